This is an optimization exercise on Yosys and OpenROAD, whose aim is a short achievable clock period and few clock cycles per item, not a production implementation.
At most, simulation tests tie the RTL to the original design; equivalence was not proved.
Order is by start time. A run may have started before the one above it ended, and the first run may already hold edits.
The series may have gaps, and a smaller design here may also do less where the tests do not look.
The RTL of runs 1 and 2 was laid out without a check of its function.

<file path="run.sh">
#!/bin/bash
# synth_recipe.tcl (not shown) runs the flow's synth.tcl, then flattens the netlist and writes it again
# the make line also repeats each setting of config.mk as NAME=value (left out here)
make -C /OpenROAD-flow-scripts/flow DESIGN_CONFIG=/design/flow/config.mk WORK_HOME=/design/flow/orfs CLKGATE_MAP_FILE= SYNTH_SCRIPT=/design/flow/synth_recipe.tcl finish
</file>
<file path="config.mk">
export PLATFORM = sky130hd
export DESIGN_NAME = biquad_iir_filter
export DESIGN_NICKNAME = biquad_iir_filter
export VERILOG_FILES = /design/flow/design.v
export SDC_FILE = /design/flow/constraint.sdc
export NUM_CORES = 4
export LEC_CHECK = 0
export CAP_MARGIN = 20
export CORE_MARGIN = 2
export CORE_UTILIZATION = 40
export SETUP_SLACK_MARGIN = 5
export SLEW_MARGIN = 20
</file>
<file path="constraint.sdc">
create_clock -name core_clock -period 10.0 [get_ports {clk_i}]
set_input_delay 2.0000 -clock core_clock [delete_from_list [all_inputs] [get_ports {clk_i}]]
set_output_delay 2.0000 -clock core_clock [all_outputs]
set_load 0.01 [all_outputs]
</file>
<file path="design.v">
`default_nettype none
package bqf_pkg;
  localparam int SAMPLE_W   = 16;
  localparam int COEF_FRAC  = 15;
  localparam int COEF_W     = 18;
  localparam int INIT_W     = 32;
  localparam int CFG_DATA_W = 32;
  localparam int CFG_IDX_W  = 3;
  localparam int MULT_W     = COEF_W + 4;
  localparam int NTAB       = 17;
  localparam int NDIG       = 4;
  localparam int W          = 36;
  localparam logic signed [COEF_W-1:0] COEF_ONE =
    {{(COEF_W-COEF_FRAC-1){1'b0}}, 1'b1, {COEF_FRAC{1'b0}}};
  localparam int OQ_DEPTH   = 8;
  localparam int CREDITS    = 8;
endpackage
`default_nettype wire
`default_nettype none
module bqf_cfg (
  input  wire logic                                      clk_i,
  input  wire logic                                      rst_ni,
  input  wire logic                                      cfg_we_i,
  input  wire logic [bqf_pkg::CFG_IDX_W-1:0]             cfg_idx_i,
  input  wire logic [bqf_pkg::CFG_DATA_W-1:0]            cfg_wdata_i,
  output logic [bqf_pkg::NTAB-1:0][bqf_pkg::MULT_W-1:0]  tb0_o,
  output logic [bqf_pkg::NTAB-1:0][bqf_pkg::MULT_W-1:0]  tb1_o,
  output logic [bqf_pkg::NTAB-1:0][bqf_pkg::MULT_W-1:0]  tb2_o,
  output logic [bqf_pkg::NTAB-1:0][bqf_pkg::MULT_W-1:0]  ta1_o,
  output logic [bqf_pkg::NTAB-1:0][bqf_pkg::MULT_W-1:0]  ta2_o,
  output logic [bqf_pkg::W-1:0]                          init1h_o,
  output logic signed [bqf_pkg::INIT_W-1:0]              init2_o,
  output logic [bqf_pkg::W-1:0]                          ka1h_o,
  output logic [bqf_pkg::W-1:0]                          ka1l_o,
  output logic [bqf_pkg::W-1:0]                          ka2h_o,
  output logic [bqf_pkg::W-1:0]                          ka2l_o,
  output logic [5:0][bqf_pkg::W-1:0]                     ra1_o,
  output logic [5:0][bqf_pkg::W-1:0]                     ra2_o
);
  localparam int CW = bqf_pkg::COEF_W;
  localparam int MW = bqf_pkg::MULT_W;
  localparam int NT = bqf_pkg::NTAB;
  localparam int DW = bqf_pkg::W;
  localparam logic [DW-1:0] RND_HALF = DW'(1) << (bqf_pkg::COEF_FRAC - 1);
  localparam logic [DW-1:0] BIAS4 = (DW'(1) << (MW - 1)) + (DW'(1) << (MW + 3)) +
                                    (DW'(1) << (MW + 7)) + (DW'(1) << (MW + 11));
  logic signed [CW-1:0] b0_q, b1_q, b2_q, a1_q, a2_q;
  logic signed [bqf_pkg::INIT_W-1:0] init1_q, init2_q;
  always_ff @(posedge clk_i or negedge rst_ni) begin
    if (!rst_ni) begin
      b0_q    <= bqf_pkg::COEF_ONE;
      b1_q    <= '0;
      b2_q    <= '0;
      a1_q    <= '0;
      a2_q    <= '0;
      init1_q <= '0;
      init2_q <= '0;
    end else if (cfg_we_i) begin
      case (cfg_idx_i)
        3'd0: b0_q    <= cfg_wdata_i[CW-1:0];
        3'd1: b1_q    <= cfg_wdata_i[CW-1:0];
        3'd2: b2_q    <= cfg_wdata_i[CW-1:0];
        3'd3: a1_q    <= cfg_wdata_i[CW-1:0];
        3'd4: a2_q    <= cfg_wdata_i[CW-1:0];
        3'd5: init1_q <= cfg_wdata_i;
        3'd6: init2_q <= cfg_wdata_i;
        default: ;
      endcase
    end
  end
  assign init2_o = init2_q;
  logic [NT-1:0][MW-1:0] tb0_d, tb1_d, tb2_d, ta1_d, ta2_d;
  logic [NT-1:0][MW-1:0] tb0_q, tb1_q, tb2_q, ta1_q, ta2_q;
  logic [5:0][DW-1:0]    ra1_d, ra2_d, ra1_q, ra2_q;
  logic [DW-1:0]         a1w, a2w;
  assign a1w = DW'(a1_q);
  assign a2w = DW'(a2_q);
  always_comb begin
    for (int k = 0; k < NT; k++) begin
      tb0_d[k] = MW'((k - 8) * $signed({{(MW-CW){b0_q[CW-1]}}, b0_q})) ^ (MW'(1) << (MW - 1));
      tb1_d[k] = MW'((k - 8) * $signed({{(MW-CW){b1_q[CW-1]}}, b1_q})) ^ (MW'(1) << (MW - 1));
      tb2_d[k] = MW'((k - 8) * $signed({{(MW-CW){b2_q[CW-1]}}, b2_q})) ^ (MW'(1) << (MW - 1));
      ta1_d[k] = MW'((8 - k) * $signed({{(MW-CW){a1_q[CW-1]}}, a1_q})) ^ (MW'(1) << (MW - 1));
      ta2_d[k] = MW'((8 - k) * $signed({{(MW-CW){a2_q[CW-1]}}, a2_q})) ^ (MW'(1) << (MW - 1));
    end
    for (int m = 0; m < 3; m++) begin
      for (int ci = 0; ci < 2; ci++) begin
        ra1_d[2*m+ci] = DW'(m - 1) * (a1w << 16) - (ci != 0 ? a1w : '0) - BIAS4 - BIAS4;
        ra2_d[2*m+ci] = DW'(m - 1) * (a2w << 16) - (ci != 0 ? a2w : '0) - BIAS4 - BIAS4;
      end
    end
  end
  logic [DW-1:0] init1h_q, ka1h_q, ka1l_q, ka2h_q, ka2l_q;
  always_ff @(posedge clk_i) begin
    tb0_q    <= tb0_d;
    tb1_q    <= tb1_d;
    tb2_q    <= tb2_d;
    ta1_q    <= ta1_d;
    ta2_q    <= ta2_d;
    ra1_q    <= ra1_d;
    ra2_q    <= ra2_d;
    init1h_q <= DW'(init1_q) + RND_HALF;
    ka1h_q   <= a1w - (a1w << 15);
    ka1l_q   <= a1w << 15;
    ka2h_q   <= a2w - (a2w << 15);
    ka2l_q   <= a2w << 15;
  end
  assign tb0_o    = tb0_q;
  assign tb1_o    = tb1_q;
  assign tb2_o    = tb2_q;
  assign ta1_o    = ta1_q;
  assign ta2_o    = ta2_q;
  assign ra1_o    = ra1_q;
  assign ra2_o    = ra2_q;
  assign init1h_o = init1h_q;
  assign ka1h_o   = ka1h_q;
  assign ka1l_o   = ka1l_q;
  assign ka2h_o   = ka2h_q;
  assign ka2l_o   = ka2l_q;
endmodule
`default_nettype wire
`default_nettype none
module bqf_ctrl (
  input  wire logic                         clk_i,
  input  wire logic                         rst_ni,
  input  wire logic                         in_valid_i,
  output logic                              in_stall_o,
  output logic                              accept_o,
  input  wire logic                         y_valid_i,
  input  wire logic [bqf_pkg::SAMPLE_W-1:0] y_i,
  input  wire logic                         y_sat_i,
  output logic                              out_valid_o,
  input  wire logic                         out_stall_i,
  output logic [bqf_pkg::SAMPLE_W-1:0]      sample_out_o,
  output logic                              saturated_o
);
  localparam int D  = bqf_pkg::OQ_DEPTH;
  localparam int PW = $clog2(D);
  localparam int CR = bqf_pkg::CREDITS;
  localparam int CW = $clog2(CR + 1);
  localparam int EW = bqf_pkg::SAMPLE_W + 1;
  logic [CW-1:0] cnt_q, cnt_d;
  logic          stall_q, stall_d;
  logic          take;
  assign in_stall_o = stall_q;
  assign accept_o   = in_valid_i && !stall_q;
  assign take       = out_valid_o && !out_stall_i;
  always_comb begin
    cnt_d = cnt_q;
    if (accept_o && !take)      cnt_d = cnt_q + CW'(1);
    else if (!accept_o && take) cnt_d = cnt_q - CW'(1);
    stall_d = (cnt_d >= CW'(CR));
  end
  always_ff @(posedge clk_i or negedge rst_ni) begin
    if (!rst_ni) begin
      cnt_q   <= '0;
      stall_q <= 1'b0;
    end else begin
      cnt_q   <= cnt_d;
      stall_q <= stall_d;
    end
  end
  logic [D-1:0][EW-1:0] buf_q;
  logic [PW-1:0]        wp_q, rp_q;
  logic [PW:0]          bcnt_q;
  logic                 head_v_q;
  logic [EW-1:0]        head_q;
  logic                 head_free, bempty, pop, push;
  assign bempty    = (bcnt_q == '0);
  assign head_free = !head_v_q || !out_stall_i;
  assign pop       = head_free && !bempty;
  assign push      = y_valid_i && !(head_free && bempty);
  always_ff @(posedge clk_i) begin
    if (y_valid_i) buf_q[wp_q] <= {y_sat_i, y_i};
  end
  always_ff @(posedge clk_i) begin
    if (head_free) head_q <= bempty ? {y_sat_i, y_i} : buf_q[rp_q];
  end
  always_ff @(posedge clk_i or negedge rst_ni) begin
    if (!rst_ni) begin
      wp_q     <= '0;
      rp_q     <= '0;
      bcnt_q   <= '0;
      head_v_q <= 1'b0;
    end else begin
      if (push) wp_q <= wp_q + PW'(1);
      if (pop)  rp_q <= rp_q + PW'(1);
      if (push && !pop)      bcnt_q <= bcnt_q + (PW+1)'(1);
      else if (pop && !push) bcnt_q <= bcnt_q - (PW+1)'(1);
      if (head_free) head_v_q <= !bempty || y_valid_i;
    end
  end
  assign out_valid_o  = head_v_q;
  assign sample_out_o = head_q[bqf_pkg::SAMPLE_W-1:0];
  assign saturated_o  = head_q[bqf_pkg::SAMPLE_W];
endmodule
`default_nettype wire
`default_nettype none
module bqf_pp (
  input  wire logic [bqf_pkg::SAMPLE_W-1:0]                  y_i,
  input  wire logic                                          cin_i,
  input  wire logic [bqf_pkg::NTAB-1:0][bqf_pkg::MULT_W-1:0] tab_i,
  output logic [bqf_pkg::NDIG-1:0][bqf_pkg::W-1:0]           row_o
);
  localparam int MW = bqf_pkg::MULT_W;
  localparam int W  = bqf_pkg::W;
  logic [bqf_pkg::SAMPLE_W:0] yx;
  assign yx = {y_i, cin_i};
  always_comb begin
    for (int i = 0; i < bqf_pkg::NDIG; i++) begin
      logic [MW-1:0] m;
      case (yx[4*i +: 5])
        5'b00000: m = tab_i[8];
        5'b00001: m = tab_i[9];
        5'b00010: m = tab_i[9];
        5'b00011: m = tab_i[10];
        5'b00100: m = tab_i[10];
        5'b00101: m = tab_i[11];
        5'b00110: m = tab_i[11];
        5'b00111: m = tab_i[12];
        5'b01000: m = tab_i[12];
        5'b01001: m = tab_i[13];
        5'b01010: m = tab_i[13];
        5'b01011: m = tab_i[14];
        5'b01100: m = tab_i[14];
        5'b01101: m = tab_i[15];
        5'b01110: m = tab_i[15];
        5'b01111: m = tab_i[16];
        5'b10000: m = tab_i[0];
        5'b10001: m = tab_i[1];
        5'b10010: m = tab_i[1];
        5'b10011: m = tab_i[2];
        5'b10100: m = tab_i[2];
        5'b10101: m = tab_i[3];
        5'b10110: m = tab_i[3];
        5'b10111: m = tab_i[4];
        5'b11000: m = tab_i[4];
        5'b11001: m = tab_i[5];
        5'b11010: m = tab_i[5];
        5'b11011: m = tab_i[6];
        5'b11100: m = tab_i[6];
        5'b11101: m = tab_i[7];
        5'b11110: m = tab_i[7];
        5'b11111: m = tab_i[8];
        default: m = tab_i[8];
      endcase
      row_o[i] = W'(m) << (4 * i);
    end
  end
endmodule
module bqf_csa (
  input  wire logic [bqf_pkg::W-1:0] a_i,
  input  wire logic [bqf_pkg::W-1:0] b_i,
  input  wire logic [bqf_pkg::W-1:0] c_i,
  output logic [bqf_pkg::W-1:0]      s_o,
  output logic [bqf_pkg::W-1:0]      c_o
);
  logic [bqf_pkg::W-1:0] maj;
  assign s_o = a_i ^ b_i ^ c_i;
  assign maj = (a_i & b_i) | (a_i & c_i) | (b_i & c_i);
  assign c_o = {maj[bqf_pkg::W-2:0], 1'b0};
endmodule
module bqf_c42 (
  input  wire logic [3:0][bqf_pkg::W-1:0] r_i,
  output logic [bqf_pkg::W-1:0]           s_o,
  output logic [bqf_pkg::W-1:0]           c_o
);
  logic [bqf_pkg::W-1:0] s1, c1;
  bqf_csa u_a (.a_i(r_i[0]), .b_i(r_i[1]), .c_i(r_i[2]), .s_o(s1), .c_o(c1));
  bqf_csa u_b (.a_i(s1), .b_i(c1), .c_i(r_i[3]), .s_o(s_o), .c_o(c_o));
endmodule
module bqf_ltree (
  input  wire logic [bqf_pkg::NDIG-1:0][bqf_pkg::W-1:0] pa_i,
  input  wire logic [bqf_pkg::NDIG-1:0][bqf_pkg::W-1:0] pb_i,
  input  wire logic [bqf_pkg::W-1:0]                    ka_i,
  input  wire logic [bqf_pkg::W-1:0]                    kb_i,
  input  wire logic [bqf_pkg::W-1:0]                    late_i,
  output logic [bqf_pkg::W-1:0]                         s_o,
  output logic [bqf_pkg::W-1:0]                         c_o
);
  logic [bqf_pkg::W-1:0] s1, c1, s2, c2, s3, c3, s4, c4, s5, c5, s6, c6, s7, c7, s8, c8;
  bqf_csa u_l1a (.a_i(pa_i[0]), .b_i(pa_i[1]), .c_i(pa_i[2]), .s_o(s1), .c_o(c1));
  bqf_csa u_l1b (.a_i(pa_i[3]), .b_i(pb_i[0]), .c_i(pb_i[1]), .s_o(s2), .c_o(c2));
  bqf_csa u_l1c (.a_i(pb_i[2]), .b_i(pb_i[3]), .c_i(ka_i),    .s_o(s3), .c_o(c3));
  bqf_csa u_l2a (.a_i(s1), .b_i(c1), .c_i(s2), .s_o(s4), .c_o(c4));
  bqf_csa u_l2b (.a_i(c2), .b_i(s3), .c_i(c3), .s_o(s5), .c_o(c5));
  bqf_csa u_l3a (.a_i(s4), .b_i(c4), .c_i(s5),     .s_o(s6), .c_o(c6));
  bqf_csa u_l3b (.a_i(c5), .b_i(kb_i), .c_i(late_i), .s_o(s7), .c_o(c7));
  bqf_csa u_l4  (.a_i(s6), .b_i(c6), .c_i(s7), .s_o(s8), .c_o(c8));
  bqf_csa u_l5  (.a_i(s8), .b_i(c8), .c_i(c7), .s_o(s_o), .c_o(c_o));
endmodule
module bqf_datapath (
  input  wire logic                                          clk_i,
  input  wire logic                                          rst_ni,
  input  wire logic                                          accept_i,
  input  wire logic signed [bqf_pkg::SAMPLE_W-1:0]           sample_in_i,
  input  wire logic                                          start_block_i,
  input  wire logic [bqf_pkg::NTAB-1:0][bqf_pkg::MULT_W-1:0] tb0_i,
  input  wire logic [bqf_pkg::NTAB-1:0][bqf_pkg::MULT_W-1:0] tb1_i,
  input  wire logic [bqf_pkg::NTAB-1:0][bqf_pkg::MULT_W-1:0] tb2_i,
  input  wire logic [bqf_pkg::NTAB-1:0][bqf_pkg::MULT_W-1:0] ta1_i,
  input  wire logic [bqf_pkg::NTAB-1:0][bqf_pkg::MULT_W-1:0] ta2_i,
  input  wire logic [bqf_pkg::W-1:0]                         ka1h_i,
  input  wire logic [bqf_pkg::W-1:0]                         ka1l_i,
  input  wire logic [bqf_pkg::W-1:0]                         ka2h_i,
  input  wire logic [bqf_pkg::W-1:0]                         ka2l_i,
  input  wire logic [5:0][bqf_pkg::W-1:0]                   ra1_i,
  input  wire logic [5:0][bqf_pkg::W-1:0]                   ra2_i,
  input  wire logic [bqf_pkg::W-1:0]                         init1h_i,
  input  wire logic signed [bqf_pkg::INIT_W-1:0]             init2_i,
  output logic                                               y_valid_o,
  output logic [bqf_pkg::SAMPLE_W-1:0]                       y_o,
  output logic                                               y_sat_o
);
  localparam int W  = bqf_pkg::W;
  localparam int SW = bqf_pkg::SAMPLE_W;
  localparam int ND = bqf_pkg::NDIG;
  localparam int MW = bqf_pkg::MULT_W;
  localparam logic [W-1:0] RND_HALF = W'(1) << (bqf_pkg::COEF_FRAC - 1);
  localparam logic [W-1:0] BIAS4 = (W'(1) << (MW - 1)) + (W'(1) << (MW + 3)) +
                                   (W'(1) << (MW + 7)) + (W'(1) << (MW + 11));
  logic [SW-1:0] x_q;
  logic          x_sb_q;
  logic          x_v_q;
  always_ff @(posedge clk_i) begin
    x_q    <= sample_in_i;
    x_sb_q <= start_block_i;
  end
  always_ff @(posedge clk_i or negedge rst_ni) begin
    if (!rst_ni) x_v_q <= 1'b0;
    else         x_v_q <= accept_i;
  end
  logic [ND-1:0][W-1:0] r0, r1, r2;
  logic [W-1:0] p0s_d, p0c_d, p1s_d, p1c_d, p2s_d, p2c_d;
  bqf_pp u_pp0 (.y_i(x_q), .cin_i(1'b0), .tab_i(tb0_i), .row_o(r0));
  bqf_pp u_pp1 (.y_i(x_q), .cin_i(1'b0), .tab_i(tb1_i), .row_o(r1));
  bqf_pp u_pp2 (.y_i(x_q), .cin_i(1'b0), .tab_i(tb2_i), .row_o(r2));
  bqf_c42 u_m0 (.r_i(r0), .s_o(p0s_d), .c_o(p0c_d));
  bqf_c42 u_m1 (.r_i(r1), .s_o(p1s_d), .c_o(p1c_d));
  bqf_c42 u_m2 (.r_i(r2), .s_o(p2s_d), .c_o(p2c_d));
  logic [W-1:0] m_p0s_q, m_p0c_q, m_p1s_q, m_p1c_q, m_p2s_q, m_p2c_q;
  logic         m_sb_q;
  logic         m_v_q;
  always_ff @(posedge clk_i) begin
    m_p0s_q <= p0s_d;
    m_p0c_q <= p0c_d;
    m_p1s_q <= p1s_d;
    m_p1c_q <= p1c_d;
    m_p2s_q <= p2s_d;
    m_p2c_q <= p2c_d;
    m_sb_q  <= x_sb_q;
  end
  always_ff @(posedge clk_i or negedge rst_ni) begin
    if (!rst_ni) m_v_q <= 1'b0;
    else         m_v_q <= x_v_q;
  end
  logic [W-1:0] p_full, pi_full;
  logic [W-1:0] pis, pic;
  logic [W-1:0] init2_ext;
  assign init2_ext = W'(init2_i);
  assign p_full    = m_p0s_q + m_p0c_q + (RND_HALF - BIAS4);
  bqf_csa u_pi (.a_i(m_p0s_q), .b_i(m_p0c_q), .c_i(init1h_i - BIAS4), .s_o(pis), .c_o(pic));
  assign pi_full   = pis + pic;
  logic [W-1:0] a_p_q, a_pi_q, a_b1x_q, a_b2x_q;
  logic         a_sb_q;
  logic         a_v_q;
  always_ff @(posedge clk_i) begin
    a_p_q   <= m_v_q ? p_full : '0;
    a_pi_q  <= pi_full;
    a_b1x_q <= m_p1s_q + m_p1c_q - BIAS4;
    a_b2x_q <= m_p2s_q + m_p2c_q - BIAS4;
    a_sb_q  <= m_sb_q;
  end
  always_ff @(posedge clk_i or negedge rst_ni) begin
    if (!rst_ni) a_v_q <= 1'b0;
    else         a_v_q <= m_v_q;
  end
  logic [W-1:0] sa_q, sb_q, sa_d, sb_d;
  logic [W-1:0] d2a_q, d2b_q, d2a_d, d2b_d;
  logic [W-1:0] l_b1x_q, l_b2x_q;
  logic         l_full_q;
  logic [W-1:0]  s_sum;
  logic          sat_hi, sat_lo;
  logic [SW-1:0] y_cur;
  assign s_sum  = sa_q + sb_q;
  assign sat_hi = !s_sum[W-1] && (s_sum[W-2:30] != '0);
  assign sat_lo =  s_sum[W-1] && (s_sum[W-2:30] != '1);
  assign y_cur  = sat_hi ? 16'h7fff : sat_lo ? 16'h8000 : s_sum[30:15];
  logic [31:0] vsum;
  logic [15:0] lsum;
  logic        cin;
  logic        m_pos, m_neg;
  assign lsum  = {1'b0, sa_q[14:0]} + {1'b0, sb_q[14:0]};
  assign cin   = lsum[15];
  assign vsum  = {sa_q[30], sa_q[30:0]} + {sb_q[30], sb_q[30:0]};
  assign m_pos = !vsum[31] &&  vsum[30];
  assign m_neg =  vsum[31] && !vsum[30];
  logic [W-1:0] k1a, k1b;
  bqf_c42 u_k1 (.r_i({a_p_q, l_b1x_q, d2a_q, d2b_q}), .s_o(k1a), .c_o(k1b));
  logic [ND-1:0][W-1:0] pa1, pb1, pa2, pb2;
  bqf_pp u_pa1 (.y_i(sa_q[30:15]), .cin_i(1'b0), .tab_i(ta1_i), .row_o(pa1));
  bqf_pp u_pb1 (.y_i(sb_q[30:15]), .cin_i(1'b0), .tab_i(ta1_i), .row_o(pb1));
  bqf_pp u_pa2 (.y_i(sa_q[30:15]), .cin_i(1'b0), .tab_i(ta2_i), .row_o(pa2));
  bqf_pp u_pb2 (.y_i(sb_q[30:15]), .cin_i(1'b0), .tab_i(ta2_i), .row_o(pb2));
  logic [W-1:0] late1, late2;
  always_comb begin
    if (m_pos)      begin late1 = ra1_i[4 + 32'(cin)]; late2 = ra2_i[4 + 32'(cin)]; end
    else if (m_neg) begin late1 = ra1_i[0 + 32'(cin)]; late2 = ra2_i[0 + 32'(cin)]; end
    else            begin late1 = ra1_i[2 + 32'(cin)]; late2 = ra2_i[2 + 32'(cin)]; end
  end
  logic [W-1:0] t1a, t1b, t2a, t2b;
  bqf_ltree u_t1 (.pa_i(pa1), .pb_i(pb1), .ka_i(k1a), .kb_i(k1b), .late_i(late1),
                  .s_o(t1a), .c_o(t1b));
  bqf_ltree u_t2 (.pa_i(pa2), .pb_i(pb2), .ka_i(l_b2x_q), .kb_i('0), .late_i(late2),
                  .s_o(t2a), .c_o(t2b));
  logic [W-1:0] h1a, h1b, l1a, l1b;
  bqf_csa u_h1 (.a_i(k1a), .b_i(k1b), .c_i(ka1h_i), .s_o(h1a), .c_o(h1b));
  bqf_csa u_l1 (.a_i(k1a), .b_i(k1b), .c_i(ka1l_i), .s_o(l1a), .c_o(l1b));
  logic [W-1:0] fa, fb;
  bqf_csa u_fx (.a_i(sa_q), .b_i(sb_q), .c_i(a_p_q), .s_o(fa), .c_o(fb));
  always_comb begin
    sa_d  = sa_q;
    sb_d  = sb_q;
    d2a_d = d2a_q;
    d2b_d = d2b_q;
    if (l_full_q) begin
      if (sat_hi) begin
        sa_d  = h1a;     sb_d  = h1b;
        d2a_d = l_b2x_q; d2b_d = ka2h_i;
      end else if (sat_lo) begin
        sa_d  = l1a;     sb_d  = l1b;
        d2a_d = l_b2x_q; d2b_d = ka2l_i;
      end else begin
        sa_d  = t1a;     sb_d  = t1b;
        d2a_d = t2a;     d2b_d = t2b;
      end
    end else if (a_v_q) begin
      sa_d = fa;
      sb_d = fb;
    end
    if (a_v_q && a_sb_q) begin
      sa_d  = a_pi_q;    sb_d  = '0;
      d2a_d = init2_ext; d2b_d = '0;
    end
  end
  always_ff @(posedge clk_i or negedge rst_ni) begin
    if (!rst_ni) begin
      sa_q     <= '0;
      sb_q     <= '0;
      d2a_q    <= '0;
      d2b_q    <= '0;
      l_full_q <= 1'b0;
    end else begin
      sa_q     <= sa_d;
      sb_q     <= sb_d;
      d2a_q    <= d2a_d;
      d2b_q    <= d2b_d;
      l_full_q <= a_v_q;
    end
  end
  always_ff @(posedge clk_i) begin
    l_b1x_q <= a_b1x_q;
    l_b2x_q <= a_b2x_q;
  end
  logic [SW-1:0] y_q;
  logic          y_sat_q;
  logic          y_v_q;
  always_ff @(posedge clk_i) begin
    y_q     <= y_cur;
    y_sat_q <= sat_hi | sat_lo;
  end
  always_ff @(posedge clk_i or negedge rst_ni) begin
    if (!rst_ni) y_v_q <= 1'b0;
    else         y_v_q <= l_full_q;
  end
  assign y_valid_o = y_v_q;
  assign y_o       = y_q;
  assign y_sat_o   = y_sat_q;
endmodule
`default_nettype wire
`default_nettype none
module biquad_iir_filter (
  input  wire logic                                clk_i,
  input  wire logic                                rst_ni,
  input  wire logic                                cfg_we_i,
  input  wire logic [bqf_pkg::CFG_IDX_W-1:0]       cfg_idx_i,
  input  wire logic [bqf_pkg::CFG_DATA_W-1:0]      cfg_wdata_i,
  input  wire logic                                in_valid_i,
  output logic                                     in_stall_o,
  input  wire logic signed [bqf_pkg::SAMPLE_W-1:0] sample_in_i,
  input  wire logic                                start_block_i,
  output logic                                     out_valid_o,
  input  wire logic                                out_stall_i,
  output logic signed [bqf_pkg::SAMPLE_W-1:0]      sample_out_o,
  output logic                                     saturated_o
);
  logic [bqf_pkg::NTAB-1:0][bqf_pkg::MULT_W-1:0] tb0, tb1, tb2, ta1, ta2;
  logic [bqf_pkg::W-1:0]                         init1h;
  logic signed [bqf_pkg::INIT_W-1:0]             init2;
  logic [bqf_pkg::W-1:0]                         ka1h, ka1l, ka2h, ka2l;
  logic [5:0][bqf_pkg::W-1:0]                    ra1, ra2;
  logic                                          accept;
  logic                                          y_valid;
  logic [bqf_pkg::SAMPLE_W-1:0]                  y;
  logic                                          y_sat;
  logic [bqf_pkg::SAMPLE_W-1:0]                  sample_out;
  bqf_cfg u_cfg (
    .clk_i       (clk_i),
    .rst_ni      (rst_ni),
    .cfg_we_i    (cfg_we_i),
    .cfg_idx_i   (cfg_idx_i),
    .cfg_wdata_i (cfg_wdata_i),
    .tb0_o       (tb0),
    .tb1_o       (tb1),
    .tb2_o       (tb2),
    .ta1_o       (ta1),
    .ta2_o       (ta2),
    .init1h_o    (init1h),
    .init2_o     (init2),
    .ka1h_o      (ka1h),
    .ka1l_o      (ka1l),
    .ka2h_o      (ka2h),
    .ka2l_o      (ka2l),
    .ra1_o       (ra1),
    .ra2_o       (ra2)
  );
  bqf_ctrl u_ctrl (
    .clk_i        (clk_i),
    .rst_ni       (rst_ni),
    .in_valid_i   (in_valid_i),
    .in_stall_o   (in_stall_o),
    .accept_o     (accept),
    .y_valid_i    (y_valid),
    .y_i          (y),
    .y_sat_i      (y_sat),
    .out_valid_o  (out_valid_o),
    .out_stall_i  (out_stall_i),
    .sample_out_o (sample_out),
    .saturated_o  (saturated_o)
  );
  assign sample_out_o = sample_out;
  bqf_datapath u_datapath (
    .clk_i         (clk_i),
    .rst_ni        (rst_ni),
    .accept_i      (accept),
    .sample_in_i   (sample_in_i),
    .start_block_i (start_block_i),
    .tb0_i         (tb0),
    .tb1_i         (tb1),
    .tb2_i         (tb2),
    .ta1_i         (ta1),
    .ta2_i         (ta2),
    .ka1h_i        (ka1h),
    .ka1l_i        (ka1l),
    .ka2h_i        (ka2h),
    .ka2l_i        (ka2l),
    .ra1_i         (ra1),
    .ra2_i         (ra2),
    .init1h_i      (init1h),
    .init2_i       (init2),
    .y_valid_o     (y_valid),
    .y_o           (y),
    .y_sat_o       (y_sat)
  );
endmodule
`default_nettype wire
</file>
==> out/summary.txt, run 1 <==
FLOORPLAN
----------------------------------------------------------------------------
Effective utilization at floorplan ............................        40.2%
Count of standard-cell rows ...................................          247
# IOs .........................................................           76
Horizontal die dimension ......................................       678 um
Die height ....................................................       678 um

LOGIC SYNTHESIS
----------------------------------------------------------------------------
Synthesis Warnings ............................................            4
Post-synthesis sequential element count .......................         1924
Sequential fraction of the synthesis area .....................        22.9%
Mapped Avg Cell Area ..........................................     8.72 um2
Primary FF master, synth ......................................      dfxtp_1
Share of synthesized registers carrying an async set or reset .        16.5%
Number of synthesized flops with an enable pin ................          153
Number of distinct library cells after synthesis ..............          112
Post-Syn Area .................................................   182000 um2
Synthesized instance count ....................................        20900

PLACEMENT
----------------------------------------------------------------------------
Post-placement worst setup slack ..............................      2.04 ns
Placed instance area ..........................................   192000 um2
Hpwl dp .......................................................       874 mm
Placer congestion estimate ....................................         1.14
Number of I/O port buffers ....................................           75

RUN STATUS
----------------------------------------------------------------------------
Error message ................................................. [ERROR GRT-0232] Routing congestion too high. Check the congestion heatmap in the GUI.
Outcome ....................................................... stopped before the end
Stopping stage ................................................ global routing (5_1_grt)

CTS
----------------------------------------------------------------------------
H-tree depth reported by CTS ..................................            4
Maximum number of buffers from clock root to sink .............            4
Hold buffer count at CTS ......................................            0
Total number of clock tree sinks ..............................         1924
Root Buffer Master ............................................    clkbuf_16
Number of clock buffers inserted by TritonCTS .................          229

GLOBAL ROUTING
----------------------------------------------------------------------------
Pin count of the biggest net entering global routing ..........          103
Aggregate global routing overflow .............................            1
GRT Overall Usage .............................................        59.9%

==> stage by stage <==
stage | cells | utilization, %
CTS | 27300 | 48.4
detailed placement | 25900 | 42.4
global placement | 25900 | 42.4
floorplan | 20900 | -
==> layer usage <==
metal  track usage, %  GRT overflow
met2             73.5             0
met5             28.2             0
met3             45.7             1
met1             64.2             0
met4             49.9             0
==> worst max path at each step <==
stage / from / to / slack (ns) / depth (start not counted)
CTS: u_cfg.a2_q[3]$_DFFE_PN0P_ / u_cfg.ra2_q[70]$_DFF_P_ / 3.14 / 29
detailed placement: u_datapath.sb_q[16]$_DFFE_PN0P_ / u_datapath.sa_q[19]$_DFFE_PN0P_ / 2.04 / 17
global placement: u_datapath.sb_q[16]$_DFFE_PN0P_ / u_datapath.sa_q[35]$_DFFE_PN0P_ / 1.98 / 20
floorplan: u_cfg.a2_q[4]$_DFFE_PN0P_ / u_cfg.ra2_q[70]$_DFF_P_ / 3.23 / 29
==> synth_stat cells, types with 33 or more instances <==
master / n / area [um2]
inv_1: 1934 / 7260
ha_1: 1894 / 23700
clkbuf_1: 1550 / 5820
dfxtp_1: 1454 / 29100
nand2_1: 1424 / 5350
a21oi_1: 1146 / 5740
nor2_1: 1033 / 3880
fa_1: 965 / 19300
a22oi_1: 957 / 7180
o21ai_0: 932 / 4660
xnor2_1: 778 / 6810
a221oi_1: 754 / 6600
a222oi_1: 592 / 5930
mux2i_1: 434 / 4340
nand3_1: 416 / 2080
a22o_1: 357 / 3130
dfrtp_1: 316 / 7910
buf_1: 256 / 961
mux2_2: 256 / 2880
nor3_1: 250 / 1250
nand4_1: 223 / 1400
a21o_1: 207 / 1550
xor2_1: 199 / 1740
a221o_1: 176 / 1760
and3_1: 176 / 1100
o22ai_1: 169 / 1060
a31oi_1: 160 / 1000
edfxtp_1: 153 / 4590
nor2b_1: 145 / 907
o21bai_1: 142 / 1070
o21a_1: 119 / 893
nand2b_1: 99 / 619
o21ai_1: 95 / 475
o2111ai_1: 90 / 788
a211oi_1: 88 / 661
and2_1: 75 / 469
mux4_2: 72 / 1620
o211ai_1: 61 / 458
o22a_1: 47 / 412
buf_2: 42 / 210
or3_1: 42 / 263
a41oi_1: 36 / 315
or2_2: 34 / 213
a32oi_1: 33 / 289
==> kinds of logic after synthesis <==
kind of cell               after synthesis  share of synthesized area, %
AOI/OAI and AO/OA                     6492                          25.9
xor gates and xnor gates               979                          4.73
adders and majority gates             2859                          23.6
buffers and inverters                 3843                          8.02
DFF                                   1924                          22.9
muxes                                  763                          4.87
other                                    1                       0.00206
and+or+nand+nor                       4001                          9.99
==> what timing repair did <==
action	in CTS
setup buffers	875
endpoints found under the setup margin	392
cloned	47
pin swaps	757
resized for setup	2267
==> run 2: changes to the inputs <==
--- a/design.v
+++ b/design.v
@@ -23,9 +23,9 @@
   input  wire logic                                      cfg_we_i,
   input  wire logic [bqf_pkg::CFG_IDX_W-1:0]             cfg_idx_i,
   input  wire logic [bqf_pkg::CFG_DATA_W-1:0]            cfg_wdata_i,
-  output logic [bqf_pkg::NTAB-1:0][bqf_pkg::MULT_W-1:0]  tb0_o,
-  output logic [bqf_pkg::NTAB-1:0][bqf_pkg::MULT_W-1:0]  tb1_o,
-  output logic [bqf_pkg::NTAB-1:0][bqf_pkg::MULT_W-1:0]  tb2_o,
+  output logic [bqf_pkg::COEF_W-1:0]                     b0_o,
+  output logic [bqf_pkg::COEF_W-1:0]                     b1_o,
+  output logic [bqf_pkg::COEF_W-1:0]                     b2_o,
   output logic [bqf_pkg::NTAB-1:0][bqf_pkg::MULT_W-1:0]  ta1_o,
   output logic [bqf_pkg::NTAB-1:0][bqf_pkg::MULT_W-1:0]  ta2_o,
   output logic [bqf_pkg::W-1:0]                          init1h_o,
@@ -69,45 +69,79 @@
     end
   end
   assign init2_o = init2_q;
-  logic [NT-1:0][MW-1:0] tb0_d, tb1_d, tb2_d, ta1_d, ta2_d;
-  logic [NT-1:0][MW-1:0] tb0_q, tb1_q, tb2_q, ta1_q, ta2_q;
-  logic [5:0][DW-1:0]    ra1_d, ra2_d, ra1_q, ra2_q;
+  assign b0_o    = b0_q;
+  assign b1_o    = b1_q;
+  assign b2_o    = b2_q;
+  logic [NT-1:0][MW-1:0] ta1_q, ta2_q;
   logic [DW-1:0]         a1w, a2w;
+  logic [DW-1:0]         init1h_q, ka1h_q, ka1l_q, ka2h_q, ka2l_q;
   assign a1w = DW'(a1_q);
   assign a2w = DW'(a2_q);
-  always_comb begin
+  logic [MW-1:0] pa1_q, pa2_q;
+  logic [MW-1:0] na1_q, na2_q;
+  always_ff @(posedge clk_i) begin
+    pa1_q <= MW'(a1_q);
+    pa2_q <= MW'(a2_q);
+    na1_q <= ~(MW'(a1_q)) + MW'(1);
+    na2_q <= ~(MW'(a2_q)) + MW'(1);
+  end
+  function automatic logic [MW-1:0] mult(input logic [MW-1:0] w, input logic [MW-1:0] n,
+                                          input int d);
+    logic [MW-1:0] r;
+    case (d)
+      1:       r = w;
+      2:       r = w << 1;
+      3:       r = w + (w << 1);
+      4:       r = w << 2;
+      5:       r = w + (w << 2);
+      6:       r = (w << 1) + (w << 2);
+      7:       r = (w << 3) - w;
+      8:       r = w << 3;
+      -1:      r = n;
+      -2:      r = n << 1;
+      -3:      r = n + (n << 1);
+      -4:      r = n << 2;
+      -5:      r = n + (n << 2);
+      -6:      r = (n << 1) + (n << 2);
+      -7:      r = (n << 3) - n;
+      -8:      r = n << 3;
+      default: r = '0;
+    endcase
+    mult = r ^ (MW'(1) << (MW - 1));
+  endfunction
+  always_ff @(posedge clk_i) begin
     for (int k = 0; k < NT; k++) begin
-      tb0_d[k] = MW'((k - 8) * $signed({{(MW-CW){b0_q[CW-1]}}, b0_q})) ^ (MW'(1) << (MW - 1));
-      tb1_d[k] = MW'((k - 8) * $signed({{(MW-CW){b1_q[CW-1]}}, b1_q})) ^ (MW'(1) << (MW - 1));
-      tb2_d[k] = MW'((k - 8) * $signed({{(MW-CW){b2_q[CW-1]}}, b2_q})) ^ (MW'(1) << (MW - 1));
-      ta1_d[k] = MW'((8 - k) * $signed({{(MW-CW){a1_q[CW-1]}}, a1_q})) ^ (MW'(1) << (MW - 1));
-      ta2_d[k] = MW'((8 - k) * $signed({{(MW-CW){a2_q[CW-1]}}, a2_q})) ^ (MW'(1) << (MW - 1));
+      ta1_q[k] <= mult(pa1_q, na1_q, 8 - k);
+      ta2_q[k] <= mult(pa2_q, na2_q, 8 - k);
     end
-    for (int m = 0; m < 3; m++) begin
-      for (int ci = 0; ci < 2; ci++) begin
-        ra1_d[2*m+ci] = DW'(m - 1) * (a1w << 16) - (ci != 0 ? a1w : '0) - BIAS4 - BIAS4;
-        ra2_d[2*m+ci] = DW'(m - 1) * (a2w << 16) - (ci != 0 ? a2w : '0) - BIAS4 - BIAS4;
-      end
-    end
-  end
-  logic [DW-1:0] init1h_q, ka1h_q, ka1l_q, ka2h_q, ka2l_q;
-  always_ff @(posedge clk_i) begin
-    tb0_q    <= tb0_d;
-    tb1_q    <= tb1_d;
-    tb2_q    <= tb2_d;
-    ta1_q    <= ta1_d;
-    ta2_q    <= ta2_d;
-    ra1_q    <= ra1_d;
-    ra2_q    <= ra2_d;
     init1h_q <= DW'(init1_q) + RND_HALF;
     ka1h_q   <= a1w - (a1w << 15);
     ka1l_q   <= a1w << 15;
     ka2h_q   <= a2w - (a2w << 15);
     ka2l_q   <= a2w << 15;
   end
-  assign tb0_o    = tb0_q;
-  assign tb1_o    = tb1_q;
-  assign tb2_o    = tb2_q;
+  logic [DW-1:0] c1a_q, c2a_q, n1a_q, n2a_q;
+  logic [5:0][DW-1:0] ra1_q, ra2_q;
+  always_ff @(posedge clk_i) begin
+    c1a_q <= ~a1w + (DW'(1) - BIAS4 - BIAS4);
+    c2a_q <= ~a2w + (DW'(1) - BIAS4 - BIAS4);
+    n1a_q <= ~(a1w << 16) + DW'(1);
+    n2a_q <= ~(a2w << 16) + DW'(1);
+  end
+  always_ff @(posedge clk_i) begin
+    ra1_q[0] <= n1a_q + (DW'(0) - BIAS4 - BIAS4);
+    ra1_q[1] <= n1a_q + c1a_q;
+    ra1_q[2] <= DW'(0) - BIAS4 - BIAS4;
+    ra1_q[3] <= c1a_q;
+    ra1_q[4] <= (a1w << 16) + (DW'(0) - BIAS4 - BIAS4);
+    ra1_q[5] <= (a1w << 16) + c1a_q;
+    ra2_q[0] <= n2a_q + (DW'(0) - BIAS4 - BIAS4);
+    ra2_q[1] <= n2a_q + c2a_q;
+    ra2_q[2] <= DW'(0) - BIAS4 - BIAS4;
+    ra2_q[3] <= c2a_q;
+    ra2_q[4] <= (a2w << 16) + (DW'(0) - BIAS4 - BIAS4);
+    ra2_q[5] <= (a2w << 16) + c2a_q;
+  end
   assign ta1_o    = ta1_q;
   assign ta2_o    = ta2_q;
   assign ra1_o    = ra1_q;
@@ -124,6 +158,7 @@
   input  wire logic                         clk_i,
   input  wire logic                         rst_ni,
   input  wire logic                         in_valid_i,
+  input  wire logic                         cfg_we_i,
   output logic                              in_stall_o,
   output logic                              accept_o,
   input  wire logic                         y_valid_i,
@@ -149,7 +184,7 @@
     cnt_d = cnt_q;
     if (accept_o && !take)      cnt_d = cnt_q + CW'(1);
     else if (!accept_o && take) cnt_d = cnt_q - CW'(1);
-    stall_d = (cnt_d >= CW'(CR));
+    stall_d = (cnt_d >= CW'(CR)) || cfg_we_i;
   end
   always_ff @(posedge clk_i or negedge rst_ni) begin
     if (!rst_ni) begin
@@ -255,9 +290,10 @@
   output logic [bqf_pkg::W-1:0]      s_o,
   output logic [bqf_pkg::W-1:0]      c_o
 );
-  logic [bqf_pkg::W-1:0] maj;
-  assign s_o = a_i ^ b_i ^ c_i;
-  assign maj = (a_i & b_i) | (a_i & c_i) | (b_i & c_i);
+  logic [bqf_pkg::W-1:0] p, maj;
+  assign p   = a_i ^ b_i;
+  assign s_o = p ^ c_i;
+  assign maj = (p & c_i) | (~p & a_i);
   assign c_o = {maj[bqf_pkg::W-2:0], 1'b0};
 endmodule
 module bqf_c42 (
@@ -289,15 +325,51 @@
   bqf_csa u_l4  (.a_i(s6), .b_i(c6), .c_i(s7), .s_o(s8), .c_o(c8));
   bqf_csa u_l5  (.a_i(s8), .b_i(c8), .c_i(c7), .s_o(s_o), .c_o(c_o));
 endmodule
+module bqf_xmul (
+  input  wire logic [bqf_pkg::COEF_W-1:0]   b_i,
+  input  wire logic [bqf_pkg::SAMPLE_W-1:0] x_i,
+  output logic [bqf_pkg::W-1:0]             s_o,
+  output logic [bqf_pkg::W-1:0]             c_o
+);
+  localparam int W  = bqf_pkg::W;
+  localparam int CW = bqf_pkg::COEF_W;
+  localparam int NJ = bqf_pkg::SAMPLE_W / 2;
+  logic [bqf_pkg::SAMPLE_W:0] xx;
+  logic [NJ-1:0][W-1:0]       row;
+  logic [W-1:0]               hot;
+  assign xx = {x_i, 1'b0};
+  always_comb begin
+    hot = '0;
+    for (int j = 0; j < NJ; j++) begin
+      logic one, two, neg;
+      logic [CW:0] mag, pp;
+      one = xx[2*j+1] ^ xx[2*j];
+      two = (xx[2*j+2] & ~xx[2*j+1] & ~xx[2*j]) | (~xx[2*j+2] & xx[2*j+1] & xx[2*j]);
+      neg = xx[2*j+2] & ~(xx[2*j+1] & xx[2*j]);
+      mag = one ? {b_i[CW-1], b_i} : two ? {b_i, 1'b0} : '0;
+      pp  = neg ? ~mag : mag;
+      row[j] = W'({~pp[CW], pp[CW-1:0]}) << (2 * j);
+      hot[2*j] = neg;
+    end
+  end
+  logic [W-1:0] s1, c1, s2, c2, s3, c3, s4, c4, s5, c5, s6, c6;
+  bqf_csa u_a (.a_i(row[0]), .b_i(row[1]), .c_i(row[2]), .s_o(s1), .c_o(c1));
+  bqf_csa u_b (.a_i(row[3]), .b_i(row[4]), .c_i(row[5]), .s_o(s2), .c_o(c2));
+  bqf_csa u_c (.a_i(row[6]), .b_i(row[7]), .c_i(hot),    .s_o(s3), .c_o(c3));
+  bqf_csa u_d (.a_i(s1), .b_i(c1), .c_i(s2), .s_o(s4), .c_o(c4));
+  bqf_csa u_e (.a_i(c2), .b_i(s3), .c_i(c3), .s_o(s5), .c_o(c5));
+  bqf_csa u_f (.a_i(s4), .b_i(c4), .c_i(s5), .s_o(s6), .c_o(c6));
+  bqf_csa u_g (.a_i(s6), .b_i(c6), .c_i(c5), .s_o(s_o), .c_o(c_o));
+endmodule
 module bqf_datapath (
   input  wire logic                                          clk_i,
   input  wire logic                                          rst_ni,
   input  wire logic                                          accept_i,
   input  wire logic signed [bqf_pkg::SAMPLE_W-1:0]           sample_in_i,
   input  wire logic                                          start_block_i,
-  input  wire logic [bqf_pkg::NTAB-1:0][bqf_pkg::MULT_W-1:0] tb0_i,
-  input  wire logic [bqf_pkg::NTAB-1:0][bqf_pkg::MULT_W-1:0] tb1_i,
-  input  wire logic [bqf_pkg::NTAB-1:0][bqf_pkg::MULT_W-1:0] tb2_i,
+  input  wire logic [bqf_pkg::COEF_W-1:0]                    b0_i,
+  input  wire logic [bqf_pkg::COEF_W-1:0]                    b1_i,
+  input  wire logic [bqf_pkg::COEF_W-1:0]                    b2_i,
   input  wire logic [bqf_pkg::NTAB-1:0][bqf_pkg::MULT_W-1:0] ta1_i,
   input  wire logic [bqf_pkg::NTAB-1:0][bqf_pkg::MULT_W-1:0] ta2_i,
   input  wire logic [bqf_pkg::W-1:0]                         ka1h_i,
@@ -319,6 +391,9 @@
   localparam logic [W-1:0] RND_HALF = W'(1) << (bqf_pkg::COEF_FRAC - 1);
   localparam logic [W-1:0] BIAS4 = (W'(1) << (MW - 1)) + (W'(1) << (MW + 3)) +
                                    (W'(1) << (MW + 7)) + (W'(1) << (MW + 11));
+  localparam logic [W-1:0] BIASX = (W'(1) << 18) + (W'(1) << 20) + (W'(1) << 22) +
+                                   (W'(1) << 24) + (W'(1) << 26) + (W'(1) << 28) +
+                                   (W'(1) << 30) + (W'(1) << 32);
   logic [SW-1:0] x_q;
   logic          x_sb_q;
   logic          x_v_q;
@@ -330,14 +405,10 @@
     if (!rst_ni) x_v_q <= 1'b0;
     else         x_v_q <= accept_i;
   end
-  logic [ND-1:0][W-1:0] r0, r1, r2;
   logic [W-1:0] p0s_d, p0c_d, p1s_d, p1c_d, p2s_d, p2c_d;
-  bqf_pp u_pp0 (.y_i(x_q), .cin_i(1'b0), .tab_i(tb0_i), .row_o(r0));
-  bqf_pp u_pp1 (.y_i(x_q), .cin_i(1'b0), .tab_i(tb1_i), .row_o(r1));
-  bqf_pp u_pp2 (.y_i(x_q), .cin_i(1'b0), .tab_i(tb2_i), .row_o(r2));
-  bqf_c42 u_m0 (.r_i(r0), .s_o(p0s_d), .c_o(p0c_d));
-  bqf_c42 u_m1 (.r_i(r1), .s_o(p1s_d), .c_o(p1c_d));
-  bqf_c42 u_m2 (.r_i(r2), .s_o(p2s_d), .c_o(p2c_d));
+  bqf_xmul u_m0 (.b_i(b0_i), .x_i(x_q), .s_o(p0s_d), .c_o(p0c_d));
+  bqf_xmul u_m1 (.b_i(b1_i), .x_i(x_q), .s_o(p1s_d), .c_o(p1c_d));
+  bqf_xmul u_m2 (.b_i(b2_i), .x_i(x_q), .s_o(p2s_d), .c_o(p2c_d));
   logic [W-1:0] m_p0s_q, m_p0c_q, m_p1s_q, m_p1c_q, m_p2s_q, m_p2c_q;
   logic         m_sb_q;
   logic         m_v_q;
@@ -358,8 +429,8 @@
   logic [W-1:0] pis, pic;
   logic [W-1:0] init2_ext;
   assign init2_ext = W'(init2_i);
-  assign p_full    = m_p0s_q + m_p0c_q + (RND_HALF - BIAS4);
-  bqf_csa u_pi (.a_i(m_p0s_q), .b_i(m_p0c_q), .c_i(init1h_i - BIAS4), .s_o(pis), .c_o(pic));
+  assign p_full    = m_p0s_q + m_p0c_q + (RND_HALF - BIASX);
+  bqf_csa u_pi (.a_i(m_p0s_q), .b_i(m_p0c_q), .c_i(init1h_i - BIASX), .s_o(pis), .c_o(pic));
   assign pi_full   = pis + pic;
   logic [W-1:0] a_p_q, a_pi_q, a_b1x_q, a_b2x_q;
   logic         a_sb_q;
@@ -367,8 +438,8 @@
   always_ff @(posedge clk_i) begin
     a_p_q   <= m_v_q ? p_full : '0;
     a_pi_q  <= pi_full;
-    a_b1x_q <= m_p1s_q + m_p1c_q - BIAS4;
-    a_b2x_q <= m_p2s_q + m_p2c_q - BIAS4;
+    a_b1x_q <= m_p1s_q + m_p1c_q - BIASX;
+    a_b2x_q <= m_p2s_q + m_p2c_q - BIASX;
     a_sb_q  <= m_sb_q;
   end
   always_ff @(posedge clk_i or negedge rst_ni) begin
@@ -418,64 +489,56 @@
   bqf_csa u_l1 (.a_i(k1a), .b_i(k1b), .c_i(ka1l_i), .s_o(l1a), .c_o(l1b));
   logic [W-1:0] fa, fb;
   bqf_csa u_fx (.a_i(sa_q), .b_i(sb_q), .c_i(a_p_q), .s_o(fa), .c_o(fb));
+  logic         z_q;
+  logic         sbn, use_tree;
+  logic [W-1:0] oa, ob, o2a, o2b;
+  assign sbn      = a_v_q && a_sb_q;
+  assign use_tree = l_full_q && !sat_hi && !sat_lo && !sbn;
   always_comb begin
-    sa_d  = sa_q;
-    sb_d  = sb_q;
-    d2a_d = d2a_q;
-    d2b_d = d2b_q;
-    if (l_full_q) begin
+    if (sbn) begin
+      oa  = a_pi_q;    ob  = '0;
+      o2a = init2_ext; o2b = '0;
+    end else if (l_full_q) begin
       if (sat_hi) begin
-        sa_d  = h1a;     sb_d  = h1b;
-        d2a_d = l_b2x_q; d2b_d = ka2h_i;
-      end else if (sat_lo) begin
-        sa_d  = l1a;     sb_d  = l1b;
-        d2a_d = l_b2x_q; d2b_d = ka2l_i;
+        oa  = h1a;     ob  = h1b;
+        o2a = l_b2x_q; o2b = ka2h_i;
       end else begin
-        sa_d  = t1a;     sb_d  = t1b;
-        d2a_d = t2a;     d2b_d = t2b;
+        oa  = l1a;     ob  = l1b;
+        o2a = l_b2x_q; o2b = ka2l_i;
       end
-    end else if (a_v_q) begin
-      sa_d = fa;
-      sb_d = fb;
-    end
-    if (a_v_q && a_sb_q) begin
-      sa_d  = a_pi_q;    sb_d  = '0;
-      d2a_d = init2_ext; d2b_d = '0;
+    end else begin
+      oa  = z_q ? a_p_q : fa;
+      ob  = z_q ? '0    : fb;
+      o2a = z_q ? '0    : d2a_q ^ d2b_q;
+      o2b = z_q ? '0    : {d2a_q[W-2:0] & d2b_q[W-2:0], 1'b0};
     end
+    sa_d  = use_tree ? t1a : oa;
+    sb_d  = use_tree ? t1b : ob;
+    d2a_d = use_tree ? t2a : o2a;
+    d2b_d = use_tree ? t2b : o2b;
+  end
+  always_ff @(posedge clk_i) begin
+    sa_q  <= sa_d;
+    sb_q  <= sb_d;
+    d2a_q <= d2a_d;
+    d2b_q <= d2b_d;
   end
   always_ff @(posedge clk_i or negedge rst_ni) begin
     if (!rst_ni) begin
-      sa_q     <= '0;
-      sb_q     <= '0;
-      d2a_q    <= '0;
-      d2b_q    <= '0;
       l_full_q <= 1'b0;
+      z_q      <= 1'b1;
     end else begin
-      sa_q     <= sa_d;
-      sb_q     <= sb_d;
-      d2a_q    <= d2a_d;
-      d2b_q    <= d2b_d;
       l_full_q <= a_v_q;
+      if (a_v_q) z_q <= 1'b0;
     end
   end
   always_ff @(posedge clk_i) begin
     l_b1x_q <= a_b1x_q;
     l_b2x_q <= a_b2x_q;
   end
-  logic [SW-1:0] y_q;
-  logic          y_sat_q;
-  logic          y_v_q;
-  always_ff @(posedge clk_i) begin
-    y_q     <= y_cur;
-    y_sat_q <= sat_hi | sat_lo;
-  end
-  always_ff @(posedge clk_i or negedge rst_ni) begin
-    if (!rst_ni) y_v_q <= 1'b0;
-    else         y_v_q <= l_full_q;
-  end
-  assign y_valid_o = y_v_q;
-  assign y_o       = y_q;
-  assign y_sat_o   = y_sat_q;
+  assign y_valid_o = l_full_q;
+  assign y_o       = y_cur;
+  assign y_sat_o   = sat_hi | sat_lo;
 endmodule
 `default_nettype wire
 `default_nettype none
@@ -494,7 +557,8 @@
   output logic signed [bqf_pkg::SAMPLE_W-1:0]      sample_out_o,
   output logic                                     saturated_o
 );
-  logic [bqf_pkg::NTAB-1:0][bqf_pkg::MULT_W-1:0] tb0, tb1, tb2, ta1, ta2;
+  logic [bqf_pkg::NTAB-1:0][bqf_pkg::MULT_W-1:0] ta1, ta2;
+  logic [bqf_pkg::COEF_W-1:0]                    b0, b1, b2;
   logic [bqf_pkg::W-1:0]                         init1h;
   logic signed [bqf_pkg::INIT_W-1:0]             init2;
   logic [bqf_pkg::W-1:0]                         ka1h, ka1l, ka2h, ka2l;
@@ -510,9 +574,9 @@
     .cfg_we_i    (cfg_we_i),
     .cfg_idx_i   (cfg_idx_i),
     .cfg_wdata_i (cfg_wdata_i),
-    .tb0_o       (tb0),
-    .tb1_o       (tb1),
-    .tb2_o       (tb2),
+    .b0_o        (b0),
+    .b1_o        (b1),
+    .b2_o        (b2),
     .ta1_o       (ta1),
     .ta2_o       (ta2),
     .init1h_o    (init1h),
@@ -528,6 +592,7 @@
     .clk_i        (clk_i),
     .rst_ni       (rst_ni),
     .in_valid_i   (in_valid_i),
+    .cfg_we_i     (cfg_we_i),
     .in_stall_o   (in_stall_o),
     .accept_o     (accept),
     .y_valid_i    (y_valid),
@@ -545,9 +610,9 @@
     .accept_i      (accept),
     .sample_in_i   (sample_in_i),
     .start_block_i (start_block_i),
-    .tb0_i         (tb0),
-    .tb1_i         (tb1),
-    .tb2_i         (tb2),
+    .b0_i          (b0),
+    .b1_i          (b1),
+    .b2_i          (b2),
     .ta1_i         (ta1),
     .ta2_i         (ta2),
     .ka1h_i        (ka1h),
--- a/config.mk
+++ b/config.mk
@@ -7,6 +7,7 @@
 export LEC_CHECK = 0
 export CAP_MARGIN = 20
 export CORE_MARGIN = 2
-export CORE_UTILIZATION = 40
+export CORE_UTILIZATION = 25
+export MIN_ROUTING_LAYER = met2
 export SETUP_SLACK_MARGIN = 5
 export SLEW_MARGIN = 20
==> run 2 against run 1 <==
The run again fails in global routing (5_1_grt). Synthesized cell count decreased by 17%. Synthesized area decreased by 22%.
==> out/summary.txt, run 2 <==
RUN STATUS
--------------------------------------------------------------------------------
Outcome ........................................................... stopped before the end
Stopping stage .................................................... global routing (5_1_grt)
Error message ..................................................... [ERROR GRT-0116] Global routing finished with congestion. Check the congestion regions in the DRC Viewer.

FLOORPLAN
--------------------------------------------------------------------------------
# IOs .............................................................           76   unchanged
Horizontal die dimension ..........................................       759 um   +12%
Die height ........................................................       759 um   +12%
Effective utilization at floorplan ................................        25.1%   -15 points
Count of standard-cell rows .......................................          277   +12%

CTS
--------------------------------------------------------------------------------
H-tree depth reported by CTS ......................................            4   unchanged
Maximum number of buffers from clock root to sink .................            4   unchanged
Number of clock buffers inserted by TritonCTS .....................          187   -18%
Total number of clock tree sinks ..................................         1506   -22%
Root Buffer Master ................................................    clkbuf_16

LOGIC SYNTHESIS
--------------------------------------------------------------------------------
Cell types with the highest counts after synthesis ................ 1742 x xnor2_1, 1624 x nand2_1, 1181 x nor2_1, 1178 x dfxtp_1, 1071 x clkbuf_1
Post-Syn Area .....................................................   142000 um2   -22%
Primary FF master, synth ..........................................      dfxtp_1
Mapped Avg Cell Area ..............................................     8.22 um2   -5.8%
Post-synthesis sequential element count ...........................         1506   -22%
Fraction of synthesized cell area taken by the top area cell type .        16.6%   +0.55 points
Share of synthesized registers carrying an async set or reset .....        11.6%   -4.9 points
Synthesis Warnings ................................................            5   +1
Most repeated cell in the gate-level netlist after synthesis ......      xnor2_1
Sequential fraction of the synthesis area .........................        22.8%   -0.033 points
Number of synthesized flops with an enable pin ....................          153   unchanged
Number of distinct library cells after synthesis ..................          121   +8.0%
Cell types with the largest area share after synthesis ............ dfxtp_1 17%, xnor2_1 11%, ha_1 8.6%
Synthesized instance count ........................................        17300   -17%
Most area-hungry cell type in the Yosys netlist ...................      dfxtp_1

GLOBAL ROUTING
--------------------------------------------------------------------------------
Via count of the first global-routing pass ........................       251000
GRT Overall Usage .................................................        75.7%
Wire length of the first global-routing pass ......................      1990 mm
Aggregate global routing overflow .................................        14900
Pin count of the biggest net entering global routing ..............           98

PLACEMENT
--------------------------------------------------------------------------------
Number of I/O port buffers ........................................           75   unchanged
Hpwl dp ...........................................................       770 mm   -12%
Placer congestion estimate ........................................         1.51   +32%
Placed instance area ..............................................   155000 um2   -19%

[run 2: cell count changes after synthesis, moves of 463 or more]
cell	before	now
fa_1	965	17
clkbuf_1	1550	1071
inv_1	1934	623
xnor2_1	778	1742
maj3_1	0	518
ha_1	1894	974
a221oi_1	754	291
[run 2: worst max path at each step]
stage,from,depth (start not counted),to
after floorplan,u_datapath.sb_q[26]$_DFF_P_,27,u_datapath.sb_q[34]$_DFF_P_
after global placement,u_datapath.sa_q[25]$_DFF_P_,17,u_datapath.sb_q[18]$_DFF_P_
after detailed placement,u_datapath.sa_q[25]$_DFF_P_,17,u_datapath.sb_q[18]$_DFF_P_
after CTS,u_datapath.sb_q[22]$_DFF_P_,19,u_datapath.sb_q[18]$_DFF_P_
[run 2: kinds of logic after synthesis]
kind of cell	synth area share, %
simple gates	13.6
buf+inv	6.19
other cells	0.00263
flops	22.8
compound gates	22.5
xor+xnor	15.3
fa+ha+maj	12.5
mux	7.08
[run 2: repair_timing]
item,in CTS
setup buffers,292
pin swaps,187
gates cloned,20
hold endpoints to repair,0
gates resized for setup,854
hold buffers,0
endpoints found under the setup margin,321
[run 2: per-layer routing]
metal | GRT usage [%] | GRT overflow
met1 | - | -
met2 | 77.8 | 5391
met3 | 81.1 | 6591
met4 | 65.6 | 2373
met5 | 60.5 | 552
[run 2: per-stage QoR]
| step | setup WS (ns) | hold slack, ns | instances | utilization (%) |
|---|---|---|---|---|
| detailed placement | 2.76 | 0.312 | 24400 | 27.3 |
| CTS | 4.85 | 0.313 | 25000 | 29.7 |
| floorplan | 5.01 | 0.310 | 17300 | - |
| global placement | 2.09 | 0.313 | 24300 | 27.3 |
==> run 3: changes to the inputs <==
--- a/design.v
+++ b/design.v
@@ -7,7 +7,7 @@
   localparam int CFG_DATA_W = 32;
   localparam int CFG_IDX_W  = 3;
   localparam int MULT_W     = COEF_W + 4;
-  localparam int NTAB       = 17;
+  localparam int NMAG       = 9;
   localparam int NDIG       = 4;
   localparam int W          = 36;
   localparam logic signed [COEF_W-1:0] COEF_ONE =
@@ -26,8 +26,8 @@
   output logic [bqf_pkg::COEF_W-1:0]                     b0_o,
   output logic [bqf_pkg::COEF_W-1:0]                     b1_o,
   output logic [bqf_pkg::COEF_W-1:0]                     b2_o,
-  output logic [bqf_pkg::NTAB-1:0][bqf_pkg::MULT_W-1:0]  ta1_o,
-  output logic [bqf_pkg::NTAB-1:0][bqf_pkg::MULT_W-1:0]  ta2_o,
+  output logic [bqf_pkg::NMAG-1:0][bqf_pkg::MULT_W-1:0]  ta1_o,
+  output logic [bqf_pkg::NMAG-1:0][bqf_pkg::MULT_W-1:0]  ta2_o,
   output logic [bqf_pkg::W-1:0]                          init1h_o,
   output logic signed [bqf_pkg::INIT_W-1:0]              init2_o,
   output logic [bqf_pkg::W-1:0]                          ka1h_o,
@@ -39,7 +39,7 @@
 );
   localparam int CW = bqf_pkg::COEF_W;
   localparam int MW = bqf_pkg::MULT_W;
-  localparam int NT = bqf_pkg::NTAB;
+  localparam int NM = bqf_pkg::NMAG;
   localparam int DW = bqf_pkg::W;
   localparam logic [DW-1:0] RND_HALF = DW'(1) << (bqf_pkg::COEF_FRAC - 1);
   localparam logic [DW-1:0] BIAS4 = (DW'(1) << (MW - 1)) + (DW'(1) << (MW + 3)) +
@@ -72,23 +72,19 @@
   assign b0_o    = b0_q;
   assign b1_o    = b1_q;
   assign b2_o    = b2_q;
-  logic [NT-1:0][MW-1:0] ta1_q, ta2_q;
+  logic [NM-1:0][MW-1:0] ta1_q, ta2_q;
   logic [DW-1:0]         a1w, a2w;
   logic [DW-1:0]         init1h_q, ka1h_q, ka1l_q, ka2h_q, ka2l_q;
   assign a1w = DW'(a1_q);
   assign a2w = DW'(a2_q);
   logic [MW-1:0] pa1_q, pa2_q;
-  logic [MW-1:0] na1_q, na2_q;
   always_ff @(posedge clk_i) begin
     pa1_q <= MW'(a1_q);
     pa2_q <= MW'(a2_q);
-    na1_q <= ~(MW'(a1_q)) + MW'(1);
-    na2_q <= ~(MW'(a2_q)) + MW'(1);
   end
-  function automatic logic [MW-1:0] mult(input logic [MW-1:0] w, input logic [MW-1:0] n,
-                                          input int d);
+  function automatic logic [MW-1:0] mult(input logic [MW-1:0] w, input int k);
     logic [MW-1:0] r;
-    case (d)
+    case (k)
       1:       r = w;
       2:       r = w << 1;
       3:       r = w + (w << 1);
@@ -97,22 +93,14 @@
       6:       r = (w << 1) + (w << 2);
       7:       r = (w << 3) - w;
       8:       r = w << 3;
-      -1:      r = n;
-      -2:      r = n << 1;
-      -3:      r = n + (n << 1);
-      -4:      r = n << 2;
-      -5:      r = n + (n << 2);
-      -6:      r = (n << 1) + (n << 2);
-      -7:      r = (n << 3) - n;
-      -8:      r = n << 3;
       default: r = '0;
     endcase
-    mult = r ^ (MW'(1) << (MW - 1));
+    mult = r;
   endfunction
   always_ff @(posedge clk_i) begin
-    for (int k = 0; k < NT; k++) begin
-      ta1_q[k] <= mult(pa1_q, na1_q, 8 - k);
-      ta2_q[k] <= mult(pa2_q, na2_q, 8 - k);
+    for (int k = 0; k < NM; k++) begin
+      ta1_q[k] <= mult(pa1_q, k);
+      ta2_q[k] <= mult(pa2_q, k);
     end
     init1h_q <= DW'(init1_q) + RND_HALF;
     ka1h_q   <= a1w - (a1w << 15);
@@ -170,9 +158,9 @@
   output logic                              saturated_o
 );
   localparam int D  = bqf_pkg::OQ_DEPTH;
-  localparam int PW = $clog2(D);
+  localparam int PW = 3;   
   localparam int CR = bqf_pkg::CREDITS;
-  localparam int CW = $clog2(CR + 1);
+  localparam int CW = 4;   
   localparam int EW = bqf_pkg::SAMPLE_W + 1;
   logic [CW-1:0] cnt_q, cnt_d;
   logic          stall_q, stall_d;
@@ -233,53 +221,58 @@
 `default_nettype none
 module bqf_pp (
   input  wire logic [bqf_pkg::SAMPLE_W-1:0]                  y_i,
-  input  wire logic                                          cin_i,
-  input  wire logic [bqf_pkg::NTAB-1:0][bqf_pkg::MULT_W-1:0] tab_i,
-  output logic [bqf_pkg::NDIG-1:0][bqf_pkg::W-1:0]           row_o
+  input  wire logic [bqf_pkg::NMAG-1:0][bqf_pkg::MULT_W-1:0] tab_i,
+  output logic [bqf_pkg::NDIG-1:0][bqf_pkg::W-1:0]           row_o,
+  output logic [bqf_pkg::W-1:0]                              hot_o
 );
   localparam int MW = bqf_pkg::MULT_W;
   localparam int W  = bqf_pkg::W;
   logic [bqf_pkg::SAMPLE_W:0] yx;
-  assign yx = {y_i, cin_i};
+  assign yx = {y_i, 1'b0};
   always_comb begin
+    hot_o = '0;
     for (int i = 0; i < bqf_pkg::NDIG; i++) begin
-      logic [MW-1:0] m;
+      logic [MW-1:0] m, b;
+      logic          inv;
       case (yx[4*i +: 5])
-        5'b00000: m = tab_i[8];
-        5'b00001: m = tab_i[9];
-        5'b00010: m = tab_i[9];
-        5'b00011: m = tab_i[10];
-        5'b00100: m = tab_i[10];
-        5'b00101: m = tab_i[11];
-        5'b00110: m = tab_i[11];
-        5'b00111: m = tab_i[12];
-        5'b01000: m = tab_i[12];
-        5'b01001: m = tab_i[13];
-        5'b01010: m = tab_i[13];
-        5'b01011: m = tab_i[14];
-        5'b01100: m = tab_i[14];
-        5'b01101: m = tab_i[15];
-        5'b01110: m = tab_i[15];
-        5'b01111: m = tab_i[16];
-        5'b10000: m = tab_i[0];
-        5'b10001: m = tab_i[1];
-        5'b10010: m = tab_i[1];
-        5'b10011: m = tab_i[2];
-        5'b10100: m = tab_i[2];
-        5'b10101: m = tab_i[3];
-        5'b10110: m = tab_i[3];
+        5'b00000: m = tab_i[0];
+        5'b00001: m = tab_i[1];
+        5'b00010: m = tab_i[1];
+        5'b00011: m = tab_i[2];
+        5'b00100: m = tab_i[2];
+        5'b00101: m = tab_i[3];
+        5'b00110: m = tab_i[3];
+        5'b00111: m = tab_i[4];
+        5'b01000: m = tab_i[4];
+        5'b01001: m = tab_i[5];
+        5'b01010: m = tab_i[5];
+        5'b01011: m = tab_i[6];
+        5'b01100: m = tab_i[6];
+        5'b01101: m = tab_i[7];
+        5'b01110: m = tab_i[7];
+        5'b01111: m = tab_i[8];
+        5'b10000: m = tab_i[8];
+        5'b10001: m = tab_i[7];
+        5'b10010: m = tab_i[7];
+        5'b10011: m = tab_i[6];
+        5'b10100: m = tab_i[6];
+        5'b10101: m = tab_i[5];
+        5'b10110: m = tab_i[5];
         5'b10111: m = tab_i[4];
         5'b11000: m = tab_i[4];
-        5'b11001: m = tab_i[5];
-        5'b11010: m = tab_i[5];
-        5'b11011: m = tab_i[6];
-        5'b11100: m = tab_i[6];
-        5'b11101: m = tab_i[7];
-        5'b11110: m = tab_i[7];
-        5'b11111: m = tab_i[8];
-        default: m = tab_i[8];
+        5'b11001: m = tab_i[3];
+        5'b11010: m = tab_i[3];
+        5'b11011: m = tab_i[2];
+        5'b11100: m = tab_i[2];
+        5'b11101: m = tab_i[1];
+        5'b11110: m = tab_i[1];
+        5'b11111: m = tab_i[0];
+        default: m = tab_i[0];
       endcase
-      row_o[i] = W'(m) << (4 * i);
+      inv = !yx[4*i+4];
+      b   = m ^ {MW{inv}};
+      row_o[i] = W'({~b[MW-1], b[MW-2:0]}) << (4 * i);
+      hot_o[4*i] = inv;
     end
   end
 endmodule
@@ -370,8 +363,8 @@
   input  wire logic [bqf_pkg::COEF_W-1:0]                    b0_i,
   input  wire logic [bqf_pkg::COEF_W-1:0]                    b1_i,
   input  wire logic [bqf_pkg::COEF_W-1:0]                    b2_i,
-  input  wire logic [bqf_pkg::NTAB-1:0][bqf_pkg::MULT_W-1:0] ta1_i,
-  input  wire logic [bqf_pkg::NTAB-1:0][bqf_pkg::MULT_W-1:0] ta2_i,
+  input  wire logic [bqf_pkg::NMAG-1:0][bqf_pkg::MULT_W-1:0] ta1_i,
+  input  wire logic [bqf_pkg::NMAG-1:0][bqf_pkg::MULT_W-1:0] ta2_i,
   input  wire logic [bqf_pkg::W-1:0]                         ka1h_i,
   input  wire logic [bqf_pkg::W-1:0]                         ka1l_i,
   input  wire logic [bqf_pkg::W-1:0]                         ka2h_i,
@@ -466,13 +459,17 @@
   assign vsum  = {sa_q[30], sa_q[30:0]} + {sb_q[30], sb_q[30:0]};
   assign m_pos = !vsum[31] &&  vsum[30];
   assign m_neg =  vsum[31] && !vsum[30];
-  logic [W-1:0] k1a, k1b;
-  bqf_c42 u_k1 (.r_i({a_p_q, l_b1x_q, d2a_q, d2b_q}), .s_o(k1a), .c_o(k1b));
   logic [ND-1:0][W-1:0] pa1, pb1, pa2, pb2;
-  bqf_pp u_pa1 (.y_i(sa_q[30:15]), .cin_i(1'b0), .tab_i(ta1_i), .row_o(pa1));
-  bqf_pp u_pb1 (.y_i(sb_q[30:15]), .cin_i(1'b0), .tab_i(ta1_i), .row_o(pb1));
-  bqf_pp u_pa2 (.y_i(sa_q[30:15]), .cin_i(1'b0), .tab_i(ta2_i), .row_o(pa2));
-  bqf_pp u_pb2 (.y_i(sb_q[30:15]), .cin_i(1'b0), .tab_i(ta2_i), .row_o(pb2));
+  logic [W-1:0]         ha1, hb1, ha2, hb2;
+  bqf_pp u_pa1 (.y_i(sa_q[30:15]), .tab_i(ta1_i), .row_o(pa1), .hot_o(ha1));
+  bqf_pp u_pb1 (.y_i(sb_q[30:15]), .tab_i(ta1_i), .row_o(pb1), .hot_o(hb1));
+  bqf_pp u_pa2 (.y_i(sa_q[30:15]), .tab_i(ta2_i), .row_o(pa2), .hot_o(ha2));
+  bqf_pp u_pb2 (.y_i(sb_q[30:15]), .tab_i(ta2_i), .row_o(pb2), .hot_o(hb2));
+  logic [W-1:0] k1a, k1b, k0s, k0c;
+  bqf_c42 u_k0 (.r_i({a_p_q, l_b1x_q, d2a_q, d2b_q}), .s_o(k0s), .c_o(k0c));
+  bqf_c42 u_k1 (.r_i({k0s, k0c, ha1, hb1}), .s_o(k1a), .c_o(k1b));
+  logic [W-1:0] k2a, k2b;
+  bqf_csa u_k2 (.a_i(l_b2x_q), .b_i(ha2), .c_i(hb2), .s_o(k2a), .c_o(k2b));
   logic [W-1:0] late1, late2;
   always_comb begin
     if (m_pos)      begin late1 = ra1_i[4 + 32'(cin)]; late2 = ra2_i[4 + 32'(cin)]; end
@@ -482,11 +479,11 @@
   logic [W-1:0] t1a, t1b, t2a, t2b;
   bqf_ltree u_t1 (.pa_i(pa1), .pb_i(pb1), .ka_i(k1a), .kb_i(k1b), .late_i(late1),
                   .s_o(t1a), .c_o(t1b));
-  bqf_ltree u_t2 (.pa_i(pa2), .pb_i(pb2), .ka_i(l_b2x_q), .kb_i('0), .late_i(late2),
+  bqf_ltree u_t2 (.pa_i(pa2), .pb_i(pb2), .ka_i(k2a), .kb_i(k2b), .late_i(late2),
                   .s_o(t2a), .c_o(t2b));
   logic [W-1:0] h1a, h1b, l1a, l1b;
-  bqf_csa u_h1 (.a_i(k1a), .b_i(k1b), .c_i(ka1h_i), .s_o(h1a), .c_o(h1b));
-  bqf_csa u_l1 (.a_i(k1a), .b_i(k1b), .c_i(ka1l_i), .s_o(l1a), .c_o(l1b));
+  bqf_csa u_h1 (.a_i(k0s), .b_i(k0c), .c_i(ka1h_i), .s_o(h1a), .c_o(h1b));
+  bqf_csa u_l1 (.a_i(k0s), .b_i(k0c), .c_i(ka1l_i), .s_o(l1a), .c_o(l1b));
   logic [W-1:0] fa, fb;
   bqf_csa u_fx (.a_i(sa_q), .b_i(sb_q), .c_i(a_p_q), .s_o(fa), .c_o(fb));
   logic         z_q;
@@ -557,7 +554,7 @@
   output logic signed [bqf_pkg::SAMPLE_W-1:0]      sample_out_o,
   output logic                                     saturated_o
 );
-  logic [bqf_pkg::NTAB-1:0][bqf_pkg::MULT_W-1:0] ta1, ta2;
+  logic [bqf_pkg::NMAG-1:0][bqf_pkg::MULT_W-1:0] ta1, ta2;
   logic [bqf_pkg::COEF_W-1:0]                    b0, b1, b2;
   logic [bqf_pkg::W-1:0]                         init1h;
   logic signed [bqf_pkg::INIT_W-1:0]             init2;
--- a/config.mk
+++ b/config.mk
@@ -6,8 +6,10 @@
 export NUM_CORES = 4
 export LEC_CHECK = 0
 export CAP_MARGIN = 20
+export CELL_PAD_IN_SITES_DETAIL_PLACEMENT = 1
+export CELL_PAD_IN_SITES_GLOBAL_PLACEMENT = 1
 export CORE_MARGIN = 2
 export CORE_UTILIZATION = 25
-export MIN_ROUTING_LAYER = met2
+export PLACE_DENSITY = 0.45
 export SETUP_SLACK_MARGIN = 5
 export SLEW_MARGIN = 20
==> run 3 against run 2 <==
Now clean on timing, DRC and antenna. Synthesized cell count is 16% lower. Synthesized area is 13% lower.
==> out/summary.txt, run 3 <==
RUN STATUS
----------------------------------------------------------------------------------
Outcome .............................................................  no timing/DRC/antenna violations

LOGIC SYNTHESIS
----------------------------------------------------------------------------------
Most repeated cell in the gate-level netlist after synthesis ........      xnor2_1
Most area-hungry cell type in the Yosys netlist .....................      dfxtp_1
Cell types with the largest area share after synthesis .............. dfxtp_1 17%, xnor2_1 13%, ha_1 8.6%
Share of synthesized registers carrying an async set or reset .......        12.8%   +1.1 points
Primary FF master, synth ............................................      dfxtp_1
Post-Syn Area .......................................................   124000 um2   -13%
Fraction of synthesized cell area taken by the top area cell type ...        16.9%   +0.36 points
Mapped Avg Cell Area ................................................     8.52 um2   +3.7%
Cell types with the highest counts after synthesis .................. 1840 x xnor2_1, 1315 x nand2_1, 1044 x dfxtp_1, 847 x nor2_1, 846 x o21ai_0
Number of distinct library cells after synthesis ....................          117   -3.3%
Synthesis Warnings ..................................................            5   unchanged
Number of synthesized flops with an enable pin ......................          153   unchanged
Synthesized instance count ..........................................        14500   -16%
Sequential fraction of the synthesis area ...........................        24.2%   +1.3 points
Post-synthesis sequential element count .............................         1372   -8.9%

TIMING
----------------------------------------------------------------------------------
Tightest slew margin relative to the limit ..........................        14.5%
Final slew viol count ...............................................            0
Worst-case setup margin in the final layout .........................      4.85 ns
Share of the clock period used by the worst path ....................        51.5%
Hold Fails Final Rpt ................................................            0
Unrepaired setup endpoints after global routing .....................         true
Slew at the pin closest to its max-slew limit .......................      1.28 ns
Final period demand of the worst path ...............................      5.15 ns
Count of endpoints failing setup in the final report ................            0
Worst clock skew ....................................................    0.0827 ns
TNS Setup ...........................................................         0 ns
Upper clock frequency limit .........................................      194 MHz

GLOBAL ROUTING
----------------------------------------------------------------------------------
Pin count of the biggest net entering global routing ................           89
Via count of the first global-routing pass ..........................       112000
Number of antenna violations at the first check in global routing ...           57
GRT Overall Usage ...................................................        26.8%
Aggregate global routing overflow ...................................            0
Wire length of the first global-routing pass ........................       956 mm

CTS
----------------------------------------------------------------------------------
CTS tree ............................................................        built
Number of clock buffers inserted by TritonCTS .......................          180   -3.7%
H-tree depth reported by CTS ........................................            4   unchanged
Clock transition at the registers of the reported paths .............      0.06 ns
Latest clock arrival within the worst-skew pair .....................      0.94 ns
Maximum number of buffers from clock root to sink ...................            4   unchanged
Root Buffer Master ..................................................    clkbuf_16
Total number of clock tree sinks ....................................         1372   -8.9%
Hold buffer count at CTS ............................................            0   unchanged

ROUTING
----------------------------------------------------------------------------------
Detailed Routing Iterations Pass 1 ..................................            9
Number of vias after detailed routing ...............................       116000
Routed WL per cell ..................................................      33.6 um
Post-detailed-route DRC marker count ................................            0
Initial detailed-routing violation count ............................        12600
Via density .........................................................         5.50
Final wirelength ....................................................       706 mm
Post-route antenna net violation count ..............................            0

PLACEMENT
----------------------------------------------------------------------------------
Hpwl dp .............................................................       504 mm   -35%
Placed instance area ................................................   131000 um2   -16%
Post-placement worst setup slack ....................................      3.09 ns   +0.329 ns
Placer congestion estimate ..........................................        0.961   -36%
Number of I/O port buffers ..........................................           75   unchanged

CELLS AND AREA
----------------------------------------------------------------------------------
Net count of the finished layout ....................................        15200
Flip-flop count of the largest register, all copies and words added .          136
Top reg by flops .................................................... u_ctrl.buf_q
Largest registers ................................................... u_ctrl.buf_q (136), u_cfg.ra1_q (89), u_cfg.ra2_q (89)
Top library cells by usage in the layout, fill and taps aside ....... 1680 x xnor2_1, 1304 x nand2_1, 1004 x dfxtp_1, 828 x nor2_1, 823 x o21ai_0
Commonest non-fill, non-tap cell in the layout ......................      xnor2_1
Final core utilization ..............................................        29.7%
Finished Cell Area ..................................................   146000 um2
Relative area change from synthesis to final layout .................        18.4%
Layout cell share with drive strength beyond 1 ......................        15.3%

CRITICAL PATH
----------------------------------------------------------------------------------
FF-to-FF setup slack ................................................      4.85 ns
Critical Path Max Stage Delay .......................................      0.44 ns
Cell with the most instances on the worst path ......................       buf_12
Critical path arrival ...............................................      5.95 ns
Cells along the critical path ....................................... ha_4, and3_4, a221o_2, a211oi_2, o211ai_1, a211oi_4, buf_12, o311a_4, buf_12, buf_12, mux2i_4, buf_8, buf_12, a221oi_2, a31oi_2, ha_1, maj3_2, xnor2_2, xnor2_1, a222oi_1, a21oi_1
Data required time of the critical path .............................     10.81 ns
Launching instance or port of the critical path ..................... u_datapath.sb_q[12]$_DFF_P_
Crit Path Class ..................................................... flip-flop to flip-flop
Maximum fanout along the worst path .................................            7
Startpoint of the most critical register-to-register path ........... u_datapath.sb_q[12]$_DFF_P_
CP max-delay cell ...................................................      a221o_2
Setup crit end kind .................................................    flip-flop
Kind of start point of the critical path ............................    flip-flop

RUN
----------------------------------------------------------------------------------
Reported max-cap violation count ....................................            0

FLOORPLAN
----------------------------------------------------------------------------------
Die height ..........................................................       707 um   -6.8%
# IOs ...............................................................           76   unchanged
Full die area .......................................................   500000 um2
Count of standard-cell rows .........................................          258   -6.9%
Core ar. ............................................................   493000 um2
Effective utilization at floorplan ..................................        25.1%   about the same
Horizontal die dimension ............................................       707 um   -6.8%

MIN PATH
----------------------------------------------------------------------------------
Hold Path Origin .................................................... u_datapath.a_b2x_q[15]$_DFF_P_
Min-Delay Path Class ................................................ flip-flop to flip-flop

==> run 3: changes by cell type after synthesis, sizes merged, moves of 169 or more <==
cell	change
o211ai	+191
nor2	-337
a22oi	-327
a21oi	-169
nand2	-309
clkbuf	-329
==> run 3: area by class of cell <==
class / count / area, um2
inverter: 581 / 2220
multi-input combinational: 11400 / 91600
sequential: 1372 / 30000
clock buffer: 257 / 5130
timing repair buffer: 795 / 8300
clock inverter: 74 / 843
fill: 56900 / 347000
tap: 6500 / 8130
antenna: 43 / 108
==> run 3: worst paths after layout <==
| check | to | depth (start not counted) |
|---|---|---|
| setup / recovery | u_datapath.d2a_q[18]$_DFF_P_ | 21 |
| hold / removal | u_datapath.l_b2x_q[15]$_DFF_P_ | 0 |
| setup reg to reg | u_datapath.d2a_q[18]$_DFF_P_ | 21 |
| hold reg to reg | u_datapath.l_b2x_q[15]$_DFF_P_ | 0 |
| max in group asynchronous | u_ctrl.rp_q[0]$_DFFE_PN0P_ | 3 |
| min in group asynchronous | u_cfg.b0_q[11]$_DFFE_PN0P_ | 1 |
==> run 3: what timing repair did <==
action | in CTS | in global routing
setup buffers | 124 | 150
resized for setup | 509 | 580
endpoints found under the setup margin | 289 | 247
gates cloned | 17 | 19
pin swaps | 92 | 210
==> run 3: kinds of logic (layout without fill, tap and decap cells) <==
kind of cell | Yosys count | after routing | synth area share [%]
muxes | 610 | 610 | 5.70
buffers and inverters | 1750 | 1707 | 5.87
and+or+nand+nor | 3112 | 3117 | 11.4
AOI/OAI and AO/OA | 3624 | 3626 | 19.8
xor gates and xnor gates | 2628 | 2628 | 19.7
other | 1 | 45 | 0.00303
adders and majority gates | 1409 | 1409 | 13.3
DFF | 1372 | 1372 | 24.2
==> run 3: per-stage QoR <==
stage / hold slack [ns] / cells
detailed placement: 0.313 / 20300
finish: 0.293 / 21000
global placement: 0.311 / 20300
global route: 0.303 / 21000
CTS: 0.295 / 20800
floorplan: 0.310 / 14500
==> run 3: critical path: cells and delay by family (launching register included) <==
kind                       cells  cell delay (ns)
AOI/OAI and AO/OA              9             2.21
xor gates and xnor gates       2             0.30
adders and majority gates      3             0.92
buffers and inverters          5             0.80
DFF                            1             0.33
muxes                          1             0.28
and+or+nand+nor                1             0.18
==> run 3: routing by layer <==
metal  global-route usage [%]  up-vias  wire length, um
met5                  0.00961        -               65
met4                     12.4       10            42600
met3                     7.15     1517            61200
met2                     40.1     4857           294000
met1                     35.8    58200           308000
li1                         -    50900                -
Testbench counts for the RTL of run 3, summed over its fixed seeds: cycles 2,088, items 2,048.
Power of run 3 is not shown: default switching activity piles up to over one toggle a cycle in this logic, so the estimate is an artifact.
==> run 4: changes to the inputs <==
--- a/design.v
+++ b/design.v
@@ -450,15 +450,18 @@
   assign sat_hi = !s_sum[W-1] && (s_sum[W-2:30] != '0);
   assign sat_lo =  s_sum[W-1] && (s_sum[W-2:30] != '1);
   assign y_cur  = sat_hi ? 16'h7fff : sat_lo ? 16'h8000 : s_sum[30:15];
-  logic [31:0] vsum;
   logic [15:0] lsum;
+  logic [16:0] v0, v1;
   logic        cin;
-  logic        m_pos, m_neg;
-  assign lsum  = {1'b0, sa_q[14:0]} + {1'b0, sb_q[14:0]};
-  assign cin   = lsum[15];
-  assign vsum  = {sa_q[30], sa_q[30:0]} + {sb_q[30], sb_q[30:0]};
-  assign m_pos = !vsum[31] &&  vsum[30];
-  assign m_neg =  vsum[31] && !vsum[30];
+  logic        m0_pos, m0_neg, m1_pos, m1_neg;
+  assign lsum   = {1'b0, sa_q[14:0]} + {1'b0, sb_q[14:0]};
+  assign cin    = lsum[15];
+  assign v0     = {sa_q[30], sa_q[30:15]} + {sb_q[30], sb_q[30:15]};
+  assign v1     = {sa_q[30], sa_q[30:15]} + {sb_q[30], sb_q[30:15]} + 17'd1;
+  assign m0_pos = !v0[16] &&  v0[15];
+  assign m0_neg =  v0[16] && !v0[15];
+  assign m1_pos = !v1[16] &&  v1[15];
+  assign m1_neg =  v1[16] && !v1[15];
   logic [ND-1:0][W-1:0] pa1, pb1, pa2, pb2;
   logic [W-1:0]         ha1, hb1, ha2, hb2;
   bqf_pp u_pa1 (.y_i(sa_q[30:15]), .tab_i(ta1_i), .row_o(pa1), .hot_o(ha1));
@@ -470,11 +473,16 @@
   bqf_c42 u_k1 (.r_i({k0s, k0c, ha1, hb1}), .s_o(k1a), .c_o(k1b));
   logic [W-1:0] k2a, k2b;
   bqf_csa u_k2 (.a_i(l_b2x_q), .b_i(ha2), .c_i(hb2), .s_o(k2a), .c_o(k2b));
-  logic [W-1:0] late1, late2;
+  logic [W-1:0] late1, late2, l10, l11, l20, l21;
   always_comb begin
-    if (m_pos)      begin late1 = ra1_i[4 + 32'(cin)]; late2 = ra2_i[4 + 32'(cin)]; end
-    else if (m_neg) begin late1 = ra1_i[0 + 32'(cin)]; late2 = ra2_i[0 + 32'(cin)]; end
-    else            begin late1 = ra1_i[2 + 32'(cin)]; late2 = ra2_i[2 + 32'(cin)]; end
+    if (m0_pos)      begin l10 = ra1_i[4]; l20 = ra2_i[4]; end
+    else if (m0_neg) begin l10 = ra1_i[0]; l20 = ra2_i[0]; end
+    else             begin l10 = ra1_i[2]; l20 = ra2_i[2]; end
+    if (m1_pos)      begin l11 = ra1_i[5]; l21 = ra2_i[5]; end
+    else if (m1_neg) begin l11 = ra1_i[1]; l21 = ra2_i[1]; end
+    else             begin l11 = ra1_i[3]; l21 = ra2_i[3]; end
+    late1 = cin ? l11 : l10;
+    late2 = cin ? l21 : l20;
   end
   logic [W-1:0] t1a, t1b, t2a, t2b;
   bqf_ltree u_t1 (.pa_i(pa1), .pb_i(pb1), .ka_i(k1a), .kb_i(k1b), .late_i(late1),
==> run 4 against run 3 <==
Global-route usage increased by 0.88 points. Clock skew decreased by 0.021 ns. Final cell count decreased by 0.59%. Largest cell class unchanged. Count of clock-buffer cells in the layout decreased by 19.
==> out/summary.txt, run 4 <==
FLOORPLAN
----------------------------------------------------------------------------------
Core ar. ............................................................   493000 um2   unchanged
Effective utilization at floorplan ..................................        25.1%   about the same
Die height ..........................................................       707 um   about the same
Count of standard-cell rows .........................................          258   unchanged
Horizontal die dimension ............................................       707 um   about the same
# IOs ...............................................................           76   unchanged
Full die area .......................................................   500000 um2   about the same

GLOBAL ROUTING
----------------------------------------------------------------------------------
GRT Overall Usage ...................................................        27.7%   +0.88 points
Layer carrying the most global-route usage ..........................         met2
Number of antenna violations at the first check in global routing ...           77   +35%
Met2 demand-to-capacity share in global routing .....................        42.9%   +2.8 points
Pin count of the biggest net entering global routing ................           73   -18%
Wire length of the first global-routing pass ........................       978 mm   +2.3%
Met1 Usage GRT ......................................................        36.0%   +0.17 points
Aggregate global routing overflow ...................................            0   unchanged
Via count of the first global-routing pass ..........................       114000   +1.6%
Met3 Resource Use GR ................................................        5.55%   -1.6 points

CRITICAL PATH
----------------------------------------------------------------------------------
FF-to-FF setup slack ................................................      4.83 ns   -0.02 ns
Setup crit end kind .................................................    flip-flop
Reg-to-Reg End ...................................................... u_datapath.sa_q[20]$_DFF_P_
Kind of start point of the critical path ............................    flip-flop
Crit Path Class ..................................................... flip-flop to flip-flop
Worst reg-to-reg path cell count ....................................           17   -19%
Critical path arrival ...............................................      5.98 ns   +0.03 ns
Startpoint of the most critical register-to-register path ........... u_datapath.sa_q[22]$_DFF_P_
Data required time of the critical path .............................     10.81 ns   about the same
Maximum fanout along the worst path .................................           22   +15

CELLS AND AREA
----------------------------------------------------------------------------------
Fillers .............................................................        56700   -0.26%
Number of standard cells in the final layout excluding fillers ......        20900   -0.59%
Layout cell share with drive strength beyond 1 ......................        15.1%   -0.22 points
Flip-flop count of the largest register, all copies and words added .          136   unchanged
Largest registers ................................................... u_ctrl.buf_q (136), u_cfg.ra1_q (89), u_cfg.ra2_q (89)
Top library cells by usage in the layout, fill and taps aside ....... 1667 x xnor2_1, 1188 x nand2_1, 982 x dfxtp_1, 817 x ha_1, 801 x nor2_1
Relative area change from synthesis to final layout .................        17.5%
Commonest non-fill, non-tap cell in the layout ......................      xnor2_1
Footprint of the flip-flops and latches .............................    30000 um2   +0.12%
Net count of the finished layout ....................................        15100   -0.73%
Area occupied by multi-input gates ..................................    90900 um2   -0.79%
Top reg by flops .................................................... u_ctrl.buf_q

PLACEMENT
----------------------------------------------------------------------------------
Placed Cells incl. Taps .............................................        20200   -0.45%
Number of I/O port buffers ..........................................           75   unchanged
Placer congestion estimate ..........................................        0.995   +3.6%
Post-placement worst setup slack ....................................      2.92 ns   -0.172 ns
Hpwl dp .............................................................       519 mm   +3.1%

CTS
----------------------------------------------------------------------------------
Hold buffer count at CTS ............................................            0   unchanged
H-tree depth reported by CTS ........................................            4   unchanged
Total number of clock tree sinks ....................................         1372   unchanged
Root Buffer Master ..................................................    clkbuf_16
Latest clock arrival within the worst-skew pair .....................      0.94 ns   about the same
CTS tree ............................................................        built
Number of clock buffers inserted by TritonCTS .......................          181   +0.56%
Maximum number of buffers from clock root to sink ...................            4   unchanged
Clock transition at the registers of the reported paths .............      0.09 ns   +0.03 ns

LOGIC SYNTHESIS
----------------------------------------------------------------------------------
Mapped Avg Cell Area ................................................     8.60 um2   +0.89%
Number of synthesized flops with an enable pin ......................          153   unchanged
Cell types with the highest counts after synthesis .................. 1833 x xnor2_1, 1201 x nand2_1, 1044 x dfxtp_1, 844 x ha_1, 817 x nor2_1
Sequential fraction of the synthesis area ...........................        24.2%   about the same
Number of distinct library cells after synthesis ....................          120   +2.6%
Synthesis Warnings ..................................................            5   unchanged
Primary FF master, synth ............................................      dfxtp_1
Share of synthesized registers carrying an async set or reset .......        12.8%   unchanged
Cell types with the largest area share after synthesis .............. dfxtp_1 17%, xnor2_1 13%, ha_1 8.5%
Most repeated cell in the gate-level netlist after synthesis ........      xnor2_1
Most area-hungry cell type in the Yosys netlist .....................      dfxtp_1
Post-synthesis sequential element count .............................         1372   unchanged
Fraction of synthesized cell area taken by the top area cell type ...        16.9%   about the same
Synthesized instance count ..........................................        14400   -0.96%
Post-Syn Area .......................................................   124000 um2   about the same

ROUTING
----------------------------------------------------------------------------------
Initial detailed-routing violation count ............................        12600   +0.50%
Final wirelength ....................................................       724 mm   +2.6%
Detailed Routing Iterations Pass 1 ..................................            8   -1
Via density .........................................................         5.62   +2.3%
Post-route antenna net violation count ..............................            0   unchanged
Routed WL per cell ..................................................      34.7 um   +3.2%
Post-detailed-route DRC marker count ................................            0   unchanged
Number of vias after detailed routing ...............................       117000   +1.7%

MIN PATH
----------------------------------------------------------------------------------
Min-Delay Path Class ................................................ flip-flop to flip-flop
Hold Path Origin .................................................... u_datapath.a_b1x_q[23]$_DFF_P_
Hold Path Sink ...................................................... u_datapath.l_b1x_q[23]$_DFF_P_
Instance count along the most critical hold path ....................            0   unchanged

TIMING
----------------------------------------------------------------------------------
Final period demand of the worst path ...............................      5.17 ns   +0.0206 ns
Slew at the pin closest to its max-slew limit .......................      1.46 ns   +0.181 ns
TNS Setup ...........................................................         0 ns   unchanged
Worst-case setup margin in the final layout .........................      4.83 ns   -0.0206 ns
Final slew viol count ...............................................            0   unchanged
Hold Fails Final Rpt ................................................            0   unchanged
Worst clock skew ....................................................    0.0614 ns   -0.0213 ns
Count of endpoints failing setup in the final report ................            0   unchanged
Unrepaired setup endpoints after global routing .....................         true
Share of the clock period used by the worst path ....................        51.7%   +0.21 points
Upper clock frequency limit .........................................      194 MHz   -0.40%
Tightest slew margin relative to the limit ..........................        2.35%   -12 points

RUN
----------------------------------------------------------------------------------
Reported max-cap violation count ....................................            0   unchanged

RUN STATUS
----------------------------------------------------------------------------------
Outcome .............................................................  no timing/DRC/antenna violations

-- run 4: changes by cell type after synthesis, sizes merged, moves of 42 or more --
cell / previous run / this run
a21oi: 766 / 705
a221oi: 167 / 224
a22o: 213 / 290
and2: 100 / 58
mux2i: 332 / 392
nand2: 1315 / 1201
o211ai: 249 / 188
o21ai: 875 / 761
o22ai: 94 / 154
-- run 4: routing by layer --
metal	wire (um)	share of wire [%]
met1	307000	42
met5	267	0.037
met2	312000	43
met3	56700	7.8
met4	48500	6.7
-- run 4: final cells by class --
| cell class | instances | share of cell area, % |
|---|---|---|
| Tap cell | 6500 | 5.60 |
| Antenna cell | 51 | 0.0879 |
| Inverter | 610 | 1.63 |
| Timing Repair Buffer | 772 | 5.15 |
| Clock inverter | 89 | 0.681 |
| Clock buffer | 238 | 3.51 |
| Multi-Input combinational cell | 11300 | 62.6 |
| Timing Repair inverter | 2 | 0.0138 |
| Sequential cell | 1372 | 20.7 |
-- run 4: worst max-delay path by stage --
stage                                     start                          end  slack [ns]  cells after the start
floorplan           u_datapath.sa_q[18]$_DFF_P_  u_datapath.sa_q[26]$_DFF_P_        5.00                     27
global placement    u_datapath.sa_q[15]$_DFF_P_  u_datapath.sa_q[19]$_DFF_P_        3.01                     14
detailed placement  u_datapath.sa_q[15]$_DFF_P_  u_datapath.sa_q[19]$_DFF_P_        2.92                     14
CTS                 u_datapath.sa_q[18]$_DFF_P_  u_datapath.sa_q[13]$_DFF_P_        4.87                     17
global route        u_datapath.sa_q[22]$_DFF_P_  u_datapath.sa_q[20]$_DFF_P_        4.80                     17
finish              u_datapath.sa_q[22]$_DFF_P_  u_datapath.sa_q[20]$_DFF_P_        4.83                     17
-- run 4: repair_timing --
item / 4_1_cts / 5_1_grt
setup buffers: 117 / 129
endpoints found under the setup margin: 312 / 188
gates resized for setup: 499 / 416
gates cloned: 11 / 16
pin swaps: 54 / 123
hold endpoints to repair: 0 / 0
-- run 4: kinds of logic after synthesis --
kind of cell | Yosys count | share of synthesized area (%)
AO/OA/AOI/OAI | 3664 | 20.4
XOR/XNOR | 2597 | 19.5
adder cells (fa/ha/maj) | 1394 | 13.3
buffers and inverters | 1753 | 5.83
flip-flops | 1372 | 24.2
multiplexers | 672 | 6.14
other | 1 | 0.00304
AND/OR/NAND/NOR | 2914 | 10.7
-- run 4: per-stage QoR --
step	utilization [%]	area, um2	hold slack, ns
3_5_place_dp	26.7	131000	0.313
4_1_cts	28.7	141000	0.321
6_report	29.4	145000	0.320
3_3_place_gp	26.7	131000	0.310
5_1_grt	29.4	145000	0.324
2_1_floorplan	-	124000	0.310
-- run 4: critical path, stage by stage (launching register included) --
cell      delay [ns]
dfxtp_4         0.44
buf_4           0.18
buf_12          0.12
xor2_4          0.18
buf_12          0.15
o21a_4          0.22
buf_12          0.22
a222oi_1        0.40
a31oi_2         0.24
xnor2_2         0.41
xnor3_2         0.46
xnor2_2         0.22
xor2_2          0.33
inv_1           0.15
maj3_1          0.42
maj3_2          0.36
xnor3_1         0.33
o22ai_1         0.15
Testbench counts for the RTL of run 4, summed over its fixed seeds: cycles 2,088, items 2,048.
Power of run 4 is left out for the same reason.
==> run 5: changes to the inputs <==
--- a/design.v
+++ b/design.v
@@ -450,22 +450,28 @@
   assign sat_hi = !s_sum[W-1] && (s_sum[W-2:30] != '0);
   assign sat_lo =  s_sum[W-1] && (s_sum[W-2:30] != '1);
   assign y_cur  = sat_hi ? 16'h7fff : sat_lo ? 16'h8000 : s_sum[30:15];
-  logic [15:0] lsum;
-  logic [16:0] v0, v1;
-  logic        cin;
+  logic [15:0] lsum, hs0, hs1;
+  logic        cin, c30_0, c30_1;
   logic        m0_pos, m0_neg, m1_pos, m1_neg;
   assign lsum   = {1'b0, sa_q[14:0]} + {1'b0, sb_q[14:0]};
+  assign hs0    = {1'b0, sa_q[29:15]} + {1'b0, sb_q[29:15]};
+  assign hs1    = {1'b0, sa_q[29:15]} + {1'b0, sb_q[29:15]} + 16'd1;
   assign cin    = lsum[15];
-  assign v0     = {sa_q[30], sa_q[30:15]} + {sb_q[30], sb_q[30:15]};
-  assign v1     = {sa_q[30], sa_q[30:15]} + {sb_q[30], sb_q[30:15]} + 17'd1;
-  assign m0_pos = !v0[16] &&  v0[15];
-  assign m0_neg =  v0[16] && !v0[15];
-  assign m1_pos = !v1[16] &&  v1[15];
-  assign m1_neg =  v1[16] && !v1[15];
+  assign c30_0  = hs0[15];
+  assign c30_1  = hs1[15];
+  assign m0_pos = !sa_q[30] && !sb_q[30] &&  c30_0;
+  assign m0_neg =  sa_q[30] &&  sb_q[30] && !c30_0;
+  assign m1_pos = !sa_q[30] && !sb_q[30] &&  c30_1;
+  assign m1_neg =  sa_q[30] &&  sb_q[30] && !c30_1;
   logic [ND-1:0][W-1:0] pa1, pb1, pa2, pb2;
   logic [W-1:0]         ha1, hb1, ha2, hb2;
-  bqf_pp u_pa1 (.y_i(sa_q[30:15]), .tab_i(ta1_i), .row_o(pa1), .hot_o(ha1));
-  bqf_pp u_pb1 (.y_i(sb_q[30:15]), .tab_i(ta1_i), .row_o(pb1), .hot_o(hb1));
+  logic [15:0] sai_q, sbi_q;
+  always_ff @(posedge clk_i) begin
+    sai_q <= ~sa_d[30:15];
+    sbi_q <= ~sb_d[30:15];
+  end
+  bqf_pp u_pa1 (.y_i(~sai_q), .tab_i(ta1_i), .row_o(pa1), .hot_o(ha1));
+  bqf_pp u_pb1 (.y_i(~sbi_q), .tab_i(ta1_i), .row_o(pb1), .hot_o(hb1));
   bqf_pp u_pa2 (.y_i(sa_q[30:15]), .tab_i(ta2_i), .row_o(pa2), .hot_o(ha2));
   bqf_pp u_pb2 (.y_i(sb_q[30:15]), .tab_i(ta2_i), .row_o(pb2), .hot_o(hb2));
   logic [W-1:0] k1a, k1b, k0s, k0c;
==> run 5 against run 4 <==
Design area decreased by 1.1%. Non-clock buffer count decreased by 128. Synthesized area increased by 0.46%. Register-to-register slack improved by 0.17 ns. First-iteration DRC count decreased by 17%. Die area increased by 0.46%. Hold slack improved by 0.0013 ns. Count of clock-buffer cells in the layout increased by 17. Setup slack improved by 0.17 ns. Highest routed layer unchanged.
==> out/summary.txt, run 5 <==
RUN STATUS
----------------------------------------------------------------------------------
Outcome .............................................................  no timing/DRC/antenna violations

LOGIC SYNTHESIS
----------------------------------------------------------------------------------
Primary FF master, synth ............................................      dfxtp_1
Fraction of synthesized cell area taken by the top area cell type ...        17.4%   +0.44 points
Number of synthesized flops with an enable pin ......................          153   unchanged
Cell types with the highest counts after synthesis .................. 1825 x xnor2_1, 1176 x nand2_1, 1076 x dfxtp_1, 866 x nor2_1, 844 x ha_1
Synthesized instance count ..........................................        14400   +0.57%
Sequential fraction of the synthesis area ...........................        24.6%   +0.40 points
Post-Syn Area .......................................................   124000 um2   +0.46%
Mapped Avg Cell Area ................................................     8.59 um2   -0.11%
Most repeated cell in the gate-level netlist after synthesis ........      xnor2_1
Post-synthesis sequential element count .............................         1404   +2.3%
Number of distinct library cells after synthesis ....................          129   +7.5%
Share of synthesized registers carrying an async set or reset .......        12.5%   -0.29 points
Cell types with the largest area share after synthesis .............. dfxtp_1 17%, xnor2_1 13%, ha_1 8.5%
Synthesis Warnings ..................................................            5   unchanged
Most area-hungry cell type in the Yosys netlist .....................      dfxtp_1

PLACEMENT
----------------------------------------------------------------------------------
Hpwl dp .............................................................       479 mm   -7.7%
Number of I/O port buffers ..........................................           75   unchanged
Placer congestion estimate ..........................................        0.902   -9.3%

GLOBAL ROUTING
----------------------------------------------------------------------------------
Wire length of the first global-routing pass ........................       909 mm   -7.1%
Via count of the first global-routing pass ..........................       111000   -2.8%
GRT Overall Usage ...................................................        25.2%   -2.5 points
Aggregate global routing overflow ...................................            0   unchanged
Number of antenna violations at the first check in global routing ...           49   -36%
Pin count of the biggest net entering global routing ................           77   +5.5%

CELLS AND AREA
----------------------------------------------------------------------------------
Top library cells by usage in the layout, fill and taps aside ....... 1731 x xnor2_1, 1168 x nand2_1, 1018 x dfxtp_1, 854 x nor2_1, 819 x ha_1
Layout cell share with drive strength beyond 1 ......................        13.2%   -1.9 points
Flip-flop count of the largest register, all copies and words added .          136   unchanged
Commonest non-fill, non-tap cell in the layout ......................      xnor2_1
Largest registers ................................................... u_ctrl.buf_q (136), u_cfg.ra1_q (89), u_cfg.ra2_q (89)
Relative area change from synthesis to final layout .................        15.7%
Area occupied by multi-input gates ..................................    89700 um2   -1.3%
Top reg by flops .................................................... u_ctrl.buf_q
Net count of the finished layout ....................................        15100   -0.14%
Fillers .............................................................        57200   +0.86%
Footprint of the flip-flops and latches .............................    30700 um2   +2.3%

FLOORPLAN
----------------------------------------------------------------------------------
Core ar. ............................................................   494000 um2   +0.20%
# IOs ...............................................................           76   unchanged
Die height ..........................................................       709 um   +0.23%
Count of standard-cell rows .........................................          258   unchanged
Horizontal die dimension ............................................       709 um   +0.23%
Effective utilization at floorplan ..................................        25.1%   +0.067 points
Full die area .......................................................   502000 um2   +0.46%

CRITICAL PATH
----------------------------------------------------------------------------------
Kind of start point of the critical path ............................    flip-flop
Critical path arrival ...............................................      5.75 ns   -0.23 ns
Setup crit end kind .................................................    flip-flop
Data required time of the critical path .............................     10.75 ns   -0.06 ns
Crit Path Class ..................................................... flip-flop to flip-flop
Maximum fanout along the worst path .................................           17   -23%

ROUTING
----------------------------------------------------------------------------------
Via density .........................................................         5.43   -3.5%
Initial detailed-routing violation count ............................        10500   -17%
Final wirelength ....................................................       662 mm   -8.7%
Routed WL per cell ..................................................      31.7 um   -8.6%
Number of vias after detailed routing ...............................       113000   -3.6%
Detailed Routing Iterations Pass 1 ..................................           13   +5
Post-detailed-route DRC marker count ................................            0   unchanged
Post-route antenna net violation count ..............................            0   unchanged

CTS
----------------------------------------------------------------------------------
H-tree depth reported by CTS ........................................            4   unchanged
Clock transition at the registers of the reported paths .............      0.06 ns   -0.03 ns
Latest clock arrival within the worst-skew pair .....................      0.94 ns   about the same
Number of clock buffers inserted by TritonCTS .......................          189   +4.4%
Root Buffer Master ..................................................    clkbuf_16
Maximum number of buffers from clock root to sink ...................            4   unchanged
Hold buffer count at CTS ............................................            0   unchanged
CTS tree ............................................................        built
Total number of clock tree sinks ....................................         1404   +2.3%

TIMING
----------------------------------------------------------------------------------
Upper clock frequency limit .........................................      200 MHz   +3.4%
Final period demand of the worst path ...............................      5.00 ns   -0.171 ns
Hold Fails Final Rpt ................................................            0   unchanged
Share of the clock period used by the worst path ....................        50.0%   -1.7 points
Tightest slew margin relative to the limit ..........................        10.1%   +7.8 points
Slew at the pin closest to its max-slew limit .......................      1.34 ns   -0.125 ns
Unrepaired setup endpoints after global routing .....................         true
TNS Setup ...........................................................         0 ns   unchanged
Count of endpoints failing setup in the final report ................            0   unchanged
Worst clock skew ....................................................    0.0741 ns   +0.0126 ns
Final slew viol count ...............................................            0   unchanged

RUN
----------------------------------------------------------------------------------
Reported max-cap violation count ....................................            0   unchanged

MIN PATH
----------------------------------------------------------------------------------
Min-Delay Path Class ................................................ flip-flop to flip-flop

[run 5: cell count changes after synthesis, moves of 53 or more]
| cell | previous run | this run |
|---|---|---|
| inv_1 | 591 | 536 |
| mux2i_1 | 392 | 332 |
| a22oi_1 | 391 | 493 |
| a21oi_1 | 698 | 776 |
| a22o_1 | 290 | 233 |
| o21ai_0 | 753 | 691 |
| nand4_1 | 36 | 94 |
| xor2_1 | 664 | 728 |
| o211ai_1 | 188 | 131 |
| a221oi_1 | 219 | 166 |
[run 5: per-layer routing]
metal | up-vias | GRT usage [%] | wire length (um)
met1 | 57200 | 34.1 | 296000
met2 | 4092 | 39.9 | 292000
li1 | 50800 | - | -
met5 | - | 0.0577 | 115
met3 | 1156 | 3.97 | 42000
met4 | 14 | 10.1 | 31800
[run 5: worst paths after layout]
check	from	endpoint	slack, ns	cells after the start
min in group asynchronous	rst_ni	u_cfg.b0_q[11]$_DFFE_PN0P_	1.03	1
max reg2reg	u_datapath.sa_q[15]$_DFF_P_	u_datapath.d2b_q[11]$_DFF_P_	5.00	18
min	u_datapath.a_b2x_q[30]$_DFF_P_	u_datapath.l_b2x_q[30]$_DFF_P_	0.32	0
max	u_datapath.sa_q[15]$_DFF_P_	u_datapath.d2b_q[11]$_DFF_P_	5.00	18
min reg2reg	u_datapath.a_b2x_q[30]$_DFF_P_	u_datapath.l_b2x_q[30]$_DFF_P_	0.32	0
max in group asynchronous	rst_ni	u_cfg.a2_q[9]$_DFFE_PN0P_	6.88	3
[run 5: cell type report]
cell class | count | share of cell area (%)
clock inverters | 95 | 0.760
diodes | 30 | 0.0523
flip-flops and latches | 1404 | 21.4
multi-input cells | 11400 | 62.5
repair buffers | 644 | 4.32
well taps | 6500 | 5.67
inverters | 555 | 1.46
clock buffers | 255 | 3.85
[run 5: per-stage QoR]
stage	setup slack, ns	instances	hold slack (ns)	area (um2)	util (%)
after CTS	4.90	20700	0.323	141000	28.5
after global placement	3.23	20300	0.311	131000	26.6
final	5.00	20900	0.321	144000	29.1
after floorplan	5.02	14500	0.310	124000	-
after detailed placement	3.28	20300	0.313	131000	26.6
after global routing	4.85	20800	0.325	143000	29.0
[run 5: kinds of logic after synthesis]
kind of cell             share of synthesized area [%]
AO/OA/AOI/OAI                                     20.0
XOR/XNOR                                          19.7
adder cells (fa/ha/maj)                           13.2
buffers and inverters                             5.49
flip-flops                                        24.6
multiplexers                                      5.38
other                                          0.00302
AND/OR/NAND/NOR                                   11.6
[run 5: critical path, stage by stage (launching register included)]
cell and delay, ns:
dfxtp_2 0.33, buf_12 0.13, buf_4 0.15, buf_4 0.17, nand2b_1 0.16, o21ba_2 0.58, a221oi_1 0.18, nand3_1 0.12
mux2_2 0.36, xnor2_1 0.15, xnor2_1 0.54, maj3_2 0.47, xnor2_1 0.16, xor2_1 0.37, nor2_1 0.10, a21oi_2 0.18
nor2_1 0.06, o21ai_0 0.46, o22ai_1 0.17
[run 5: timing repair]
item | in CTS | in global routing
pin swaps | 39 | 105
cloned | 14 | 13
setup endpoints to repair | 331 | 223
gates resized for setup | 356 | 349
setup buffers | 79 | 106
Testbench counts for the RTL of run 5, summed over its fixed seeds: cycles 2,088, items 2,048.
Power of run 5 is left out for the same reason.
==> run 6: changes to the inputs <==
--- a/design.v
+++ b/design.v
@@ -450,15 +450,20 @@
   assign sat_hi = !s_sum[W-1] && (s_sum[W-2:30] != '0);
   assign sat_lo =  s_sum[W-1] && (s_sum[W-2:30] != '1);
   assign y_cur  = sat_hi ? 16'h7fff : sat_lo ? 16'h8000 : s_sum[30:15];
+  logic [29:0] cg_q, cp_q;
+  always_ff @(posedge clk_i) begin
+    cg_q <= sa_d[29:0] & sb_d[29:0];
+    cp_q <= sa_d[29:0] | sb_d[29:0];
+  end
   logic [15:0] lsum, hs0, hs1;
   logic        cin, c30_0, c30_1;
   logic        m0_pos, m0_neg, m1_pos, m1_neg;
-  assign lsum   = {1'b0, sa_q[14:0]} + {1'b0, sb_q[14:0]};
-  assign hs0    = {1'b0, sa_q[29:15]} + {1'b0, sb_q[29:15]};
-  assign hs1    = {1'b0, sa_q[29:15]} + {1'b0, sb_q[29:15]} + 16'd1;
-  assign cin    = lsum[15];
-  assign c30_0  = hs0[15];
-  assign c30_1  = hs1[15];
+  assign lsum  = {1'b0, cp_q[14:0]} + {1'b0, cg_q[14:0]};
+  assign hs0   = {1'b0, cp_q[29:15]} + {1'b0, cg_q[29:15]};
+  assign hs1   = {1'b0, cp_q[29:15]} + {1'b0, cg_q[29:15]} + 16'd1;
+  assign cin   = lsum[15];
+  assign c30_0 = hs0[15];
+  assign c30_1 = hs1[15];
   assign m0_pos = !sa_q[30] && !sb_q[30] &&  c30_0;
   assign m0_neg =  sa_q[30] &&  sb_q[30] && !c30_0;
   assign m1_pos = !sa_q[30] && !sb_q[30] &&  c30_1;
==> run 6 against run 5 <==
Still clean. Sequential share of layout area is 0.21 points lower. Maximum frequency is 2.1% lower. First-iteration DRC count is 4.5% lower. Critical endpoint is now u_datapath.d2a_q[17]$_DFF_P_.
==> out/summary.txt, run 6 <==
CTS
----------------------------------------------------------------------------------
Root Buffer Master ..................................................    clkbuf_16
Total number of clock tree sinks ....................................         1462   +4.1%
Latest clock arrival within the worst-skew pair .....................      0.93 ns   about the same
Maximum number of buffers from clock root to sink ...................            4   unchanged
H-tree depth reported by CTS ........................................            4   unchanged
Hold buffer count at CTS ............................................            0   unchanged
Number of clock buffers inserted by TritonCTS .......................          191   +1.1%
CTS tree ............................................................        built
Clock transition at the registers of the reported paths .............      0.06 ns   about the same

ROUTING
----------------------------------------------------------------------------------
Post-detailed-route DRC marker count ................................            0   unchanged
Detailed Routing Iterations Pass 1 ..................................           10   -3
Final wirelength ....................................................       664 mm   +0.34%
Via density .........................................................         5.32   -1.9%
Post-route antenna net violation count ..............................            0   unchanged
Number of vias after detailed routing ...............................       115000   +1.1%
Routed WL per cell ..................................................      30.9 um   -2.6%
Initial detailed-routing violation count ............................        10000   -4.5%

CRITICAL PATH
----------------------------------------------------------------------------------
Kind of start point of the critical path ............................    flip-flop
Maximum fanout along the worst path .................................            7   -10
Worst reg-to-reg path cell count ....................................           23   +5
Setup crit end kind .................................................    flip-flop
Crit Path Class ..................................................... flip-flop to flip-flop
Critical path arrival ...............................................      5.89 ns   +0.14 ns
Data required time of the critical path .............................     10.78 ns   +0.03 ns

TIMING
----------------------------------------------------------------------------------
Share of the clock period used by the worst path ....................        51.1%   +1.1 points
Tightest slew margin relative to the limit ..........................        13.7%   +3.6 points
Unrepaired setup endpoints after global routing .....................         true
Worst clock skew ....................................................    0.0492 ns   -0.0249 ns
TNS Setup ...........................................................         0 ns   unchanged
Final period demand of the worst path ...............................      5.11 ns   +0.110 ns
Slew at the pin closest to its max-slew limit .......................      1.29 ns   -0.0458 ns
Hold Fails Final Rpt ................................................            0   unchanged
Count of endpoints failing setup in the final report ................            0   unchanged
Final slew viol count ...............................................            0   unchanged
Upper clock frequency limit .........................................      196 MHz   -2.1%

LOGIC SYNTHESIS
----------------------------------------------------------------------------------
Synthesis Warnings ..................................................            5   unchanged
Number of synthesized flops with an enable pin ......................          153   unchanged
Post-synthesis sequential element count .............................         1462   +4.1%
Most repeated cell in the gate-level netlist after synthesis ........      xnor2_1
Cell types with the largest area share after synthesis .............. dfxtp_1 18%, xnor2_1 12%, ha_1 8.7%
Cell types with the highest counts after synthesis .................. 1779 x xnor2_1, 1214 x nand2_1, 1134 x dfxtp_1, 904 x nor2_1, 874 x ha_1
Mapped Avg Cell Area ................................................     8.60 um2   +0.12%
Fraction of synthesized cell area taken by the top area cell type ...        18.0%   +0.60 points
Number of distinct library cells after synthesis ....................          141   +9.3%
Post-Syn Area .......................................................   126000 um2   +1.8%
Primary FF master, synth ............................................      dfxtp_1
Most area-hungry cell type in the Yosys netlist .....................      dfxtp_1
Share of synthesized registers carrying an async set or reset .......        12.0%   -0.49 points
Synthesized instance count ..........................................        14700   +1.7%
Sequential fraction of the synthesis area ...........................        25.1%   +0.47 points

CELLS AND AREA
----------------------------------------------------------------------------------
Top library cells by usage in the layout, fill and taps aside ....... 1577 x xnor2_1, 1203 x nand2_1, 1040 x dfxtp_1, 889 x nor2_1, 804 x ha_1
Flip-flop count of the largest register, all copies and words added .          136   unchanged
Layout cell share with drive strength beyond 1 ......................        16.4%   +3.2 points
Top reg by flops .................................................... u_ctrl.buf_q
Net count of the finished layout ....................................        15600   +3.1%
Largest registers ................................................... u_ctrl.buf_q (136), u_cfg.ra1_q (89), u_cfg.ra2_q (89)
Commonest non-fill, non-tap cell in the layout ......................      xnor2_1
Relative area change from synthesis to final layout .................        19.2%

RUN
----------------------------------------------------------------------------------
Reported max-cap violation count ....................................            0   unchanged

RUN STATUS
----------------------------------------------------------------------------------
Outcome .............................................................  no timing/DRC/antenna violations

PLACEMENT
----------------------------------------------------------------------------------
Hpwl dp .............................................................       479 mm   about the same
Placer congestion estimate ..........................................        0.929   +3.0%
Number of I/O port buffers ..........................................           75   unchanged

FLOORPLAN
----------------------------------------------------------------------------------
Full die area .......................................................   511000 um2   +1.8%
Horizontal die dimension ............................................       715 um   +0.91%
Die height ..........................................................       715 um   +0.91%
Effective utilization at floorplan ..................................        25.1%   -0.061 points
# IOs ...............................................................           76   unchanged
Count of standard-cell rows .........................................          261   +1.2%
Core ar. ............................................................   504000 um2   +2.1%

GLOBAL ROUTING
----------------------------------------------------------------------------------
GRT Overall Usage ...................................................        24.9%   -0.34 points
Via count of the first global-routing pass ..........................       114000   +2.3%
Aggregate global routing overflow ...................................            0   unchanged
Wire length of the first global-routing pass ........................       916 mm   +0.81%
Number of antenna violations at the first check in global routing ...           38   -22%
Pin count of the biggest net entering global routing ................          141   +83%

MIN PATH
----------------------------------------------------------------------------------
Min-Delay Path Class ................................................ flip-flop to flip-flop
Instance count along the most critical hold path ....................            0   unchanged

## run 6: cell count changes after synthesis, moves of 58 or more
cell,change
a21oi_1,-62
a22oi_1,-96
nand3_1,+60
o21ai_0,+84
inv_1,+122
dfxtp_1,+58
o22ai_1,-71
## run 6: critical path: stages (launching register included)
cell and delay (ns):
dfxtp_2 0.34, ha_4 0.13, inv_2 0.03, fa_2 0.36
nor2b_4 0.18, o31ai_2 0.08, a31o_2 0.30, mux2i_2 0.23
and4_4 0.33, nand4_1 0.14, buf_6 0.16, buf_6 0.11
nand3_4 0.15, buf_12 0.19, buf_12 0.16, a21oi_1 0.08
a222oi_1 0.54, inv_1 0.16, ha_4 0.31, xor3_1 0.25
xnor2_1 0.20, xnor2_1 0.09, a222oi_1 0.27, a21oi_1 0.12
## run 6: worst paths after layout
check | start | end | slack, ns
setup / recovery | u_datapath.cp_q[15]$_DFF_P_ | u_datapath.d2a_q[17]$_DFF_P_ | 4.89
hold / removal | u_datapath.m_p1s_q[1]$_DFF_P_ | u_datapath.a_b1x_q[1]$_DFF_P_ | 0.32
setup reg to reg | u_datapath.cp_q[15]$_DFF_P_ | u_datapath.d2a_q[17]$_DFF_P_ | 4.89
hold reg to reg | u_datapath.m_p1s_q[1]$_DFF_P_ | u_datapath.a_b1x_q[1]$_DFF_P_ | 0.32
max in group asynchronous | rst_ni | u_cfg.a1_q[15]$_DFFE_PN0P_ | 7.62
min in group asynchronous | rst_ni | u_cfg.b1_q[6]$_DFFE_PN0P_ | 1.03
## run 6: cell families after synthesis
family,share of synthesized area (%)
AO/OA/AOI/OAI,19.4
XOR/XNOR,19.2
adder cells (fa/ha/maj),13.3
buffers and inverters,5.50
flip-flops,25.1
multiplexers,5.33
other,0.00297
AND/OR/NAND/NOR,12.3
## run 6: final cells by class
cell class                      count  area [um2]
Fill cell                       58200      354000
Multi-Input combinational cell  11500       93300
Sequential cell                  1462       31900
Tap cell                         6706        8390
Timing Repair Buffer              790        7740
Clock buffer                      266        5530
Inverter                          672        2590
Clock inverter                     86        1090
Antenna cell                       32        80.1
## run 6: metrics by stage
stage          hold slack [ns]  cells  worst slack, ns  cell area (um2)  util, %
6_report                 0.320  21500             4.89           151000     29.9
5_1_grt                  0.331  21500             4.71           151000     29.9
4_1_cts                  0.325  21300             4.95           146000     28.9
3_5_place_dp             0.313  20800             3.29           134000     26.7
3_3_place_gp             0.310  20800             2.91           134000     26.6
2_1_floorplan            0.310  14700             5.00           126000        -
## run 6: layer usage
layer  part of all wire (%)  routed length, um  track usage [%]  vias to the layer above
met4                    5.9              39200             12.2                       22
met1                     45             298000             33.9                    57500
met3                    6.2              41100             3.57                     1139
met2                     43             285000             38.3                     3880
met5                  0.024                158                0                        -
li1                       -                  -                -                    52000
## run 6: what timing repair did
item,in CTS,in global routing
gates resized for setup,607,662
setup buffers,147,174
pin swaps,96,260
endpoints found under the setup margin,352,231
gates cloned,11,13
Testbench counts for the RTL of run 6, summed over its fixed seeds: cycles 2,088, items 2,048.
Power of run 6 is left out for the same reason.
==> run 7: changes to the inputs <==
--- a/design.v
+++ b/design.v
@@ -443,18 +443,18 @@
   logic [W-1:0] d2a_q, d2b_q, d2a_d, d2b_d;
   logic [W-1:0] l_b1x_q, l_b2x_q;
   logic         l_full_q;
+  logic [29:0] cg_q, cp_q;
+  always_ff @(posedge clk_i) begin
+    cg_q <= sa_d[29:0] & sb_d[29:0];
+    cp_q <= sa_d[29:0] | sb_d[29:0];
+  end
   logic [W-1:0]  s_sum;
   logic          sat_hi, sat_lo;
   logic [SW-1:0] y_cur;
-  assign s_sum  = sa_q + sb_q;
+  assign s_sum  = {sa_q[W-1:30], cp_q} + {sb_q[W-1:30], cg_q};
   assign sat_hi = !s_sum[W-1] && (s_sum[W-2:30] != '0);
   assign sat_lo =  s_sum[W-1] && (s_sum[W-2:30] != '1);
   assign y_cur  = sat_hi ? 16'h7fff : sat_lo ? 16'h8000 : s_sum[30:15];
-  logic [29:0] cg_q, cp_q;
-  always_ff @(posedge clk_i) begin
-    cg_q <= sa_d[29:0] & sb_d[29:0];
-    cp_q <= sa_d[29:0] | sb_d[29:0];
-  end
   logic [15:0] lsum, hs0, hs1;
   logic        cin, c30_0, c30_1;
   logic        m0_pos, m0_neg, m1_pos, m1_neg;
@@ -504,7 +504,8 @@
   bqf_csa u_h1 (.a_i(k0s), .b_i(k0c), .c_i(ka1h_i), .s_o(h1a), .c_o(h1b));
   bqf_csa u_l1 (.a_i(k0s), .b_i(k0c), .c_i(ka1l_i), .s_o(l1a), .c_o(l1b));
   logic [W-1:0] fa, fb;
-  bqf_csa u_fx (.a_i(sa_q), .b_i(sb_q), .c_i(a_p_q), .s_o(fa), .c_o(fb));
+  bqf_csa u_fx (.a_i({sa_q[W-1:30], cp_q}), .b_i({sb_q[W-1:30], cg_q}), .c_i(a_p_q),
+                .s_o(fa), .c_o(fb));
   logic         z_q;
   logic         sbn, use_tree;
   logic [W-1:0] oa, ob, o2a, o2b;
==> run 7 against run 6 <==
Still clean on timing, DRC and antenna. Synthesized area decreased by 0.84%. Design area decreased by 2.8%. Count of clock-buffer cells in the layout decreased by 18. Via count decreased by 1.2%. Utilization decreased by 0.61 points. Synthesized cell count decreased by 0.65%. Setup slack got worse by 0.28 ns. Final cell count decreased by 1.3%. Critical path depth unchanged. Die area decreased by 0.83%. Non-clock buffer count decreased by 123. Critical path type unchanged.
==> out/summary.txt, run 7 <==
RUN STATUS
----------------------------------------------------------------------------------
Outcome .............................................................  no timing/DRC/antenna violations

LOGIC SYNTHESIS
----------------------------------------------------------------------------------
Mapped Avg Cell Area ................................................     8.58 um2   -0.19%
Cell types with the highest counts after synthesis .................. 1750 x xnor2_1, 1224 x nand2_1, 1106 x dfxtp_1, 871 x nor2_1, 844 x ha_1
Sequential fraction of the synthesis area ...........................        24.8%   -0.24 points
Fraction of synthesized cell area taken by the top area cell type ...        17.7%   -0.30 points
Cell types with the largest area share after synthesis .............. dfxtp_1 18%, xnor2_1 12%, ha_1 8.4%
Post-Syn Area .......................................................   125000 um2   -0.84%
Post-synthesis sequential element count .............................         1434   -1.9%
Primary FF master, synth ............................................      dfxtp_1
Share of synthesized registers carrying an async set or reset .......        12.2%   +0.23 points
Synthesized instance count ..........................................        14600   -0.65%
Most area-hungry cell type in the Yosys netlist .....................      dfxtp_1
Synthesis Warnings ..................................................            5   unchanged
Number of synthesized flops with an enable pin ......................          153   unchanged
Most repeated cell in the gate-level netlist after synthesis ........      xnor2_1
Number of distinct library cells after synthesis ....................          130   -7.8%

TIMING
----------------------------------------------------------------------------------
Slew at the pin closest to its max-slew limit .......................      1.25 ns   -0.0403 ns
Tightest slew margin relative to the limit ..........................        16.5%   +2.8 points
Unrepaired setup endpoints after global routing .....................         true
Upper clock frequency limit .........................................      186 MHz   -5.2%
Hold Fails Final Rpt ................................................            0   unchanged
TNS Setup ...........................................................         0 ns   unchanged
Final period demand of the worst path ...............................      5.39 ns   +0.282 ns
Share of the clock period used by the worst path ....................        53.9%   +2.8 points
Final slew viol count ...............................................            0   unchanged
Worst clock skew ....................................................    0.0985 ns   +0.0493 ns
Count of endpoints failing setup in the final report ................            0   unchanged

GLOBAL ROUTING
----------------------------------------------------------------------------------
Pin count of the biggest net entering global routing ................          159   +13%
Aggregate global routing overflow ...................................            0   unchanged
Number of antenna violations at the first check in global routing ...           38   unchanged
Wire length of the first global-routing pass ........................       892 mm   -2.6%
GRT Overall Usage ...................................................        24.2%   -0.65 points
Via count of the first global-routing pass ..........................       112000   -1.1%

CELLS AND AREA
----------------------------------------------------------------------------------
Net count of the finished layout ....................................        15300   -1.9%
Flip-flop count of the largest register, all copies and words added .          136   unchanged
Commonest non-fill, non-tap cell in the layout ......................      xnor2_1
Largest registers ................................................... u_ctrl.buf_q (136), u_cfg.ra1_q (89), u_cfg.ra2_q (89)
Top library cells by usage in the layout, fill and taps aside ....... 1602 x xnor2_1, 1214 x nand2_1, 1045 x dfxtp_1, 852 x nor2_1, 794 x ha_1
Layout cell share with drive strength beyond 1 ......................        14.6%   -1.7 points
Relative area change from synthesis to final layout .................        16.9%
Fillers .............................................................        57900   -0.60%
Top reg by flops .................................................... u_ctrl.buf_q

PLACEMENT
----------------------------------------------------------------------------------
Number of I/O port buffers ..........................................           75   unchanged
Hpwl dp .............................................................       465 mm   -2.9%
Placer congestion estimate ..........................................        0.919   -1.1%

RUN
----------------------------------------------------------------------------------
Reported max-cap violation count ....................................            0   unchanged

CRITICAL PATH
----------------------------------------------------------------------------------
Worst reg-to-reg path cell count ....................................           23   unchanged
FF-to-FF setup slack ................................................      4.61 ns   -0.28 ns
Crit Path Class ..................................................... flip-flop to flip-flop
Data required time of the critical path .............................     10.75 ns   -0.03 ns
Startpoint of the most critical register-to-register path ........... u_datapath.cg_q[15]$_DFF_P_
Cells along the critical path ....................................... ha_4, inv_2, fa_2, xor2_2, a2111oi_4, o211ai_1, nor4_2, nand4_1, nor3b_4, buf_12, mux2i_4, buf_12, mux2i_1, nand2_1, o21ai_2, a21oi_4, fa_1, buf_4, buf_6, maj3_2, maj3_2, o21ai_4, nand2_1
Kind of start point of the critical path ............................    flip-flop
Critical path arrival ...............................................      6.14 ns   +0.25 ns
Reg-to-Reg End ...................................................... u_datapath.cp_q[24]$_DFF_P_
Crit-path leading delay family ......................................  adder cells
Setup crit end kind .................................................    flip-flop
Critical Path Sink .................................................. u_datapath.cp_q[24]$_DFF_P_
Maximum fanout along the worst path .................................            4   -3
CP max-delay cell ...................................................         fa_1
Launching instance or port of the critical path ..................... u_datapath.cg_q[15]$_DFF_P_
Logic depth of the worst path, buffers included .....................           23   unchanged
Critical Path Max Stage Delay .......................................      0.55 ns   about the same
Number of buffer and inverter instances along the worst setup path ..            5   -1

FLOORPLAN
----------------------------------------------------------------------------------
Horizontal die dimension ............................................       712 um   -0.42%
Count of standard-cell rows .........................................          260   -0.38%
Core ar. ............................................................   500000 um2   -0.77%
Full die area .......................................................   507000 um2   -0.83%
# IOs ...............................................................           76   unchanged
Die height ..........................................................       712 um   -0.42%
Effective utilization at floorplan ..................................        25.0%   about the same

ROUTING
----------------------------------------------------------------------------------
Detailed route wirelength on metal3 .................................      38.2 mm   -7.0%
Final wirelength ....................................................       644 mm   -3.0%
Total length of routed met2 wires ...................................       283 mm   -0.61%
Via density .........................................................         5.33   about the same
Highest routed metal layer ..........................................         met5
Number of vias after detailed routing ...............................       113000   -1.2%
Initial detailed-routing violation count ............................         9147   -8.7%
Metal-1 WL ..........................................................       287 mm   -3.9%
Post-detailed-route DRC marker count ................................            0   unchanged
Routed WL per cell ..................................................      30.3 um   -1.7%
Detailed Routing Iterations Pass 1 ..................................            7   -3
Post-route antenna net violation count ..............................            0   unchanged

CTS
----------------------------------------------------------------------------------
Number of clock buffers inserted by TritonCTS .......................          188   -1.6%
CTS tree ............................................................        built
Maximum number of buffers from clock root to sink ...................            4   unchanged
Clock transition at the registers of the reported paths .............      0.06 ns   about the same
H-tree depth reported by CTS ........................................            4   unchanged
Latest clock arrival within the worst-skew pair .....................      0.95 ns   +0.02 ns
Hold buffer count at CTS ............................................            0   unchanged
Total number of clock tree sinks ....................................         1434   -1.9%
Root Buffer Master ..................................................    clkbuf_16

MIN PATH
----------------------------------------------------------------------------------
Hold Path Origin .................................................... u_datapath.a_b2x_q[27]$_DFF_P_
Min-Delay Path Class ................................................ flip-flop to flip-flop

## run 7: cell types whose count changed after synthesis, sizes merged, moves of 33 or more
cell	before	now
xor2	692	761
inv	662	607
a221oi	159	211
a21oi	729	686
nand3	245	203
buf	350	385
nor2	906	871
a22o	186	219
nor3	172	205
## run 7: what timing repair did
action / in CTS / in global routing
setup endpoints to repair: 353 / 354
pin swaps: 172 / 213
resized for setup: 546 / 468
gates cloned: 16 / 13
setup buffers: 134 / 79
## run 7: worst min path at each step
| stage | endpoint | depth (start not counted) |
|---|---|---|
| after detailed placement | u_datapath.l_b1x_q[35]$_DFF_P_ | 0 |
| after CTS | u_datapath.l_b2x_q[27]$_DFF_P_ | 0 |
| after global routing | u_datapath.l_b2x_q[28]$_DFF_P_ | 0 |
| after floorplan | u_datapath.a_b1x_q[0]$_DFF_P_ | 0 |
| after global placement | u_datapath.l_b1x_q[19]$_DFF_P_ | 0 |
| final | u_datapath.l_b2x_q[27]$_DFF_P_ | 0 |
## run 7: layout make-up
cell class                 instances  area (um2)  share of cell area [%]
multi-input combinational      11400       91600                    62.5
sequential                      1434       31300                    21.3
tap                             6681        8360                    5.71
timing repair buffer             667        6290                    4.29
clock buffer                     248        5280                    3.60
inverter                         617        2350                    1.61
clock inverter                    97        1260                   0.860
antenna                           32        80.1                  0.0547
## run 7: metrics by stage
stage / cells / utilization (%) / setup slack (ns) / area [um2] / hold WS (ns)
finish: 21200 / 29.3 / 4.61 / 146000 / 0.307
CTS: 21100 / 28.6 / 4.69 / 143000 / 0.317
global route: 21200 / 29.3 / 4.50 / 146000 / 0.322
floorplan: 14600 / - / 5.00 / 125000 / 0.310
detailed placement: 20600 / 26.6 / 3.19 / 133000 / 0.313
global placement: 20600 / 26.6 / 2.92 / 133000 / 0.310
## run 7: per-layer routing
| metal | vias to the layer above | global-route usage [%] |
|---|---|---|
| li1 | 51400 | - |
| met1 | 56800 | 32.5 |
| met2 | 3765 | 38.3 |
| met3 | 1122 | 3.40 |
| met4 | 14 | 11.1 |
| met5 | - | 0 |
## run 7: cells by family (layout without fill, tap and decap cells)
family,Yosys count,after routing,synth area share [%]
other cells,1,34,0.00299
mux,609,617,5.50
compound gates,3608,3609,19.8
xor+xnor,2608,2608,19.3
simple gates,3198,3200,11.8
fa+ha+maj,1412,1412,13.2
buf+inv,1732,1629,5.55
flops,1434,1434,24.8
Testbench counts for the RTL of run 7, summed over its fixed seeds: cycles 2,088, items 2,048.
Power of run 7 is left out for the same reason.

[port drivers added, routing unchanged]
In the flow no input, the clock included, has a driving cell. The finished layouts below were timed again as built, in two steps.
Step 1 assumes that a clkbuf_16 drives the clock port and a buf_2 every other input.
Step 2 times the ports against the registers' clock, not the clock port: input delays grow and output delays shrink by t, the midpoint of the rising clock arrivals with the driver on.
Slacks: ideal / step 1 / step 2; pairs: ideal / step 1.
run	t, ns	setup WS [ns]	worst slew at a driven data input, ns	cell pins on the clock port's net
run 3	1.016	4.853 / 4.853 / 4.853	0.06	1
run 4	1.022	4.832 / 4.832 / 4.832	0.15	1
run 5	1.034	5.003 / 5.003 / 5.003	0.08	1
run 6	1.022	4.894 / 4.894 / 4.894	0.17	1
run 7	1.018	4.612 / 4.612 / 4.612	0.16	1
After both steps every run listed still meets setup and hold.
